This design comes from an exercise in tuning for small area on the open sky130 flow, not from production work.
The RTL was checked by simulation tests, not by an equivalence proof against the original design.
Runs are listed by start time; runs that overlapped did not see each other's results, and the first one shown may already differ from the original design.
Some runs may be left out. An edit can pass the tests and still lose a function that they never use.
Power figures rest on the tool's default switching activity, not on a simulated workload. The clock port is modelled as an ideal driver; clocking choices that lean on that would not hold on a real chip.

$ cat flow/design.v
package neopixel_pkg;
  localparam int max_w = 13;
  localparam logic [1:0] reg_max_lo = 2'd0;
  localparam logic [1:0] reg_max_hi = 2'd1;
  localparam logic [1:0] reg_ctrl   = 2'd2;
  localparam logic [1:0] reg_status = 2'd3;
  typedef struct packed {
    logic [13:0] addr;
    logic [7:0]  wdata;
    logic        write;
    logic        read;
  } bus_req_t;
  typedef struct packed {
    logic buf_sel;
    logic mode32;
    logic loop;
    logic run;
    logic limit;
    logic init;
  } ctrl_t;
  typedef enum logic [1:0] {
    idle,
    init_low,
    send,
    latch
  } stream_state_e;
  typedef enum logic [1:0] {
    sym_none,
    sym_byte,
    sym_reset
  } symbol_e;
endpackage
`timescale 1ns/1ps
module neopixel_bit_encoder #(
  parameter int T0H    = 20,
  parameter int T1H    = 40,
  parameter int TBIT   = 63,
  parameter int TRESET = 2500,
  localparam int CNT_MAX = (TBIT > TRESET) ? TBIT : TRESET,
  localparam int CNT_W   = $clog2(CNT_MAX + 1)
) (
  input  logic                  busClk,
  input  logic                  rst,
  input  neopixel_pkg::symbol_e sym,
  input  logic [7:0]            sym_byte,
  output logic                  ready,
  output logic                  dout
);
  logic             busy;
  logic             in_reset;
  logic [7:0]       shift_q;
  logic [2:0]       bit_cnt;
  logic [CNT_W-1:0] cyc_cnt;
  logic [CNT_W-1:0] high_len;
  logic             bit_end;
  assign ready    = !busy;
  assign high_len = shift_q[7] ? CNT_W'(T1H) : CNT_W'(T0H);
  assign bit_end  = cyc_cnt == CNT_W'(TBIT - 1);
  assign dout = busy && !in_reset && (cyc_cnt < high_len);
  always_ff @(posedge busClk) begin
    if (ready && sym == neopixel_pkg::sym_byte) begin
      shift_q <= sym_byte;
    end else if (busy && !in_reset && bit_end) begin
      shift_q <= {shift_q[6:0], 1'b0};
    end
  end
  always_ff @(posedge busClk) begin
    if (rst) begin
      busy     <= 1'b0;
      in_reset <= 1'b0;
      bit_cnt  <= '0;
      cyc_cnt  <= '0;
    end else if (!busy) begin
      cyc_cnt <= '0;
      bit_cnt <= 3'd7;
      if (sym != neopixel_pkg::sym_none) begin
        busy     <= 1'b1;
        in_reset <= (sym == neopixel_pkg::sym_reset);
      end
    end else if (in_reset) begin
      if (cyc_cnt == CNT_W'(TRESET - 1)) busy <= 1'b0;
      else cyc_cnt <= cyc_cnt + 1'b1;
    end else if (bit_end) begin
      cyc_cnt <= '0;
      if (bit_cnt == 3'd0) busy <= 1'b0;
      else bit_cnt <= bit_cnt - 1'b1;
    end else begin
      cyc_cnt <= cyc_cnt + 1'b1;
    end
  end
endmodule
`timescale 1ns/1ps
module neopixel_registers #(
  parameter int BUFFER_END = 63,
  localparam int IDX_W = $clog2(BUFFER_END + 1)
) (
  input  logic                            busClk,
  input  logic                            rst,
  input  neopixel_pkg::bus_req_t          bus,
  output logic [7:0]                      bus_rdata,
  input  logic                            sync_start,
  input  logic [IDX_W-1:0]                rd_addr,
  output logic [7:0]                      rd_data,
  output neopixel_pkg::ctrl_t             ctrl,
  output logic [neopixel_pkg::max_w-1:0]  reg_max,
  input  neopixel_pkg::stream_state_e     state,
  input  logic                            init_done,
  input  logic                            frame_done
);
  logic [7:0] pix_mem [0:1][0:BUFFER_END];
  neopixel_pkg::ctrl_t ctrl_d;
  logic                buf_wr;
  logic                reg_wr;
  logic [IDX_W-1:0]    buf_idx;
  assign buf_wr  = bus.write && !bus.addr[13];
  assign reg_wr  = bus.write && bus.addr[13];
  assign buf_idx = bus.addr[IDX_W-1:0];
  assign rd_data = pix_mem[!ctrl.buf_sel][rd_addr];
  always_ff @(posedge busClk) begin
    if (buf_wr) begin
      pix_mem[ctrl.buf_sel][buf_idx] <= bus.wdata;
    end
  end
  always_comb begin
    ctrl_d = ctrl;
    if (reg_wr && bus.addr[1:0] == neopixel_pkg::reg_ctrl) begin
      ctrl_d = neopixel_pkg::ctrl_t'(bus.wdata[5:0]);
    end
    if (sync_start) begin
      ctrl_d.run = 1'b1;
    end
    if (ctrl_d.init) begin
      ctrl_d      = '0;
      ctrl_d.init = 1'b1;
    end
    if (init_done) begin
      ctrl_d.init = 1'b0;
    end
    if (frame_done) begin
      ctrl_d.run = ctrl_d.loop;
    end
  end
  always_ff @(posedge busClk) begin
    if (rst) begin
      ctrl    <= '0;
      reg_max <= '0;
    end else begin
      ctrl <= ctrl_d;
      if (reg_wr && bus.addr[1:0] == neopixel_pkg::reg_max_lo) begin
        reg_max[7:0] <= bus.wdata;
      end
      if (reg_wr && bus.addr[1:0] == neopixel_pkg::reg_max_hi) begin
        reg_max[neopixel_pkg::max_w-1:8] <= bus.wdata[neopixel_pkg::max_w-9:0];
      end
    end
  end
  always_ff @(posedge busClk) begin
    if (bus.read) begin
      if (!bus.addr[13]) begin
        bus_rdata <= pix_mem[ctrl.buf_sel][buf_idx];
      end else begin
        case (bus.addr[1:0])
          neopixel_pkg::reg_max_lo: bus_rdata <= reg_max[7:0];
          neopixel_pkg::reg_max_hi: bus_rdata <= 8'(reg_max[neopixel_pkg::max_w-1:8]);
          neopixel_pkg::reg_ctrl:   bus_rdata <= 8'(ctrl);
          default:                  bus_rdata <= {7'b0, state != neopixel_pkg::idle};
        endcase
      end
    end
  end
endmodule
`timescale 1ns/1ps
module neopixel_streamer #(
  parameter int BUFFER_END = 63,
  parameter int TRESET     = 2500,
  localparam int IDX_W = $clog2(BUFFER_END + 1)
) (
  input  logic                            busClk,
  input  logic                            rst,
  input  neopixel_pkg::ctrl_t             ctrl,
  input  logic [neopixel_pkg::max_w-1:0]  reg_max,
  output logic [IDX_W-1:0]                rd_addr,
  input  logic [7:0]                      rd_data,
  output neopixel_pkg::symbol_e           sym,
  output logic [7:0]                      sym_byte,
  input  logic                            ready,
  output neopixel_pkg::stream_state_e     state,
  output logic                            init_done,
  output logic                            frame_done,
  output logic                            start_seen
);
  logic [IDX_W-1:0] last_idx;
  logic             skip;
  logic             reset_sent;
  assign last_idx = (ctrl.limit && reg_max < BUFFER_END) ?
                    reg_max[IDX_W-1:0] : IDX_W'(BUFFER_END);
  assign skip = !ctrl.mode32 && (rd_addr[1:0] == 2'b11);
  assign sym_byte = rd_data;
  always_comb begin
    sym = neopixel_pkg::sym_none;
    if (ready) begin
      case (state)
        neopixel_pkg::send: begin
          if (!skip) sym = neopixel_pkg::sym_byte;
        end
        neopixel_pkg::init_low, neopixel_pkg::latch: begin
          if (!reset_sent) sym = neopixel_pkg::sym_reset;
        end
        default: sym = neopixel_pkg::sym_none;
      endcase
    end
  end
  assign init_done  = (state == neopixel_pkg::init_low) && ready && reset_sent;
  assign frame_done = (state == neopixel_pkg::latch) && ready && reset_sent;
  assign start_seen = (state == neopixel_pkg::idle) && !ctrl.init && ctrl.run;
  always_ff @(posedge busClk) begin
    if (rst) begin
      state      <= neopixel_pkg::idle;
      rd_addr    <= '0;
      reset_sent <= 1'b0;
    end else begin
      case (state)
        neopixel_pkg::idle: begin
          rd_addr <= '0;
          if (ctrl.init) begin
            state <= neopixel_pkg::init_low;
          end else if (ctrl.run) begin
            state <= neopixel_pkg::send;
          end
        end
        neopixel_pkg::send: begin
          if (skip || ready) begin
            if (rd_addr == last_idx) begin
              state <= neopixel_pkg::latch;
            end else begin
              rd_addr <= rd_addr + 1'b1;
            end
          end
        end
        default: begin
          if (ready) begin
            if (reset_sent) begin
              reset_sent <= 1'b0;
              state      <= neopixel_pkg::idle;
            end else begin
              reset_sent <= 1'b1;
            end
          end
        end
      endcase
    end
  end
endmodule
`timescale 1ns/1ps
module neopixel_top #(
  parameter int BUFFER_END = 63,
  parameter int T0H    = 20,
  parameter int T1H    = 40,
  parameter int TBIT   = 63,
  parameter int TRESET = 2500,
  localparam int IDX_W = $clog2(BUFFER_END + 1)
) (
  input  logic                   busClk,
  input  logic                   rst,
  input  logic [13:0]            bus_addr,
  input  logic [7:0]             bus_wdata,
  input  logic                   bus_write,
  input  logic                   bus_read,
  output logic [7:0]             bus_rdata,
  input  logic                   sync_start,
  output logic                   dout
);
  neopixel_pkg::bus_req_t        bus;
  neopixel_pkg::ctrl_t           ctrl;
  logic [neopixel_pkg::max_w-1:0] reg_max;
  logic [IDX_W-1:0]              rd_addr;
  logic [7:0]                    rd_data;
  neopixel_pkg::stream_state_e   state;
  logic                          init_done;
  logic                          frame_done;
  logic                          start_seen;
  neopixel_pkg::symbol_e         sym;
  logic [7:0]                    sym_byte;
  logic                          ready;
  assign bus = {bus_addr, bus_wdata, bus_write, bus_read};
  neopixel_registers #(.BUFFER_END(BUFFER_END)) i_registers (
    .busClk, .rst, .bus, .bus_rdata, .sync_start, .rd_addr, .rd_data,
    .ctrl, .reg_max, .state, .init_done, .frame_done
  );
  neopixel_streamer #(.BUFFER_END(BUFFER_END), .TRESET(TRESET)) i_streamer (
    .busClk, .rst, .ctrl, .reg_max, .rd_addr, .rd_data, .sym, .sym_byte,
    .ready, .state, .init_done, .frame_done, .start_seen
  );
  neopixel_bit_encoder #(.T0H(T0H), .T1H(T1H), .TBIT(TBIT), .TRESET(TRESET)) i_encoder (
    .busClk, .rst, .sym, .sym_byte, .ready, .dout
  );
endmodule
$ cat flow/run.sh
#!/bin/bash
# synth_recipe.tcl (not shown) runs the flow's synth.tcl, then flattens the netlist and writes it again
# the make line also repeats each setting of config.mk as NAME=value (left out here)
make -C /OpenROAD-flow-scripts/flow DESIGN_CONFIG=/design/flow/config.mk WORK_HOME=/design/flow/orfs CLKGATE_MAP_FILE= SYNTH_SCRIPT=/design/flow/synth_recipe.tcl finish
$ cat flow/config.mk
export PLATFORM = sky130hd
export DESIGN_NAME = neopixel_top
export DESIGN_NICKNAME = neopixel_top
export VERILOG_FILES = /design/flow/design.v
export SDC_FILE = /design/flow/constraint.sdc
export NUM_CORES = 4
export LEC_CHECK = 0
export CAP_MARGIN = 20
export CORE_MARGIN = 2
export CORE_UTILIZATION = 45
export SLEW_MARGIN = 20
$ cat flow/constraint.sdc
create_clock -name core_clock -period 20.0 [get_ports {busClk}]
set_input_delay 4.0000 -clock core_clock [delete_from_list [all_inputs] [get_ports {busClk}]]
set_output_delay 4.0000 -clock core_clock [all_outputs]
set_load 0.01 [all_outputs]
==> metrics.yaml, run 1 <==
grt:
  antenna_found_initial: 6
  grt_overflow: 0
  grt_usage_pct: 27.1
  grt_max_degree: 119
  grt_pass1_wl_mm: 226
  grt_pass1_vias: 30700
floorplanning:
  core_region_area_um2: 112000
  dieArea_um2: 116000
  die_h_um: 341
  die_w_um: 341
  core.rowCount: 123
  ioPinCount: 36
  start_util_pct: 45.4
synth:
  ys_top_cells_by_count: "edfxtp_1 (1040), mux4_2 (385), mux2i_1 (332)"
  synth_ff_type: "edfxtp_1"
  synth_edf_count: 1040
  yosys_warnings: 3
  synth_area_per_cell_um2: 17.1
  synthesis.nets: 3024
  synth_seq_area_share_pct: 62.9
  netlist.area_leader.share_pct: 61.2
  synth_area_leaders: "edfxtp_1 (61%), mux4_2 (17%), mux2i_1 (6.5%)"
  synth_area_um2: 51100
  yosys.cell_count.top_type: "edfxtp_1"
  syn_inst: 2989
  synth-seq-cells: 1085
  yosys.area.top_type: "edfxtp_1"
  yosysUniqueCellTypes: 66
  async_reset_ff_share_pct: 0
sta:
  worst_slew_pin_slew_ns: 1.12
  slew_headroom_pct: 25.1
  setup_violations: 0
  fin_crit_sh_pct: 39.3
  whs_ns: 0.483
  fin_worst_skew_ns: 0.0360
  tns_ns: 0
  min_period_ns: 7.87
  max_freq_mhz: 127
  maxSlewViolCount: 0
  finalHoldViolCount: 0
  rsz0062_at_grt: "no"
  setup_slack_ns: 12.13
critical_path:
  critPathBufInv: 3
  crit_required_ns: 20.44
  worstPathArrival_ns: 8.31
  crit_family: "buffers and inverters"
  start_kind: "input pin"
  crit_type: "input pin to flop"
  cp-end-kind: "flop"
  cp_cell_sequence: "buf_8 > buf_4 > buf_4 > mux4_2 > a2111oi_0 > a22o_1 > o22ai_1 > o31a_1"
  path_common_cell: "buf_4"
  cp-startpoint: "bus_addr[0]"
  path_max_fanout: 57
  critPathMaxStageDelay_ns: 0.75
  rr_startpoint: "i_streamer.rd_addr[0]$_SDFFE_PP0P_"
  slowest_stage: "a2111oi_0"
clock_network:
  post_cts_buffers: 0
  clk_pin_slew_ns: 0.06
  numClockSinks: 1085
  ctsResizeCount: 0
  ctsLongestPathBuffers: 3
  cts_hold_buffers: 0
  cts.htree.levels: 3
  cts_tree: "built"
  cts_buffers: 112
  clk_latency_ns: 0.72
  cts_root_buf: "clkbuf_16"
run:
  maxCapViolations: 0
route:
  via_per_inst: 6.78
  drcViolationCount: 0
  ant_nets: 0
  wire_per_inst_um: 34.8
  drt-total-wl_mm: 158
  vias: 30800
  first_iter_violations: 4282
  firstDrtPassIters: 5
run_status:
  status: "timing/DRC/antenna clean"
pwr:
  ir_drop_mv: 0.0598
  leakage_nw: 17.0
  power_density_nw_per_um2: 87.9
hold_path:
  holdCritPathClass: "flop to flop"
  hp-start: "i_streamer.reset_sent$_SDFFE_PP0P_"
final_layout:
  antenna_cells: 0
  stdcell_area_um2: 56100
  area_delta_synth_final_pct: 9.91
  final_net_count: 2992
  drive_gt1_share_pct: 21.3
place:
  placed_area_um2: 52400
  port_buffers: 28
  gp_congestion: 0.881
  pre_cts_ws_ns: 11.31
  hpwl_mm: 99.2
-- worst paths after layout --
kind | endpoint | slack, ns | cells past startpoint
worst min register to register | i_streamer.reset_sent$_SDFFE_PP0P_ | 0.48 | 2
worst max register to register | i_encoder.shift_q[3]$_DFFE_PP_ | 15.13 | 7
worst max-delay path | i_registers.bus_rdata[7]$_DFFE_PP_ | 12.13 | 8
worst min-delay path | i_streamer.reset_sent$_SDFFE_PP0P_ | 0.48 | 2
-- final cells by class --
class                           count  area, um2
Clock buffer                      143       3120
Timing Repair Buffer               91        801
Fill cell                        9112      56400
Clock inverter                     60        548
Sequential cell                  1085      32100
Inverter                           13       48.8
Tap cell                         1500       1880
Multi-Input combinational cell   1654      17600
-- power by group --
part / total (mW) / switching, mW / internal [mW]
Combinational: 0.330 / 0.211 / 0.119
Clock: 2.10 / 0.881 / 1.22
Sequential: 2.50 / 0.00825 / 2.50
Total: 4.94 / 1.10 / 3.84
-- stage by stage --
stage                     total power, mW  cells  utilization, %
after floorplan                      2.75   2989               -
after global placement               2.87   4342            46.6
after detailed placement             2.88   4342            46.6
after CTS                            4.95   4545            49.9
after global routing                 5.05   4546            49.9
final                                4.94   4546            49.9
-- placed cells by master, fill, tap and decap left out, types with 7 or more instances in the layout --
cell and count:
nor2b_1 11, xnor2_1 8, clkbuf_1 18, mux2i_1 332, dfxtp_1 40, nand4_1 12
nor2_1 168, a22o_1 11, clkinv_2 13, a31oi_1 10, clkdlybuf4s50_1 15, o22ai_1 38
o21ai_0 76, buf_4 67, a21oi_1 111, nand3_1 36, inv_1 12, clkbuf_8 7
a221oi_1 54, a211oi_1 43, mux4_2 385, and3_1 10, ha_1 8, edfxtp_1 1040
bufinv_16 10, clkbuf_16 118, or3_1 8, xor2_1 8, nand2b_1 15, nor3_1 13
o221ai_1 56, nand3b_1 9, nand2_1 106, o211ai_1 7, a22oi_1 47, clkinv_1 28
-- state kept, by name, indices dropped and copies added, names as in the netlist --
register / count
i_registers.pix_mem: 1024
i_encoder.bit_cnt: 3
i_streamer.rd_addr: 6
i_encoder.busy: 1
i_encoder.shift_q: 8
i_registers.bus_rdata: 8
i_registers.reg_max: 13
i_streamer.state: 2
i_encoder.in_reset: 1
i_registers.ctrl: 6
i_streamer.reset_sent: 1
i_encoder.cyc_cnt: 12
-- metal layers --
layer  up-vias  wire (um)  GRT usage (%)
li1      12400          -              -
met1     16200      62100           38.3
met2      1863      74300           42.4
met3       308      15600           4.92
met4         4       6190           10.0
met5         -         25              0
-- worst reg2reg max path: stages, from the launching register on --
cell      delay, ns
dfxtp_4        0.77
buf_4          0.87
buf_4          0.93
mux4_2         0.69
a211oi_1       0.50
o21ai_0        0.33
a21oi_1        0.33
o221ai_1       0.17
-- kinds of logic (layout without fill, tap and decap cells) --
group | Yosys count | after routing | share of synthesized area (%)
AO/OA/AOI/OAI | 486 | 486 | 6.52
XOR/XNOR | 16 | 16 | 0.274
adder cells (fa/ha/maj) | 8 | 8 | 0.196
buffers and inverters | 250 | 307 | 2.77
flip-flops | 1085 | 1085 | 62.9
multiplexers | 722 | 722 | 23.6
AND/OR/NAND/NOR | 422 | 422 | 3.72
==> inputs of run 2 (changes only) <==
--- a/flow/design.v
+++ b/flow/design.v
@@ -94,3 +94,4 @@
   parameter int BUFFER_END = 63,
-  localparam int IDX_W = $clog2(BUFFER_END + 1)
+  localparam int IDX_W = $clog2(BUFFER_END + 1),
+  localparam int DEPTH = BUFFER_END + 1
 ) (
@@ -109,3 +110,2 @@
 );
-  logic [7:0] pix_mem [0:1][0:BUFFER_END];
   neopixel_pkg::ctrl_t ctrl_d;
@@ -117,8 +117,35 @@
   assign buf_idx = bus.addr[IDX_W-1:0];
-  assign rd_data = pix_mem[!ctrl.buf_sel][rd_addr];
-  always_ff @(posedge busClk) begin
-    if (buf_wr) begin
-      pix_mem[ctrl.buf_sel][buf_idx] <= bus.wdata;
+  logic [7:0] bank_q [0:1];
+  for (genvar b = 0; b < 2; b++) begin : g_bank
+    logic [7:0]       mem_q [0:DEPTH-1];
+    logic             is_sw;
+    logic [IDX_W-1:0] addr;
+    logic [DEPTH-1:0] wsel;
+    logic [DEPTH-1:0] hold;
+    logic [DEPTH-1:0] rsel;
+    logic [7:0]       rd_or;
+    assign is_sw = (ctrl.buf_sel == 1'(b));
+    assign addr  = is_sw ? buf_idx : rd_addr;
+    for (genvar i = 0; i < DEPTH; i++) begin : g_word
+      assign wsel[i] = buf_wr && is_sw && (buf_idx == IDX_W'(i));
+      assign hold[i] = !bus.write || bus.addr[13] || !is_sw || (buf_idx != IDX_W'(i));
+      assign rsel[i] = (addr == IDX_W'(i));
+      logic [7:0] q;
+      always_ff @(posedge busClk) begin
+        q <= ({8{wsel[i]}} & bus.wdata) | ({8{hold[i]}} & q);
+      end
+      assign mem_q[i] = q;
+    end
+    always_comb begin
+      rd_or = '0;
+      for (int r = 0; r < 8; r++) begin
+        logic [7:0] row;
+        row = '0;
+        for (int c = 0; c < 8; c++) row = row | ({8{addr[2:0] == 3'(c)}} & mem_q[r*8+c]);
+        rd_or = rd_or | ({8{addr[5:3] == 3'(r)}} & row);
+      end
     end
+    assign bank_q[b] = rd_or;
   end
+  assign rd_data = ctrl.buf_sel ? bank_q[0] : bank_q[1];
   always_comb begin
@@ -159,3 +186,3 @@
       if (!bus.addr[13]) begin
-        bus_rdata <= pix_mem[ctrl.buf_sel][buf_idx];
+        bus_rdata <= ctrl.buf_sel ? bank_q[1] : bank_q[0];
       end else begin
==> run 2 against run 1 <==
  * Still clean on timing, DRC and antenna
  * Critical path depth is 5 higher
  * Worst setup slack lost 1.5 ns
  * Via count is 15% lower
  * Critical endpoint is now i_registers.bus_rdata[1]$_DFFE_PP_
==> metrics.yaml, run 2 <==
run_status:
  status: "timing/DRC/antenna clean"  # unchanged
synth:
  synth-seq-cells: 1085  # unchanged
  synth_seq_area_share_pct: 75.3  # was 62.9%
  synth_xor_area_share_pct: 0.349  # was 0.274%
  synth_comb_area_leader: "compound AO/OA/AOI/OAI gates"  # was multiplexers
  yosys.cell_count.top_type: "edfxtp_1"  # unchanged
  synthesis.nets: 2773  # was 3024
  async_reset_ff_share_pct: 0  # unchanged
  synth_compound_area_share_pct: 11.6  # was 6.52%
  yosys.area.top_type: "edfxtp_1"  # unchanged
  synth_area_um2: 42700  # was 51100 um2
  syn_inst: 2738  # was 2989
  netlist.area_leader.share_pct: 73.1  # was 61.2%
  ys_top_cells_by_count: "edfxtp_1 (1040), nand2_1 (217), nor2_1 (213)"  # was edfxtp_1 (1040), mux4_2 (385), mux2i_1 (332)
  yosys_warnings: 6  # was 3
  synth_ff_type: "edfxtp_1"  # unchanged
  synth-simple-area-share_pct: 6.76  # was 3.72%
  synthMuxAreaShare_pct: 3.90  # was 23.6%
  synth_edf_count: 1040  # unchanged
  yosysUniqueCellTypes: 85  # was 66
  yosys.area_share.adder_pct: 0.234  # was 0.196%
  synth_area_leaders: "edfxtp_1 (73%), a22oi_1 (3.7%), dfxtp_1 (2.1%)"  # was edfxtp_1 (61%), mux4_2 (17%), mux2i_1 (6.5%)
  synth_area_per_cell_um2: 15.6  # was 17.1 um2
sta:
  maxSlewViolCount: 0  # unchanged
  min_period_ns: 9.35  # was 7.87 ns
  fin_crit_sh_pct: 46.8  # was 39.3%
  setup_slack_ns: 10.65  # was 12.13 ns
  max_freq_mhz: 107  # was 127 MHz
  slew_headroom_pct: 17.6  # was 25.1%
  fin_worst_skew_ns: 0.0235  # was 0.0360 ns
  setup_violations: 0  # unchanged
  worst_slew_pin_slew_ns: 1.21  # was 1.12 ns
  rsz0062_at_grt: "no"  # unchanged
  tns_ns: 0  # unchanged
  finalHoldViolCount: 0  # unchanged
grt:
  grt_max_degree: 93  # was 119
  grt_pass1_wl_mm: 178  # was 226 mm
  antenna_found_initial: 0  # was 6
  grt_overflow: 0  # unchanged
  grt_usage_pct: 25.0  # was 27.1%
  grt_pass1_vias: 25100  # was 30700
pwr:
  power.share.switching_pct: 22.4  # was 22.3%
  total_power_mw: 4.69  # was 4.94 mW
  switchingPower_mw: 1.05  # was 1.10 mW
  ir_drop_mv: 0.0726  # was 0.0598 mV
  p_comb_share_pct: 6.4  # was 6.7%
  power_density_nw_per_um2: 98.6  # was 87.9 nW/um2
  p_int_mw: 3.64  # was 3.84 mW
  leakage_nw: 14.7  # was 17.0 nW
  p_seq_share_pct: 53.6  # was 50.7%
  clkPwrFrac_pct: 40.0  # was 42.6%
place:
  pre_cts_ws_ns: 10.11  # was 11.31 ns
  placed_area_um2: 44400  # was 52400 um2
  hpwl_mm: 74.7  # was 99.2 mm
  port_buffers: 28  # unchanged
  gp_congestion: 0.892  # was 0.881
critical_path:
  crit_family: "buffers and inverters"  # unchanged
  path_common_cell: "buf_4"  # unchanged
  cp_cell_sequence: "clkdlybuf4s50_1 > buf_4 > mux2_4 > buf_4 > buf_4 > nor2_1 > buf_4 > a22oi_1 > o22ai_1 > o21ai_0 > o2111ai_1 > nor4_1 > a221oi_1"  # was buf_8 > buf_4 > buf_4 > mux4_2 > a2111oi_0 > a22o_1 > o22ai_1 > o31a_1
  critPathBufInv: 5  # was 3
  cp-end-kind: "flop"  # unchanged
  slowest_stage: "nor4_1"  # was a2111oi_0
  start_kind: "input pin"  # unchanged
  crit_required_ns: 20.35  # was 20.44 ns
  critPathMaxStageDelay_ns: 1.11  # was 0.75 ns
  path_max_fanout: 50  # was 57
  worstPathArrival_ns: 9.70  # was 8.31 ns
  crit_type: "input pin to flop"  # unchanged
final_layout:
  drive_gt1_share_pct: 11.4  # was 21.3%
  mostFrequentLayoutCells: "edfxtp_1 (1040), nand2_1 (217), nor2_1 (209)"  # was edfxtp_1 (1040), mux4_2 (385), mux2i_1 (332)
  area_delta_synth_final_pct: 11.4  # was 9.91%
  final_common_cell: "edfxtp_1"  # unchanged
  multi_input_area_um2: 9880  # was 17600 um2
  nFillCells: 7836  # was 9112
  final_net_count: 2811  # was 2992
  stdcell_area_um2: 47600  # was 56100 um2
  antenna_cells: 0  # unchanged
  regArea_um2: 32100  # about the same
  post-route-util_pct: 50.8  # was 49.9%
floorplanning:
  die_w_um: 312  # was 341 um
  ioPinCount: 36  # unchanged
  core.rowCount: 112  # was 123
  die_h_um: 312  # was 341 um
  core_region_area_um2: 93600  # was 112000 um2
  start_util_pct: 45.6  # was 45.4%
  dieArea_um2: 97400  # was 116000 um2
route:
  via_per_inst: 6.36  # was 6.78
  wire_per_inst_um: 30.2  # was 34.8 um
  vias: 26100  # was 30800
  firstDrtPassIters: 8  # was 5
  drt-total-wl_mm: 124  # was 158 mm
  ant_nets: 0  # unchanged
  first_iter_violations: 3534  # was 4282
  drcViolationCount: 0  # unchanged
clock_network:
  ctsResizeCount: 0  # unchanged
  post_cts_buffers: 0  # unchanged
  numClockSinks: 1085  # unchanged
  cts_tree: "built"  # unchanged
  cts_buffers: 105  # was 112
  cts.htree.levels: 3  # unchanged
  clk_latency_ns: 0.69  # was 0.72 ns
  cts_hold_buffers: 0  # unchanged
  clk_pin_slew_ns: 0.06  # about the same
  ctsLongestPathBuffers: 3  # unchanged
  cts_root_buf: "clkbuf_16"  # unchanged
run:
  maxCapViolations: 0  # unchanged
hold_path:
  holdCritPathClass: "flop to flop"  # unchanged
[run 2: cell types whose count changed in the layout (fill, tap and decap cells not counted), sizes merged, moves of 18 or more]
cell | before | now
mux4 | 385 | 8
nor2 | 173 | 216
mux2 | 5 | 70
o221ai | 56 | 7
a22oi | 47 | 208
a211oi | 43 | 19
o22ai | 38 | 20
a222oi | 0 | 45
nand2 | 109 | 217
mux2i | 332 | 67
[run 2: area by class of cell]
| type | count | area share (%) |
|---|---|---|
| Clock buffer | 137 | 5.82 |
| Clock inverter | 52 | 0.918 |
| Inverter | 12 | 0.0947 |
| Multi-Input combinational cell | 1480 | 20.8 |
| Sequential cell | 1085 | 67.5 |
| Tap cell | 1254 | 3.30 |
| Timing Repair Buffer | 92 | 1.57 |
[run 2: power by group through the flow]
stage          Clock, mW  Sequential [mW]  Combinational [mW]
6_report            1.87             2.51               0.302
5_1_grt             1.97             2.51               0.317
4_1_cts             1.88             2.51               0.297
3_5_place_dp           0             2.56               0.296
3_3_place_gp           0             2.56               0.291
2_1_floorplan          0             2.56               0.156
[run 2: kinds of logic (layout without fill, tap and decap cells)]
family / Yosys count / after routing
DFF: 1085 / 1085
and+or+nand+nor: 626 / 626
buffers and inverters: 173 / 293
AOI/OAI and AO/OA: 684 / 684
xor gates and xnor gates: 17 / 17
adders and majority gates: 8 / 8
muxes: 145 / 145
[run 2: per-layer routing]
| metal | GRT usage, % | up-vias | wire, um |
|---|---|---|---|
| met5 | 0 | - | 0 |
| met4 | 8.48 | 0 | 4270 |
| met3 | 5.08 | 236 | 12200 |
| met2 | 39.3 | 1454 | 57800 |
| met1 | 35.1 | 13300 | 49800 |
| li1 | - | 11100 | - |
[run 2: worst paths after layout]
path                                        end  depth (start not counted)                               start  slack, ns
max reg2reg  i_registers.bus_rdata[1]$_DFFE_PP_                         12    i_registers.ctrl[5]$_SDFFE_PP0P_      14.19
max          i_registers.bus_rdata[1]$_DFFE_PP_                         13                         bus_addr[0]      10.65
min          i_streamer.reset_sent$_SDFFE_PP0P_                          2  i_streamer.reset_sent$_SDFFE_PP0P_       0.46
min reg2reg  i_streamer.reset_sent$_SDFFE_PP0P_                          2  i_streamer.reset_sent$_SDFFE_PP0P_       0.46
[run 2: metrics by stage]
stage	std cells	hold WS [ns]
global placement	3922	0.445
detailed placement	3922	0.454
floorplan	2738	0.436
global route	4112	0.495
CTS	4111	0.463
finish	4112	0.460
[run 2: worst register-to-register path, cell delays in order, from the launching register on]
cell and delay (ns):
dfxtp_2 0.34, buf_4 0.62, mux2_4 0.55, buf_4 0.46, buf_4 0.55, nor2_1 0.22
buf_4 0.25, a22oi_1 0.22, o22ai_1 0.10, o21ai_0 0.39, o2111ai_1 0.39, nor4_1 1.11
a221oi_1 0.28
==> inputs of run 3 (changes only) <==
--- a/flow/design.v
+++ b/flow/design.v
@@ -21,6 +21,6 @@
   typedef enum logic [1:0] {
-    idle,
-    init_low,
-    send,
-    latch
+    idle     = 2'b00,
+    init_low = 2'b01,
+    send     = 2'b10,
+    latch    = 2'b11
   } stream_state_e;
@@ -39,27 +39,33 @@
   localparam int CNT_MAX = (TBIT > TRESET) ? TBIT : TRESET,
-  localparam int CNT_W   = $clog2(CNT_MAX + 1)
+  localparam int CNT_W   = $clog2(CNT_MAX + 1),
+  localparam int BIT_W   = $clog2(TBIT)
 ) (
-  input  logic                  busClk,
-  input  logic                  rst,
-  input  neopixel_pkg::symbol_e sym,
-  input  logic [7:0]            sym_byte,
-  output logic                  ready,
-  output logic                  dout
+  input  logic       busClk,
+  input  logic       rst,
+  input  logic       start,       
+  input  logic       load,        
+  input  logic       in_reset,    
+  input  logic [7:0] sym_byte,
+  output logic       ready,
+  output logic       dout
 );
   logic             busy;
-  logic             in_reset;
-  logic [7:0]       shift_q;
-  logic [2:0]       bit_cnt;
+  logic [8:0]       shift_q;
   logic [CNT_W-1:0] cyc_cnt;
-  logic [CNT_W-1:0] high_len;
   logic             bit_end;
-  assign ready    = !busy;
-  assign high_len = shift_q[7] ? CNT_W'(T1H) : CNT_W'(T0H);
-  assign bit_end  = cyc_cnt == CNT_W'(TBIT - 1);
-  assign dout = busy && !in_reset && (cyc_cnt < high_len);
+  logic             last_bit;
+  logic             reset_end;
+  logic [BIT_W-1:0] cyc_lo;
+  assign ready  = !busy;
+  assign cyc_lo = cyc_cnt[BIT_W-1:0];
+  assign bit_end   = (cyc_lo & BIT_W'(TBIT - 1)) == BIT_W'(TBIT - 1);
+  assign reset_end = (cyc_cnt & CNT_W'(TRESET - 1)) == CNT_W'(TRESET - 1);
+  assign last_bit  = shift_q[7:0] == 8'h80;
+  assign dout = busy && !in_reset &&
+                (cyc_lo < (shift_q[8] ? BIT_W'(T1H) : BIT_W'(T0H)));
   always_ff @(posedge busClk) begin
-    if (ready && sym == neopixel_pkg::sym_byte) begin
-      shift_q <= sym_byte;
+    if (load) begin
+      shift_q <= {sym_byte, 1'b1};
     end else if (busy && !in_reset && bit_end) begin
-      shift_q <= {shift_q[6:0], 1'b0};
+      shift_q <= {shift_q[7:0], 1'b0};
     end
@@ -68,15 +74,9 @@
     if (rst) begin
-      busy     <= 1'b0;
-      in_reset <= 1'b0;
-      bit_cnt  <= '0;
-      cyc_cnt  <= '0;
+      busy    <= 1'b0;
+      cyc_cnt <= '0;
     end else if (!busy) begin
       cyc_cnt <= '0;
-      bit_cnt <= 3'd7;
-      if (sym != neopixel_pkg::sym_none) begin
-        busy     <= 1'b1;
-        in_reset <= (sym == neopixel_pkg::sym_reset);
-      end
+      busy    <= start;
     end else if (in_reset) begin
-      if (cyc_cnt == CNT_W'(TRESET - 1)) busy <= 1'b0;
+      if (reset_end) busy <= 1'b0;
       else cyc_cnt <= cyc_cnt + 1'b1;
@@ -84,4 +84,3 @@
       cyc_cnt <= '0;
-      if (bit_cnt == 3'd0) busy <= 1'b0;
-      else bit_cnt <= bit_cnt - 1'b1;
+      if (last_bit) busy <= 1'b0;
     end else begin
@@ -121,16 +120,22 @@
     logic             is_sw;
+    logic             wr;
     logic [IDX_W-1:0] addr;
-    logic [DEPTH-1:0] wsel;
-    logic [DEPTH-1:0] hold;
     logic [DEPTH-1:0] rsel;
     logic [7:0]       rd_or;
-    assign is_sw = (ctrl.buf_sel == 1'(b));
-    assign addr  = is_sw ? buf_idx : rd_addr;
+    logic [7:0]       wr_data;
+    assign is_sw   = (ctrl.buf_sel == 1'(b));
+    assign wr      = buf_wr && is_sw;
+    assign wr_data = {8{wr}} & bus.wdata;
+    assign addr    = is_sw ? buf_idx : rd_addr;
     for (genvar i = 0; i < DEPTH; i++) begin : g_word
-      assign wsel[i] = buf_wr && is_sw && (buf_idx == IDX_W'(i));
-      assign hold[i] = !bus.write || bus.addr[13] || !is_sw || (buf_idx != IDX_W'(i));
-      assign rsel[i] = (addr == IDX_W'(i));
+      logic       we_n;
+      logic [7:0] d;
       logic [7:0] q;
+      assign rsel[i] = (addr == IDX_W'(i));
+      assign we_n    = !(rsel[i] && wr);
+      for (genvar k = 0; k < 8; k++) begin : g_bit
+        neopixel_ao22 i_hold (.a(wr_data[k]), .sa(rsel[i]), .b(q[k]), .sb(we_n), .y(d[k]));
+      end
       always_ff @(posedge busClk) begin
-        q <= ({8{wsel[i]}} & bus.wdata) | ({8{hold[i]}} & q);
+        q <= d;
       end
@@ -138,10 +143,19 @@
     end
-    always_comb begin
-      rd_or = '0;
-      for (int r = 0; r < 8; r++) begin
-        logic [7:0] row;
-        row = '0;
-        for (int c = 0; c < 8; c++) row = row | ({8{addr[2:0] == 3'(c)}} & mem_q[r*8+c]);
-        rd_or = rd_or | ({8{addr[5:3] == 3'(r)}} & row);
+    localparam int NG = DEPTH / 3;
+    for (genvar k = 0; k < 8; k++) begin : g_bit
+      logic [NG:0] grp_n;
+      for (genvar g = 0; g < NG; g++) begin : g_grp
+        neopixel_aoi222 i_aoi (
+          .a0(mem_q[3*g][k]),   .s0(rsel[3*g]),
+          .a1(mem_q[3*g+1][k]), .s1(rsel[3*g+1]),
+          .a2(mem_q[3*g+2][k]), .s2(rsel[3*g+2]),
+          .y_n(grp_n[g])
+        );
       end
+      if (DEPTH % 3 == 1) begin : g_last
+        assign grp_n[NG] = !(mem_q[DEPTH-1][k] && rsel[DEPTH-1]);
+      end else begin : g_nolast
+        assign grp_n[NG] = 1'b1;
+      end
+      assign rd_or[k] = !(&grp_n);
     end
@@ -198,2 +212,17 @@
 endmodule
+module neopixel_aoi222 (
+  input  logic a0, s0, a1, s1, a2, s2,
+  output logic y_n
+);
+  assign y_n = !((a0 && s0) || (a1 && s1) || (a2 && s2));
+endmodule
+module neopixel_ao22 (
+  input  logic a,
+  input  logic sa,
+  input  logic b,
+  input  logic sb,
+  output logic y
+);
+  assign y = (sa && a) || (sb && b);
+endmodule
 `timescale 1ns/1ps
@@ -209,35 +238,20 @@
   output logic [IDX_W-1:0]                rd_addr,
-  input  logic [7:0]                      rd_data,
-  output neopixel_pkg::symbol_e           sym,
-  output logic [7:0]                      sym_byte,
   input  logic                            ready,
+  output logic                            start,
+  output logic                            load,
+  output logic                            reset_sent,
   output neopixel_pkg::stream_state_e     state,
   output logic                            init_done,
-  output logic                            frame_done,
-  output logic                            start_seen
+  output logic                            frame_done
 );
-  logic [IDX_W-1:0] last_idx;
-  logic             skip;
-  logic             reset_sent;
-  assign last_idx = (ctrl.limit && reg_max < BUFFER_END) ?
-                    reg_max[IDX_W-1:0] : IDX_W'(BUFFER_END);
+  logic skip;
+  logic at_last;
+  logic use_max;
+  assign use_max = ctrl.limit && (reg_max[neopixel_pkg::max_w-1:IDX_W] == '0);
+  assign at_last = use_max ? (rd_addr == reg_max[IDX_W-1:0]) : (&rd_addr);
   assign skip = !ctrl.mode32 && (rd_addr[1:0] == 2'b11);
-  assign sym_byte = rd_data;
-  always_comb begin
-    sym = neopixel_pkg::sym_none;
-    if (ready) begin
-      case (state)
-        neopixel_pkg::send: begin
-          if (!skip) sym = neopixel_pkg::sym_byte;
-        end
-        neopixel_pkg::init_low, neopixel_pkg::latch: begin
-          if (!reset_sent) sym = neopixel_pkg::sym_reset;
-        end
-        default: sym = neopixel_pkg::sym_none;
-      endcase
-    end
-  end
+  assign load  = ready && (state == neopixel_pkg::send) && !skip;
+  assign start = load || (ready && state[0] && !reset_sent);
   assign init_done  = (state == neopixel_pkg::init_low) && ready && reset_sent;
   assign frame_done = (state == neopixel_pkg::latch) && ready && reset_sent;
-  assign start_seen = (state == neopixel_pkg::idle) && !ctrl.init && ctrl.run;
   always_ff @(posedge busClk) begin
@@ -259,3 +273,3 @@
           if (skip || ready) begin
-            if (rd_addr == last_idx) begin
+            if (at_last) begin
               state <= neopixel_pkg::latch;
@@ -307,5 +321,5 @@
   logic                          frame_done;
-  logic                          start_seen;
-  neopixel_pkg::symbol_e         sym;
-  logic [7:0]                    sym_byte;
+  logic                          start;
+  logic                          load;
+  logic                          reset_sent;
   logic                          ready;
@@ -317,7 +331,8 @@
   neopixel_streamer #(.BUFFER_END(BUFFER_END), .TRESET(TRESET)) i_streamer (
-    .busClk, .rst, .ctrl, .reg_max, .rd_addr, .rd_data, .sym, .sym_byte,
-    .ready, .state, .init_done, .frame_done, .start_seen
+    .busClk, .rst, .ctrl, .reg_max, .rd_addr, .ready, .start, .load,
+    .reset_sent, .state, .init_done, .frame_done
   );
   neopixel_bit_encoder #(.T0H(T0H), .T1H(T1H), .TBIT(TBIT), .TRESET(TRESET)) i_encoder (
-    .busClk, .rst, .sym, .sym_byte, .ready, .dout
+    .busClk, .rst, .start, .load, .in_reset(reset_sent), .sym_byte(rd_data),
+    .ready, .dout
   );
--- a/flow/config.mk
+++ b/flow/config.mk
@@ -10,2 +10,7 @@
 export CORE_UTILIZATION = 45
+export CTS_BUF_LIST = sky130_fd_sc_hd__clkbuf_8
+export CTS_CLUSTER_DIAMETER = 60
+export CTS_CLUSTER_SIZE = 16
 export SLEW_MARGIN = 20
+export SYNTH_HIERARCHICAL = 1
+export SYNTH_MINIMUM_KEEP_SIZE = 0
==> run 3 against run 2 <==
  * Final area decreased by 9.8%
  * Via count increased by 25%
  * Still clean on timing, DRC and antenna
  * Die area decreased by 8.9%
  * Synthesized area decreased by 9.0%
  * Sequential power decreased by 8%
  * Largest cell class unchanged
  * Highest routed layer is now met5
==> metrics.yaml, run 3 <==
grt:
  grt_overflow: 0  # unchanged
  antenna_found_initial: 15  # was 0
  grt_usage_pct: 27.9  # was 25.0%
  grt_pass1_wl_mm: 195  # was 178 mm
  grt_max_degree: 74  # was 93
  grt_pass1_vias: 30800  # was 25100
floorplanning:
  core.rowCount: 107  # was 112
  die_h_um: 298  # was 312 um
  start_util_pct: 45.5  # was 45.6%
  ioPinCount: 36  # unchanged
  die_w_um: 298  # was 312 um
  core_region_area_um2: 85400  # was 93600 um2
  dieArea_um2: 88700  # was 97400 um2
clock_network:
  ctsResizeCount: 0  # unchanged
  ctsLongestPathBuffers: 3  # unchanged
  cts_buffers: 87  # was 105
  cts_tree: "built"  # unchanged
  cts_hold_buffers: 0  # unchanged
  post_cts_buffers: 0  # unchanged
  clk_latency_ns: 0.76  # was 0.69 ns
  cts_root_buf: "clkbuf_8"  # was clkbuf_16
  clk_pin_slew_ns: 0.10  # was 0.06 ns
  cts.htree.levels: 3  # unchanged
  numClockSinks: 1082  # was 1085
place:
  dp_cells: 4511  # was 3922
  port_buffers: 28  # unchanged
  gp_congestion: 0.944  # was 0.892
  hpwl_mm: 84.0  # was 74.7 mm
route:
  via_per_inst: 6.99  # was 6.36
  firstDrtPassIters: 10  # was 8
  drt-total-wl_mm: 129  # was 124 mm
  vias: 32600  # was 26100
  ant_nets: 0  # unchanged
  drcViolationCount: 0  # unchanged
  wire_per_inst_um: 27.7  # was 30.2 um
  first_iter_violations: 5278  # was 3534
critical_path:
  crit_end: "i_registers.bus_rdata[1]$_DFFE_PP_"  # unchanged
  path_max_fanout: 16  # was 50
  cp-startpoint: "bus_addr[1]"  # was bus_addr[0]
  cp_cell_sequence: "clkdlybuf4s50_1 > nor2b_1 > a21bo_2 > nand2_1 > nor2_1 > a222oi_1 > nand4_1 > or4_1 > a2111oi_0 > o31ai_1"  # was clkdlybuf4s50_1 > buf_4 > mux2_4 > buf_4 > buf_4 > nor2_1 > buf_4 > a22oi_1 > o22ai_1 > o21ai_0 > o2111ai_1 > nor4_1 > a221oi_1
  r2r-end: "i_registers.bus_rdata[6]$_DFFE_PP_"  # was i_registers.bus_rdata[1]$_DFFE_PP_
  crit_type: "input pin to flop"  # unchanged
  r2r_slack_ns: 14.17  # was 14.19 ns
  worstPathArrival_ns: 9.37  # was 9.70 ns
  crit_required_ns: 20.39  # was 20.35 ns
  start_kind: "input pin"  # unchanged
  slowest_stage: "a2111oi_0"  # was nor4_1
  reg2reg_depth: 9  # was 12
  cp-end-kind: "flop"  # unchanged
  critPathMaxStageDelay_ns: 1.00  # was 1.11 ns
  rr_startpoint: "i_registers.ctrl[5]$_SDFFE_PP0N_"  # was i_registers.ctrl[5]$_SDFFE_PP0P_
synth:
  syn_inst: 3319  # was 2738
  synth_area_um2: 38800  # was 42700 um2
  synthesis.nets: 3351  # was 2773
  yosys_warnings: 15  # was 6
  synth_area_per_cell_um2: 11.7  # was 15.6 um2
final_layout:
  top_regs: "i_registers.g_bank.g_word.q x1024, i_registers.reg_max x13, i_encoder.cyc_cnt x12"
  area_delta_synth_final_pct: 10.4  # was 11.4%
  final_net_count: 3496  # was 2811
  mostFrequentLayoutCells: "dfxtp_1 (1065), a22o_1 (1032), a222oi_1 (338)"  # was edfxtp_1 (1040), nand2_1 (217), nor2_1 (209)
  largest_reg_flops: 1024
  nFillCells: 7614  # was 7836
  largest-register: "i_registers.g_bank.g_word.q"
  drive_gt1_share_pct: 7.72  # was 11.4%
  final_common_cell: "dfxtp_1"  # was edfxtp_1
  final_cells: 4663  # was 4112
pwr:
  ir_drop_mv: 0.0619  # was 0.0726 mV
  switchingPower_uw: 914  # was 1.05 mW
  clkPwrFrac_pct: 34.8  # was 40.0%
  p_int_mw: 2.93  # was 3.64 mW
  power.share.switching_pct: 23.8  # was 22.4%
  total_power_mw: 3.85  # was 4.69 mW
  p_comb_share_pct: 5.0  # was 6.4%
  leakage_nw: 15.8  # was 14.7 nW
  power_density_nw_per_um2: 89.7  # was 98.6 nW/um2
  p_seq_share_pct: 60.2  # was 53.6%
sta:
  rsz0062_at_grt: "no"  # unchanged
  finalHoldViolCount: 0  # unchanged
  tns_ns: 0  # unchanged
  setup_violations: 0  # unchanged
  fin_crit_sh_pct: 44.9  # was 46.8%
  max_freq_mhz: 111  # was 107 MHz
  worst_slew_pin_slew_ns: 1.27  # was 1.21 ns
  maxSlewViolCount: 0  # unchanged
  min_period_ns: 8.97  # was 9.35 ns
  slew_headroom_pct: 13.2  # was 17.6%
  fin_worst_skew_ns: 0.0631  # was 0.0235 ns
hold_path:
  holdCritPathClass: "flop to flop"  # unchanged
run_status:
  status: "timing/DRC/antenna clean"  # unchanged
run:
  maxCapViolations: 0  # unchanged
[run 3: how the worst min path moves through the flow]
stage	from	to	slack [ns]	depth (start not counted)
2_1_floorplan	i_registers.g_bank[0].g_word[0].q[0]$_DFF_P_	i_registers.g_bank[0].g_word[0].q[0]$_DFF_P_	0.44	1
3_3_place_gp	i_registers.g_bank[0].g_word[48].q[7]$_DFF_P_	i_registers.g_bank[0].g_word[48].q[7]$_DFF_P_	0.45	1
3_5_place_dp	i_registers.g_bank[0].g_word[30].q[0]$_DFF_P_	i_registers.g_bank[0].g_word[30].q[0]$_DFF_P_	0.45	1
4_1_cts	i_registers.g_bank[1].g_word[24].q[6]$_DFF_P_	i_registers.g_bank[1].g_word[24].q[6]$_DFF_P_	0.48	1
5_1_grt	i_registers.g_bank[0].g_word[58].q[4]$_DFF_P_	i_registers.g_bank[0].g_word[58].q[4]$_DFF_P_	0.49	1
6_report	i_registers.g_bank[1].g_word[21].q[6]$_DFF_P_	i_registers.g_bank[1].g_word[21].q[6]$_DFF_P_	0.48	1
[run 3: power by group through the flow]
| stage | Sequential [mW] | Combinational (mW) | Clock, mW |
|---|---|---|---|
| after floorplan | 2.35 | 0.126 | 0 |
| after global placement | 2.36 | 0.180 | 0 |
| after detailed placement | 2.36 | 0.187 | 0 |
| after CTS | 2.31 | 0.188 | 1.37 |
| after global routing | 2.33 | 0.205 | 1.45 |
| final | 2.32 | 0.192 | 1.34 |
[run 3: final cells by class]
type	count	area (um2)	area share, %
antenna	7	17.5	0.0408
sequential	1082	21800	50.9
multi-input combinational	2175	16900	39.3
clock inverter	38	492	1.15
clock buffer	99	1360	3.18
inverter	11	41.3	0.0963
tap	1144	1430	3.34
timing repair buffer	107	873	2.04
[run 3: critical path, delay by kind of cell]
kind,cells,cell delay (ns)
simple gates,5,2.17
compound gates,4,2.38
buf+inv,1,0.81
[run 3: routing by layer]
metal  track usage (%)  part of all wire (%)
met1              40.6                    44
met2              40.8                    43
met3              5.86                   9.6
met4              9.45                   3.2
met5                 0                 0.070
[run 3: metrics by stage]
stage          hold WS, ns  setup WS, ns  util (%)  area [um2]
6_report             0.476         11.03      50.2       42900
5_1_grt              0.492         11.12      50.2       42900
4_1_cts              0.480         11.33      50.1       42800
3_5_place_dp         0.452         10.53      47.9       40900
3_3_place_gp         0.451         10.59      47.9       40900
2_1_floorplan        0.439         13.05         -       38800
==> inputs of run 4 (changes only) <==
--- a/flow/config.mk
+++ b/flow/config.mk
@@ -10,5 +10,5 @@
 export CORE_UTILIZATION = 45
-export CTS_BUF_LIST = sky130_fd_sc_hd__clkbuf_8
-export CTS_CLUSTER_DIAMETER = 60
-export CTS_CLUSTER_SIZE = 16
+export CTS_BUF_LIST = sky130_fd_sc_hd__clkbuf_16
+export CTS_CLUSTER_DIAMETER = 100
+export CTS_CLUSTER_SIZE = 30
 export SLEW_MARGIN = 20
==> run 4 against run 3 <==
  * Clock-buffer cell count is 56 lower
  * Utilization is 0.83 points lower
  * Sequential power hardly changed
  * Combinational power hardly changed
  * Register-to-register slack worse by 0.09 ns
  * Still clean on timing, DRC and antenna
  * Clock power is 19% lower
  * Cell count is 2.0% lower
  * Wire length is 1.2% lower
  * Via count is 0.85% lower
  * Critical path depth stayed put
  * Die area stayed put
  * Highest routed layer unchanged
  * Largest power group unchanged
  * Global-route usage is 0.44 points lower
==> metrics.yaml, run 4 <==
final_layout:
  area_delta_synth_final_pct: 8.60  # was 10.4%
  final_common_cell: "dfxtp_1"  # unchanged
  post-route-util_pct: 49.4  # was 50.2%
  multi_input_area_um2: 16900  # about the same
  mostFrequentLayoutCells: "dfxtp_1 (1065), a22o_1 (1032), a222oi_1 (338)"  # unchanged
  final_cells: 4572  # was 4663
  nFillCells: 7643  # was 7614
  largest_reg_flops: 1024  # unchanged
  final_net_count: 3450  # was 3496
  largest-register: "i_registers.g_bank.g_word.q"  # unchanged
  drive_gt1_share_pct: 5.55  # was 7.72%
  regArea_um2: 21800  # unchanged
  top_regs: "i_registers.g_bank.g_word.q x1024, i_registers.reg_max x13, i_encoder.cyc_cnt x12"  # unchanged
clock_network:
  clk_pin_slew_ns: 0.10  # about the same
  cts_tree: "built"  # unchanged
  ctsLongestPathBuffers: 3  # unchanged
  cts_root_buf: "clkbuf_16"  # was clkbuf_8
  ctsResizeCount: 0  # unchanged
  cts_hold_buffers: 0  # unchanged
  numClockSinks: 1082  # unchanged
  post_cts_buffers: 0  # unchanged
  cts_buffers: 42  # was 87
  cts.htree.levels: 2  # was 3
  clk_latency_ns: 0.64  # was 0.76 ns
pwr:
  clkPwrFrac_pct: 30.0  # was 34.8%
  power.share.switching_pct: 23.3  # was 23.8%
  p_int_mw: 2.75  # was 2.93 mW
  p_seq_share_pct: 64.6  # was 60.2%
  leakage_nw: 15.4  # was 15.8 nW
  p_comb_share_pct: 5.4  # was 5.0%
  switchingPower_uw: 835  # was 914 uW
  ir_drop_mv: 0.0688  # was 0.0619 mV
  power_density_nw_per_um2: 85.0  # was 89.7 nW/um2
sta:
  worst_slew_pin_slew_ns: 1.23  # was 1.27 ns
  max_freq_mhz: 109  # was 111 MHz
  finalHoldViolCount: 0  # unchanged
  tns_ns: 0  # unchanged
  rsz0062_at_grt: "no"  # unchanged
  maxSlewViolCount: 0  # unchanged
  min_period_ns: 9.16  # was 8.97 ns
  fin_worst_skew_ns: 0.0379  # was 0.0631 ns
  slew_headroom_pct: 16.0  # was 13.2%
  fin_crit_sh_pct: 45.8  # was 44.9%
  whs_ns: 0.480  # was 0.476 ns
  setup_violations: 0  # unchanged
floorplanning:
  die_h_um: 298  # unchanged
  start_util_pct: 45.5  # unchanged
  core.rowCount: 107  # unchanged
  ioPinCount: 36  # unchanged
  core_region_area_um2: 85400  # unchanged
  die_w_um: 298  # unchanged
  dieArea_um2: 88700  # unchanged
critical_path:
  slowest_stage: "a2111oi_0"  # unchanged
  crit_family: "compound AO/OA/AOI/OAI gates"  # unchanged
  cp_cell_sequence: "clkdlybuf4s50_1 > nor2b_1 > a21bo_2 > nand2_1 > nor2_1 > a222oi_1 > nand3_1 > or4_1 > a2111oi_0 > o31ai_1"  # was clkdlybuf4s50_1 > nor2b_1 > a21bo_2 > nand2_1 > nor2_1 > a222oi_1 > nand4_1 > or4_1 > a2111oi_0 > o31ai_1
  worstPathArrival_ns: 9.44  # was 9.37 ns
  start_kind: "input pin"  # unchanged
  crit_required_ns: 20.28  # was 20.39 ns
  critPathBufInv: 1  # unchanged
  crit_type: "input pin to flop"  # unchanged
  path_depth: 10  # unchanged
  cp-end-kind: "flop"  # unchanged
  path_max_fanout: 16  # unchanged
  critPathMaxStageDelay_ns: 1.09  # was 1.00 ns
  reg2reg_depth: 9  # unchanged
grt:
  grt_usage_pct: 27.4  # was 27.9%
  grt_pass1_wl_mm: 192  # was 195 mm
  antenna_found_initial: 13  # was 15
  grt_overflow: 0  # unchanged
  grt_pass1_vias: 30300  # was 30800
  grt_max_degree: 74  # unchanged
run_status:
  status: "timing/DRC/antenna clean"  # unchanged
synth:
  synth_area_per_cell_um2: 11.7  # unchanged
  yosys_warnings: 15  # unchanged
  synthesis.nets: 3351  # unchanged
  syn_inst: 3319  # unchanged
  synth_area_um2: 38800  # unchanged
run:
  maxCapViolations: 0  # unchanged
place:
  hpwl_mm: 84.0  # unchanged
  gp_congestion: 0.944  # unchanged
  dp_cells: 4511  # unchanged
  port_buffers: 28  # unchanged
hold_path:
  holdCritPathClass: "flop to flop"  # unchanged
  hold-path-cell-count: 1  # unchanged
route:
  via_per_inst: 7.07  # was 6.99
  drt-total-wl_mm: 128  # was 129 mm
  drcViolationCount: 0  # unchanged
  ant_nets: 0  # unchanged
  firstDrtPassIters: 13  # was 10
  wire_per_inst_um: 27.9  # was 27.7 um
  vias: 32300  # was 32600
  first_iter_violations: 5169  # was 5278
[run 4: area by class of cell]
cell class | instances | area share [%]
flip-flops and latches | 1082 | 51.7
multi-input cells | 2175 | 40.0
well taps | 1144 | 3.39
clock buffers | 43 | 2.55
repair buffers | 106 | 2.05
clock inverters | 8 | 0.190
inverters | 11 | 0.0979
diodes | 3 | 0.0178
[run 4: per-layer routing]
layer  up-vias  wire (um)  share of wire (%)  track usage (%)
met4        14       3690                2.9             7.93
met5         -        100              0.078                0
met3       237      12300                9.6             5.17
met2      1681      55300                 43             40.9
met1     16200      56200                 44             40.2
li1      14200          -                  -                -
[run 4: path summary, 6_finish.rpt]
kind / startpoint / to / slack (ns)
worst min register to register: i_registers.g_bank[0].g_word[25].q[0]$_DFF_P_ / i_registers.g_bank[0].g_word[25].q[0]$_DFF_P_ / 0.48
worst max-delay path: bus_addr[1] / i_registers.bus_rdata[6]$_DFFE_PP_ / 10.84
worst max register to register: i_registers.ctrl[5]$_SDFFE_PP0N_ / i_registers.bus_rdata[6]$_DFFE_PP_ / 14.08
worst min-delay path: i_registers.g_bank[0].g_word[25].q[0]$_DFF_P_ / i_registers.g_bank[0].g_word[25].q[0]$_DFF_P_ / 0.48
[run 4: metrics by stage]
step	area [um2]	power (mW)	setup slack, ns
after floorplan	38800	2.47	13.05
after global placement	40900	2.54	10.59
after detailed placement	40900	2.55	10.53
after CTS	42100	3.60	11.20
after global routing	42200	3.70	11.02
final	42200	3.59	10.84
[run 4: power by group through the flow]
| stage | clock, mW | sequential [mW] | combinational, mW |
|---|---|---|---|
| 2_1_floorplan | 0 | 2.35 | 0.126 |
| 3_3_place_gp | 0 | 2.36 | 0.180 |
| 3_5_place_dp | 0 | 2.36 | 0.187 |
| 4_1_cts | 1.10 | 2.31 | 0.188 |
| 5_1_grt | 1.17 | 2.33 | 0.205 |
| 6_report | 1.08 | 2.32 | 0.192 |
==> inputs of run 5 (changes only) <==
--- a/flow/config.mk
+++ b/flow/config.mk
@@ -11,3 +11,3 @@
 export CTS_BUF_LIST = sky130_fd_sc_hd__clkbuf_16
-export CTS_CLUSTER_DIAMETER = 100
+export CTS_CLUSTER_DIAMETER = 50
 export CTS_CLUSTER_SIZE = 30
==> run 5 against run 4 <==
  * Non-clock buffer count is 1 lower
  * Wire length is 1.4% higher
  * Synthesized area is the same
  * Total power grew 29%
  * Die area is the same
  * Critical path depth stayed put
  * First-iteration DRC count grew 3.9%
  * Clock skew up 0.0040 ns
  * Global-route usage up 0.57 points
  * Combinational power about the same
  * Highest routed layer unchanged
==> metrics.yaml, run 5 <==
clock_network:
  ctsResizeCount: 0  # unchanged
  cts_buffers: 108  # was 42
  numClockSinks: 1082  # unchanged
  clk_pin_slew_ns: 0.06  # was 0.10 ns
  cts_hold_buffers: 0  # unchanged
  cts_root_buf: "clkbuf_16"  # unchanged
  ctsLongestPathBuffers: 3  # unchanged
  clk_latency_ns: 0.71  # was 0.64 ns
  cts_tree: "built"  # unchanged
  post_cts_buffers: 0  # unchanged
  cts.htree.levels: 3  # was 2
synth:
  synth_area_um2: 38800  # unchanged
  syn_inst: 3319  # unchanged
  synth_area_per_cell_um2: 11.7  # unchanged
  synthesis.nets: 3351  # unchanged
  yosys_warnings: 15  # unchanged
grt:
  antenna_found_initial: 9  # was 13
  met1_usage_pct: 40.2  # about the same
  grt_pass1_wl_mm: 196  # was 192 mm
  grt_overflow: 0  # unchanged
  grtUsageMet3_pct: 6.40  # was 5.17%
  grt_usage_pct: 28.0  # was 27.4%
  grt_pass1_vias: 31200  # was 30300
  grt_busiest_layer: "met2"  # unchanged
  met2_usage_pct: 41.0  # was 40.9%
  grt_max_degree: 74  # unchanged
sta:
  max_freq_mhz: 111  # was 109 MHz
  worst_slew_pin_slew_ns: 1.18  # was 1.23 ns
  fin_worst_skew_ns: 0.0419  # was 0.0379 ns
  fin_crit_sh_pct: 45.2  # was 45.8%
  min_period_ns: 9.04  # was 9.16 ns
  tns_ns: 0  # unchanged
  maxSlewViolCount: 0  # unchanged
  setup_violations: 0  # unchanged
  finalHoldViolCount: 0  # unchanged
  whs_ns: 0.471  # was 0.480 ns
  rsz0062_at_grt: "no"  # unchanged
  slew_headroom_pct: 19.1  # was 16.0%
critical_path:
  slowest_stage: "a2111oi_0"  # unchanged
  worstPathArrival_ns: 9.36  # was 9.44 ns
  path_max_fanout: 16  # unchanged
  crit_required_ns: 20.32  # was 20.28 ns
  cp_cell_sequence: "clkdlybuf4s50_1 > nor2b_1 > a21bo_2 > nand2_1 > nor2_1 > a222oi_1 > nand4_1 > or4_1 > a2111oi_0 > o31ai_1"  # was clkdlybuf4s50_1 > nor2b_1 > a21bo_2 > nand2_1 > nor2_1 > a222oi_1 > nand3_1 > or4_1 > a2111oi_0 > o31ai_1
  cp-startpoint: "bus_addr[1]"  # unchanged
  start_kind: "input pin"  # unchanged
  cp-end-kind: "flop"  # unchanged
  critPathMaxStageDelay_ns: 1.02  # was 1.09 ns
  r2r-end: "i_registers.bus_rdata[0]$_DFFE_PP_"  # was i_registers.bus_rdata[6]$_DFFE_PP_
  r2r_slack_ns: 14.22  # was 14.08 ns
  critPathBufInv: 1  # unchanged
  crit_type: "input pin to flop"  # unchanged
  reg2reg_depth: 9  # unchanged
  path_depth: 10  # unchanged
  crit_end: "i_registers.bus_rdata[0]$_DFFE_PP_"  # was i_registers.bus_rdata[6]$_DFFE_PP_
  rr_startpoint: "i_registers.ctrl[5]$_SDFFE_PP0N_"  # unchanged
  crit_family: "compound AO/OA/AOI/OAI gates"  # unchanged
route:
  ant_nets: 0  # unchanged
  wire_per_inst_um: 27.4  # was 27.9 um
  drcViolationCount: 0  # unchanged
  firstDrtPassIters: 12  # was 13
  first_iter_violations: 5372  # was 5169
  via_per_inst: 6.98  # was 7.07
  drt-total-wl_mm: 129  # was 128 mm
  vias: 33000  # was 32300
place:
  gp_congestion: 0.944  # unchanged
  port_buffers: 28  # unchanged
  hpwl_mm: 84.0  # unchanged
  dp_cells: 4511  # unchanged
floorplanning:
  ioPinCount: 36  # unchanged
  dieArea_um2: 88700  # unchanged
  start_util_pct: 45.5  # unchanged
  die_h_um: 298  # unchanged
  core.rowCount: 107  # unchanged
  core_region_area_um2: 85400  # unchanged
  die_w_um: 298  # unchanged
final_layout:
  area_delta_synth_final_pct: 15.3  # was 8.60%
  largest_reg_flops: 1024  # unchanged
  final_net_count: 3515  # was 3450
  largest-register: "i_registers.g_bank.g_word.q"  # unchanged
  top_regs: "i_registers.g_bank.g_word.q x1024, i_registers.reg_max x13, i_encoder.cyc_cnt x12"  # unchanged
  mostFrequentLayoutCells: "dfxtp_1 (1065), a22o_1 (1032), a222oi_1 (338)"  # unchanged
  final_cells: 4724  # was 4572
  final_common_cell: "dfxtp_1"  # unchanged
  drive_gt1_share_pct: 9.23  # was 5.55%
pwr:
  leakage_nw: 16.6  # was 15.4 nW
  ir_drop_mv: 0.0820  # was 0.0688 mV
  power_density_nw_per_um2: 104  # was 85.0 nW/um2
run:
  maxCapViolations: 0  # unchanged
run_status:
  status: "timing/DRC/antenna clean"  # unchanged
hold_path:
  holdCritPathClass: "flop to flop"  # unchanged
==> run 5: cell type report <==
| cell class | count | area (um2) |
|---|---|---|
| diodes | 5 | 12.5 |
| clock buffers | 110 | 2750 |
| clock inverters | 92 | 1010 |
| fillers | 7428 | 40600 |
| inverters | 11 | 41.3 |
| multi-input cells | 2175 | 16900 |
| flip-flops and latches | 1082 | 21800 |
| well taps | 1144 | 1430 |
| repair buffers | 105 | 858 |
==> run 5: worst min path at each step <==
stage,from,depth (start not counted),slack [ns],end
after floorplan,i_registers.g_bank[0].g_word[0].q[0]$_DFF_P_,1,0.44,i_registers.g_bank[0].g_word[0].q[0]$_DFF_P_
after global placement,i_registers.g_bank[0].g_word[48].q[7]$_DFF_P_,1,0.45,i_registers.g_bank[0].g_word[48].q[7]$_DFF_P_
after detailed placement,i_registers.g_bank[0].g_word[30].q[0]$_DFF_P_,1,0.45,i_registers.g_bank[0].g_word[30].q[0]$_DFF_P_
after CTS,i_registers.g_bank[1].g_word[42].q[7]$_DFF_P_,1,0.47,i_registers.g_bank[1].g_word[42].q[7]$_DFF_P_
after global routing,i_registers.g_bank[0].g_word[58].q[4]$_DFF_P_,1,0.48,i_registers.g_bank[0].g_word[58].q[4]$_DFF_P_
final,i_registers.g_bank[0].g_word[43].q[3]$_DFF_P_,1,0.47,i_registers.g_bank[0].g_word[43].q[3]$_DFF_P_
==> run 5: metal layers <==
layer  up-vias  routed length [um]
met5         -                  53
met3       263               12700
met2      1687               55300
met1     16600               56900
met4         8                4440
li1      14400                   -
==> run 5: metrics by stage <==
step / instance area, um2 / util, % / total power [mW] / worst slack (ns)
after global placement: 40900 / 47.9 / 2.54 / 10.59
after CTS: 44700 / 52.3 / 4.66 / 11.26
after floorplan: 38800 / - / 2.47 / 13.05
after global routing: 44800 / 52.4 / 4.78 / 11.10
after detailed placement: 40900 / 47.9 / 2.55 / 10.53
final: 44800 / 52.4 / 4.64 / 10.96
==> run 5: power breakdown <==
group	leakage, nW	total [mW]	switching [mW]	internal, mW
Clock	1.82	2.13	0.966	1.16
Sequential	8.80	2.32	0.0592	2.26
Combinational	6.01	0.193	0.107	0.0852
Total	16.6	4.64	1.13	3.51
==> inputs of run 6 (changes only) <==
--- a/flow/design.v
+++ b/flow/design.v
@@ -38,5 +38,5 @@
   parameter int TRESET = 2500,
-  localparam int CNT_MAX = (TBIT > TRESET) ? TBIT : TRESET,
-  localparam int CNT_W   = $clog2(CNT_MAX + 1),
-  localparam int BIT_W   = $clog2(TBIT)
+  localparam int BIT_W     = $clog2(TBIT),
+  localparam int RST_CELLS = TRESET / TBIT,
+  localparam int RST_REM   = TRESET % TBIT
 ) (
@@ -51,5 +51,16 @@
 );
+  localparam logic [8:0] LFSR_SEED = 9'h1ff;
+  function automatic logic [8:0] lfsr_step(input logic [8:0] s);
+    lfsr_step = {s[7:0], s[8] ^ s[4]};
+  endfunction
+  function automatic logic [8:0] lfsr_after(input int n);
+    logic [8:0] s;
+    s = LFSR_SEED;
+    for (int i = 0; i < n; i++) s = lfsr_step(s);
+    lfsr_after = s;
+  endfunction
+  localparam logic [8:0] LFSR_END = lfsr_after(RST_CELLS);
   logic             busy;
   logic [8:0]       shift_q;
-  logic [CNT_W-1:0] cyc_cnt;
+  logic [BIT_W-1:0] cyc_cnt;
   logic             bit_end;
@@ -57,15 +68,14 @@
   logic             reset_end;
-  logic [BIT_W-1:0] cyc_lo;
-  assign ready  = !busy;
-  assign cyc_lo = cyc_cnt[BIT_W-1:0];
-  assign bit_end   = (cyc_lo & BIT_W'(TBIT - 1)) == BIT_W'(TBIT - 1);
-  assign reset_end = (cyc_cnt & CNT_W'(TRESET - 1)) == CNT_W'(TRESET - 1);
+  assign ready = !busy;
+  assign bit_end   = (cyc_cnt & BIT_W'(TBIT - 1)) == BIT_W'(TBIT - 1);
+  assign reset_end = (shift_q == LFSR_END) &&
+                     ((cyc_cnt & BIT_W'(RST_REM - 1)) == BIT_W'(RST_REM - 1));
   assign last_bit  = shift_q[7:0] == 8'h80;
   assign dout = busy && !in_reset &&
-                (cyc_lo < (shift_q[8] ? BIT_W'(T1H) : BIT_W'(T0H)));
+                (cyc_cnt < (shift_q[8] ? BIT_W'(T1H) : BIT_W'(T0H)));
   always_ff @(posedge busClk) begin
-    if (load) begin
-      shift_q <= {sym_byte, 1'b1};
-    end else if (busy && !in_reset && bit_end) begin
-      shift_q <= {shift_q[7:0], 1'b0};
+    if (!busy) begin
+      shift_q <= load ? {sym_byte, 1'b1} : LFSR_SEED;
+    end else if (bit_end) begin
+      shift_q <= in_reset ? lfsr_step(shift_q) : {shift_q[7:0], 1'b0};
     end
@@ -79,10 +89,5 @@
       busy    <= start;
-    end else if (in_reset) begin
-      if (reset_end) busy <= 1'b0;
-      else cyc_cnt <= cyc_cnt + 1'b1;
-    end else if (bit_end) begin
-      cyc_cnt <= '0;
-      if (last_bit) busy <= 1'b0;
     end else begin
-      cyc_cnt <= cyc_cnt + 1'b1;
+      cyc_cnt <= bit_end ? '0 : cyc_cnt + 1'b1;
+      if (in_reset ? reset_end : (bit_end && last_bit)) busy <= 1'b0;
     end
==> flow/flow/run.sh (new file) <==
#!/bin/bash
# Own layout flow: the standard flow (standard synthesis, floorplan,
# placement, routing) with two changes passed to ORFS through its own
# variables:
#  - CTS without dummy loads, clustering flip-flops 30 to a clkbuf_16
#  - the port buffers that global placement adds are buf_1 cells
# Every tool's output goes to standard.log here; ORFS keeps its per-step
# logs under orfs/logs.
set -euo pipefail
export CTS_ARGS="-sink_clustering_enable -repair_clock_nets -buf_list sky130_fd_sc_hd__clkbuf_16 -sink_clustering_size 30 -sink_clustering_max_diameter 100 -dont_use_dummy_load"
export BUFFER_PORTS_ARGS="-buffer_cell sky130_fd_sc_hd__buf_1"
bash standard.sh > standard.log 2>&1
==> flow/standard.sh (new file) <==
#!/bin/bash
# synth_recipe.tcl (not shown) runs the flow's synth.tcl, then flattens the netlist and writes it again
# the make line also repeats each setting of config.mk as NAME=value (left out here)
make -C /OpenROAD-flow-scripts/flow DESIGN_CONFIG=/design/flow/config.mk WORK_HOME=/design/flow/orfs CLKGATE_MAP_FILE= SYNTH_SCRIPT=/design/flow/synth_recipe.tcl "${@:-finish}"
--- a/flow/config.mk
+++ b/flow/config.mk
@@ -11,3 +11,3 @@
 export CTS_BUF_LIST = sky130_fd_sc_hd__clkbuf_16
-export CTS_CLUSTER_DIAMETER = 50
+export CTS_CLUSTER_DIAMETER = 100
 export CTS_CLUSTER_SIZE = 30
removed: flow/run.sh
==> run 6 against run 5 <==
  * First-iteration DRC count up 2.4%
  * Total power shrank 24%
  * Clock skew decreased by 0.0014 ns
  * Wire length fell by 5.0%
  * Synthesized area shrank 0.88%
  * Sequential power is essentially flat
  * Critical path type unchanged
==> metrics.yaml, run 6 <==
hold_path:
  holdCritPathClass: "flop to flop"  # unchanged
  hold-path-cell-count: 1  # unchanged
  worstHoldEndpoint: "i_encoder.cyc_cnt[0]$_SDFF_PP0_"  # was i_registers.g_bank[0].g_word[43].q[3]$_DFF_P_
  hp-start: "i_encoder.cyc_cnt[0]$_SDFF_PP0_"  # was i_registers.g_bank[0].g_word[43].q[3]$_DFF_P_
final_layout:
  top_regs: "i_registers.g_bank.g_word.q x1024, i_registers.reg_max x13, i_encoder.shift_q x9"  # was i_registers.g_bank.g_word.q x1024, i_registers.reg_max x13, i_encoder.cyc_cnt x12
  area_delta_synth_final_pct: 8.02  # was 15.3%
  largest-register: "i_registers.g_bank.g_word.q"  # unchanged
  largest_reg_flops: 1024  # unchanged
  nFillCells: 7493  # was 7428
  drive_gt1_share_pct: 5.35  # was 9.23%
  final_common_cell: "dfxtp_1"  # unchanged
  antenna_cells: 0  # was 5
  mostFrequentLayoutCells: "dfxtp_1 (1058), a22o_1 (1024), a222oi_1 (338)"  # was dfxtp_1 (1065), a22o_1 (1032), a222oi_1 (338)
  final_net_count: 3418  # was 3515
pwr:
  p_seq_share_pct: 65.5  # was 50.0%
  ir_drop_mv: 0.0561  # was 0.0820 mV
  power.share.switching_pct: 23.0  # was 24.4%
  power_density_nw_per_um2: 84.8  # was 104 nW/um2
  leakage_nw: 15.2  # was 16.6 nW
  p_int_mw: 2.71  # was 3.51 mW
  p_comb_share_pct: 5.3  # was 4.2%
  clkPwrFrac_pct: 29.2  # was 45.9%
  switchingPower_uw: 812  # was 1.13 mW
clock_network:
  cts_root_buf: "clkbuf_16"  # unchanged
  ctsResizeCount: 0  # unchanged
  clk_pin_slew_ns: 0.11  # was 0.06 ns
  cts_hold_buffers: 0  # unchanged
  cts.htree.levels: 2  # was 3
  post_cts_buffers: 0  # unchanged
  numClockSinks: 1076  # was 1082
  cts_tree: "built"  # unchanged
  cts_buffers: 42  # was 108
  clk_latency_ns: 0.64  # was 0.71 ns
  ctsLongestPathBuffers: 3  # unchanged
place:
  hpwl_mm: 81.9  # was 84.0 mm
  pre_cts_ws_ns: 10.84  # was 10.53 ns
  port_buffers: 28  # unchanged
  gp_congestion: 0.894  # was 0.944
floorplanning:
  ioPinCount: 36  # unchanged
  core_region_area_um2: 85000  # was 85400 um2
  dieArea_um2: 87900  # was 88700 um2
  die_h_um: 297  # was 298 um
  core.rowCount: 107  # unchanged
  die_w_um: 297  # was 298 um
  start_util_pct: 45.3  # was 45.5%
sta:
  whs_ns: 0.474  # was 0.471 ns
  max_freq_mhz: 115  # was 111 MHz
  rsz0062_at_grt: "no"  # unchanged
  slew_headroom_pct: 19.3  # was 19.1%
  min_period_ns: 8.66  # was 9.04 ns
  tns_ns: 0  # unchanged
  maxSlewViolCount: 0  # unchanged
  finalHoldViolCount: 0  # unchanged
  fin_crit_sh_pct: 43.3  # was 45.2%
  setup_violations: 0  # unchanged
  fin_worst_skew_ns: 0.0405  # was 0.0419 ns
  setup_slack_ns: 11.34  # was 10.96 ns
  worst_slew_pin_slew_ns: 1.20  # was 1.18 ns
synth:
  yosys_warnings: 15  # unchanged
  syn_inst: 3283  # was 3319
  synth_area_um2: 38500  # was 38800 um2
  synth_area_per_cell_um2: 11.7  # about the same
  synthesis.nets: 3315  # was 3351
critical_path:
  r2r_slack_ns: 13.96  # was 14.22 ns
  reg2reg_depth: 11  # was 9
  start_kind: "input pin"  # unchanged
  crit_required_ns: 20.39  # was 20.32 ns
  crit_type: "input pin to flop"  # unchanged
  cp-end-kind: "flop"  # unchanged
  path_max_fanout: 16  # unchanged
  worstPathArrival_ns: 9.05  # was 9.36 ns
  rr_startpoint: "i_registers.ctrl[5]$_SDFFE_PP0N_"  # unchanged
  r2r-end: "i_encoder.shift_q[3]$_DFFE_PP_"  # was i_registers.bus_rdata[0]$_DFFE_PP_
route:
  drcViolationCount: 0  # unchanged
  vias: 31600  # was 33000
  drt-total-wl_mm: 123  # was 129 mm
  wire_per_inst_um: 27.2  # was 27.4 um
  via_per_inst: 6.97  # was 6.98
  first_iter_violations: 5499  # was 5372
  ant_nets: 0  # unchanged
  firstDrtPassIters: 14  # was 12
run:
  maxCapViolations: 0  # unchanged
grt:
  grt_pass1_wl_mm: 185  # was 196 mm
  grt_usage_pct: 26.9  # was 28.0%
  grt_pass1_vias: 29400  # was 31200
  antenna_found_initial: 6  # was 9
  grt_max_degree: 74  # unchanged
  grt_overflow: 0  # unchanged
run_status:
  status: "timing/DRC/antenna clean"  # unchanged
## run 6: how the worst max path moves through the flow
stage / startpoint / endpoint / cells past startpoint
2_1_floorplan: bus_addr[5] / i_encoder.shift_q[1]$_DFFE_PP_ / 11
3_3_place_gp: bus_addr[0] / i_registers.bus_rdata[2]$_DFFE_PP_ / 10
3_5_place_dp: bus_addr[1] / i_encoder.shift_q[1]$_DFFE_PP_ / 12
4_1_cts: bus_addr[1] / i_encoder.shift_q[1]$_DFFE_PP_ / 12
5_1_grt: bus_addr[1] / i_encoder.shift_q[1]$_DFFE_PP_ / 12
6_report: bus_addr[1] / i_encoder.shift_q[3]$_DFFE_PP_ / 11
## run 6: per-layer routing
layer / global-route usage, % / vias up / wire, um
li1: - / 14100 / -
met2: 39.1 / 1534 / 51600
met1: 40.9 / 15800 / 57200
met4: 6.57 / 6 / 2880
met5: 0.333 / - / 68
met3: 4.84 / 182 / 11300
## run 6: cell type report
| cell class | instances | area (um2) | area share [%] |
|---|---|---|---|
| Inverter | 13 | 48.8 | 0.117 |
| Tap cell | 1144 | 1430 | 3.44 |
| Multi-Input combinational cell | 2144 | 16600 | 40.0 |
| Timing Repair Buffer | 109 | 713 | 1.71 |
| Sequential cell | 1076 | 21700 | 52.2 |
| Clock buffer | 42 | 1050 | 2.53 |
## run 6: power by group through the flow
stage               sequential, mW  combinational, mW  clock [mW]
floorplan                     2.34              0.130           0
global placement              2.35              0.176           0
detailed placement            2.36              0.182           0
CTS                           2.31              0.183        1.05
global route                  2.32              0.201        1.12
finish                        2.31              0.186        1.03
## run 6: worst max-delay path, stage by stage
cell and delay (ns):
buf_1 0.65, nor2b_1 0.40, a21bo_2 0.35, nand2_1 0.33, nor2_1 0.34, a222oi_1 0.56, nand4_1 0.44, or4_1 0.64
a2111oi_0 0.90, nor2_1 0.19, o22a_1 0.22
## run 6: stage by stage
step                utilization [%]  power [mW]  std cells  cell area, um2
floorplan                         -        2.47       3283           38500
global placement               47.5        2.53       4478           40400
detailed placement             47.5        2.54       4478           40400
CTS                            48.8        3.54       4520           41500
global route                   48.9        3.64       4528           41600
finish                         48.9        3.53       4528           41600
==> inputs of run 7 (changes only) <==
--- a/flow/config.mk
+++ b/flow/config.mk
@@ -13,2 +13,3 @@
 export CTS_CLUSTER_SIZE = 30
+export PLACE_DENSITY = 0.75
 export SLEW_MARGIN = 20
==> run 7 against run 6 <==
  * Maximum frequency down 0.80%
  * First-iteration DRC count down 11%
  * Wire length down 5.2%
  * Sequential power about the same
  * Critical path type unchanged
  * Largest power group unchanged
==> metrics.yaml, run 7 <==
sta:
  maxSlewViolCount: 0  # unchanged
  max_freq_mhz: 115  # about the same
  rsz0062_at_grt: "no"  # unchanged
  fin_worst_skew_ns: 0.0643  # was 0.0405 ns
  worst_slew_pin_slew_ns: 1.09  # was 1.20 ns
  min_period_ns: 8.73  # was 8.66 ns
  setup_violations: 0  # unchanged
  fin_crit_sh_pct: 43.6  # was 43.3%
  slew_headroom_pct: 26.8  # was 19.3%
  tns_ns: 0  # unchanged
  finalHoldViolCount: 0  # unchanged
final_layout:
  drive_gt1_share_pct: 4.60  # was 5.35%
  final_net_count: 3403  # was 3418
  area_delta_synth_final_pct: 7.76  # was 8.02%
  largest-register: "i_registers.g_bank.g_word.q"  # unchanged
  nFillCells: 7642  # was 7493
  stdcell_area_um2: 41500  # was 41600 um2
  mostFrequentLayoutCells: "dfxtp_1 (1058), a22o_1 (1024), a222oi_1 (338)"  # unchanged
  top_regs: "i_registers.g_bank.g_word.q x1024, i_registers.reg_max x13, i_encoder.shift_q x9"  # unchanged
  final_cells: 4520  # was 4528
  largest_reg_flops: 1024  # unchanged
  post-route-util_pct: 48.8  # was 48.9%
  final_common_cell: "dfxtp_1"  # unchanged
floorplanning:
  dieArea_um2: 87900  # unchanged
  core_region_area_um2: 85000  # unchanged
  ioPinCount: 36  # unchanged
  die_h_um: 297  # unchanged
  core.rowCount: 107  # unchanged
  start_util_pct: 45.3  # unchanged
  die_w_um: 297  # unchanged
place:
  placed_area_um2: 40300  # was 40400 um2
  port_buffers: 28  # unchanged
  gp_congestion: 0.929  # was 0.894
  hpwl_mm: 73.0  # was 81.9 mm
  dp_cells: 4468  # was 4478
route:
  ant_nets: 0  # unchanged
  firstDrtPassIters: 10  # was 14
  via_per_inst: 6.93  # was 6.97
  wire_per_inst_um: 25.8  # was 27.2 um
  first_iter_violations: 4919  # was 5499
  drcViolationCount: 0  # unchanged
  vias: 31300  # was 31600
  drt-total-wl_mm: 117  # was 123 mm
grt:
  grt_overflow: 0  # unchanged
  grt_usage_pct: 25.5  # was 26.9%
  grt_max_degree: 73  # was 74
  antenna_found_initial: 14  # was 6
  grt_pass1_vias: 28400  # was 29400
  grt_pass1_wl_mm: 176  # was 185 mm
critical_path:
  worstPathArrival_ns: 9.11  # was 9.05 ns
  start_kind: "input pin"  # unchanged
  path_max_fanout: 16  # unchanged
  crit_required_ns: 20.39  # about the same
  cp-end-kind: "flop"  # unchanged
  crit_type: "input pin to flop"  # unchanged
clock_network:
  ctsResizeCount: 0  # unchanged
  cts_tree: "built"  # unchanged
  cts_hold_buffers: 0  # unchanged
  post_cts_buffers: 0  # unchanged
  clk_pin_slew_ns: 0.11  # about the same
  cts_buffers: 43  # was 42
  clk_latency_ns: 0.65  # was 0.64 ns
  numClockSinks: 1076  # unchanged
  cts_root_buf: "clkbuf_16"  # unchanged
  cts.htree.levels: 2  # unchanged
  ctsLongestPathBuffers: 3  # unchanged
pwr:
  power_density_nw_per_um2: 85.1  # was 84.8 nW/um2
  leakage_nw: 15.1  # was 15.2 nW
  total_power_mw: 3.53  # about the same
  ir_drop_mv: 0.0784  # was 0.0561 mV
synth:
  syn_inst: 3283  # unchanged
  yosys_warnings: 15  # unchanged
  synth_area_per_cell_um2: 11.7  # unchanged
  synth_area_um2: 38500  # unchanged
  synthesis.nets: 3315  # unchanged
run:
  maxCapViolations: 0  # unchanged
run_status:
  status: "timing/DRC/antenna clean"  # unchanged
hold_path:
  holdCritPathClass: "flop to flop"  # unchanged
## run 7: cell types whose count changed in the layout (fill, tap and decap cells not counted)
cell	change
clkbuf_16	+1
a31oi_2	-1
a31oi_4	+1
nor2_1	+10
buf_4	-16
diode_2	+7
nor2_2	-10
o31ai_2	-1
o31ai_1	+1
## run 7: layer usage
layer / vias to the layer above / wire, um / GRT usage [%]
met4: 16 / 4850 / 10.3
met5: - / 137 / 0.443
li1: 14000 / - / -
met3: 277 / 12900 / 5.90
met1: 15400 / 49400 / 36.4
met2: 1638 / 49400 / 37.0
## run 7: cell type report
class	count	area (um2)	share of cell area (%)
Multi-Input combinational cell	2144	16600	40.0
Timing Repair Buffer	93	593	1.43
Antenna cell	7	17.5	0.0422
Sequential cell	1076	21700	52.3
Inverter	13	48.8	0.118
Clock buffer	43	1080	2.59
Tap cell	1144	1430	3.45
## run 7: worst paths after layout
check	startpoint	endpoint	slack, ns	cells past startpoint
min reg2reg	i_registers.g_bank[0].g_word[57].q[0]$_DFF_P_	i_registers.g_bank[0].g_word[57].q[0]$_DFF_P_	0.47	1
max	bus_addr[1]	i_encoder.shift_q[1]$_DFFE_PP_	11.27	12
min	i_registers.g_bank[0].g_word[57].q[0]$_DFF_P_	i_registers.g_bank[0].g_word[57].q[0]$_DFF_P_	0.47	1
max reg2reg	i_registers.ctrl[5]$_SDFFE_PP0N_	i_encoder.shift_q[1]$_DFFE_PP_	14.45	11
## run 7: per-stage QoR
stage / setup WS (ns) / hold WS, ns
final: 11.27 / 0.467
after global routing: 11.26 / 0.478
after CTS: 11.66 / 0.469
after detailed placement: 11.00 / 0.452
after global placement: 11.08 / 0.446
after floorplan: 13.06 / 0.430
## run 7: report_power, final
part	internal, mW	switching, mW	leakage, nW
Sequential	2.25	0.0613	8.75
Combinational	0.0821	0.103	5.80
Clock	0.389	0.644	0.530
## run 7: critical path, cell delays in order
cell       delay (ns)
buf_1            0.76
nor2_1           0.32
a21o_1           0.31
nand2_1          0.41
nor2_1           0.37
a222oi_1         0.51
nand3_1          0.33
or4_1            0.69
a2111oi_0        0.90
nor2_1           0.19
nor3b_1          0.24
a21oi_1          0.07
==> inputs of run 8 (changes only) <==
--- a/flow/design.v
+++ b/flow/design.v
@@ -26,7 +26,2 @@
   } stream_state_e;
-  typedef enum logic [1:0] {
-    sym_none,
-    sym_byte,
-    sym_reset
-  } symbol_e;
 endpackage
@@ -130,2 +125,4 @@
     logic [7:0]       wr_data;
+    logic [7:0]       hi_n;
+    logic [7:0]       lo_n;
     assign is_sw   = (ctrl.buf_sel == 1'(b));
@@ -134,2 +131,6 @@
     assign addr    = is_sw ? buf_idx : rd_addr;
+    for (genvar j = 0; j < 8; j++) begin : g_pre
+      assign hi_n[j] = (addr[5:3] != 3'(j));
+      assign lo_n[j] = (addr[2:0] != 3'(j));
+    end
     for (genvar i = 0; i < DEPTH; i++) begin : g_word
@@ -138,4 +139,4 @@
       logic [7:0] q;
-      assign rsel[i] = (addr == IDX_W'(i));
-      assign we_n    = !(rsel[i] && wr);
+      neopixel_nor2  i_rsel (.a(hi_n[i/8]), .b(lo_n[i%8]), .y(rsel[i]));
+      neopixel_nand2 i_we   (.a(rsel[i]), .b(wr), .y(we_n));
       for (genvar k = 0; k < 8; k++) begin : g_bit
@@ -159,8 +160,4 @@
       end
-      if (DEPTH % 3 == 1) begin : g_last
-        assign grp_n[NG] = !(mem_q[DEPTH-1][k] && rsel[DEPTH-1]);
-      end else begin : g_nolast
-        assign grp_n[NG] = 1'b1;
-      end
-      assign rd_or[k] = !(&grp_n);
+      assign grp_n[NG] = !(mem_q[DEPTH-1][k] && rsel[DEPTH-1]);
+      neopixel_nand22 i_or (.a_n(grp_n), .y(rd_or[k]));
     end
@@ -232,2 +229,22 @@
 endmodule
+module neopixel_nand22 (
+  input  logic [21:0] a_n,
+  output logic        y
+);
+  assign y = !(&a_n);
+endmodule
+module neopixel_nor2 (
+  input  logic a,
+  input  logic b,
+  output logic y
+);
+  assign y = !(a || b);
+endmodule
+module neopixel_nand2 (
+  input  logic a,
+  input  logic b,
+  output logic y
+);
+  assign y = !(a && b);
+endmodule
 `timescale 1ns/1ps
==> run 8 against run 7 <==
  * Critical path depth did not move
  * Wire length fell by 10%
  * Still clean on timing, DRC and antenna
  * Clock power barely moved
  * Combinational power rose by 9%
  * Global-route usage fell by 2.5 points
  * Largest cell class unchanged
  * Critical endpoint is now i_registers.bus_rdata[2]$_DFFE_PP_
  * Synthesized area fell by 1.4%
  * Largest power group unchanged
  * Final area fell by 1.2%
==> metrics.yaml, run 8 <==
route:
  wire_per_inst_um: 24.0  # was 25.8 um
  firstDrtPassIters: 12  # was 10
  first_iter_violations: 4467  # was 4919
  drt-total-wl_mm: 105  # was 117 mm
  drcViolationCount: 0  # unchanged
  ant_nets: 0  # unchanged
  vias: 29800  # was 31300
  via_per_inst: 6.84  # was 6.93
floorplanning:
  core.rowCount: 106  # was 107
  die_h_um: 294  # was 297 um
  die_w_um: 294  # was 297 um
  ioPinCount: 36  # unchanged
  core_region_area_um2: 83600  # was 85000 um2
  dieArea_um2: 86700  # was 87900 um2
  start_util_pct: 45.4  # was 45.3%
final_layout:
  area_delta_synth_final_pct: 8.03  # was 7.76%
  final_net_count: 3311  # was 3403
  drive_gt1_share_pct: 5.58  # was 4.60%
  regArea_um2: 21700  # unchanged
  mostFrequentLayoutCells: "dfxtp_1 (1058), a22o_1 (1026), a222oi_1 (336)"  # was dfxtp_1 (1058), a22o_1 (1024), a222oi_1 (338)
  top_regs: "i_registers.g_bank.g_word.q x1024, i_registers.reg_max x13, i_encoder.shift_q x9"  # unchanged
  largest-register: "i_registers.g_bank.g_word.q"  # unchanged
  post-route-util_pct: 49.1  # was 48.8%
  multi_input_area_um2: 16200  # was 16600 um2
  final_common_cell: "dfxtp_1"  # unchanged
  nFillCells: 7372  # was 7642
  largest_reg_flops: 1024  # unchanged
sta:
  fin_worst_skew_ns: 0.0473  # was 0.0643 ns
  tns_ns: 0  # unchanged
  setup_slack_ns: 12.23  # was 11.27 ns
  whs_ns: 0.480  # was 0.467 ns
  rsz0062_at_grt: "no"  # unchanged
  maxSlewViolCount: 0  # unchanged
  finalHoldViolCount: 0  # unchanged
  fin_crit_sh_pct: 38.9  # was 43.6%
  slew_headroom_pct: 23.8  # was 26.8%
  worst_slew_pin_slew_ns: 1.14  # was 1.09 ns
  max_freq_mhz: 129  # was 115 MHz
  min_period_ns: 7.77  # was 8.73 ns
  setup_violations: 0  # unchanged
critical_path:
  rr_startpoint: "i_registers.ctrl[5]$_SDFFE_PP0N_"  # unchanged
  critPathMaxStageDelay_ns: 0.72  # was 0.90 ns
  worstPathArrival_ns: 8.06  # was 9.11 ns
  cp-startpoint: "bus_addr[0]"  # was bus_addr[1]
  crit_end: "i_registers.bus_rdata[2]$_DFFE_PP_"  # was i_encoder.shift_q[1]$_DFFE_PP_
  start_kind: "input pin"  # unchanged
  cp_cell_sequence: "buf_1 > buf_4 > mux2_2 > nand2_1 > nor2_1 > a222oi_1 > nand4_1 > nor4_1 > nand4_1 > nor2b_1 > a211oi_1 > a21oi_1"  # was buf_1 > nor2_1 > a21o_1 > nand2_1 > nor2_1 > a222oi_1 > nand3_1 > or4_1 > a2111oi_0 > nor2_1 > nor3b_1 > a21oi_1
  crit_family: "simple AND/OR/NAND/NOR gates"  # unchanged
  r2r-end: "i_registers.bus_rdata[2]$_DFFE_PP_"  # was i_encoder.shift_q[1]$_DFFE_PP_
  slowest_stage: "a222oi_1"  # was a2111oi_0
  cp-end-kind: "flop"  # unchanged
  crit_required_ns: 20.29  # was 20.39 ns
  crit_type: "input pin to flop"  # unchanged
  path_depth: 12  # unchanged
  critPathBufInv: 2  # was 1
  r2r_slack_ns: 14.92  # was 14.45 ns
  path_max_fanout: 17  # was 16
  path_common_cell: "nand4_1"  # was nor2_1
  reg2reg_depth: 11  # unchanged
pwr:
  leakage_nw: 14.9  # was 15.1 nW
  power_density_nw_per_um2: 86.3  # was 85.1 nW/um2
  power.share.switching_pct: 22.9  # about the same
  p_seq_share_pct: 65.7  # was 65.5%
  clkPwrFrac_pct: 28.6  # was 29.3%
  total_power_mw: 3.54  # was 3.53 mW
  p_int_mw: 2.73  # was 2.72 mW
  p_comb_share_pct: 5.7  # was 5.2%
  ir_drop_mv: 0.0597  # was 0.0784 mV
  switchingPower_uw: 812  # was 808 uW
run_status:
  status: "timing/DRC/antenna clean"  # unchanged
clock_network:
  post_cts_buffers: 0  # unchanged
  clk_latency_ns: 0.64  # was 0.65 ns
  cts_hold_buffers: 0  # unchanged
  cts_buffers: 41  # was 43
  cts_root_buf: "clkbuf_16"  # unchanged
  clk_pin_slew_ns: 0.11  # about the same
  ctsLongestPathBuffers: 3  # unchanged
  numClockSinks: 1076  # unchanged
  cts_tree: "built"  # unchanged
  ctsResizeCount: 0  # unchanged
  cts.htree.levels: 2  # unchanged
synth:
  synth_area_per_cell_um2: 12.0  # was 11.7 um2
  synth_area_um2: 38000  # was 38500 um2
  syn_inst: 3152  # was 3283
  yosys_warnings: 15  # unchanged
  synthesis.nets: 3184  # was 3315
grt:
  grt_pass1_wl_mm: 160  # was 176 mm
  antenna_found_initial: 5  # was 14
  grt_max_degree: 73  # unchanged
  grt_pass1_vias: 26800  # was 28400
  grt_usage_pct: 23.0  # was 25.5%
  grt_overflow: 0  # unchanged
place:
  port_buffers: 28  # unchanged
  gp_congestion: 0.840  # was 0.929
  pre_cts_ws_ns: 11.78  # was 11.00 ns
  hpwl_mm: 63.1  # was 73.0 mm
hold_path:
  holdCritPathClass: "flop to flop"  # unchanged
run:
  maxCapViolations: 0  # unchanged
## run 8: cell types whose count changed in the layout (fill, tap and decap cells not counted), moves of 11 or more
cell	change
a21oi_1	-14
a2111oi_0	-32
nand3b_1	-11
nor4_1	+16
or4_1	-16
mux2i_1	+19
buf_4	+13
nand3_1	-42
nand4_1	+31
mux2_2	+12
nor2_1	-44
## run 8: area by class of cell
cell class	instances	share of cell area, %
multi-input cells	2040	39.4
flip-flops and latches	1076	53.0
repair buffers	106	1.68
diodes	2	0.0122
well taps	1080	3.30
clock buffers	41	2.50
inverters	14	0.128
## run 8: power groups by stage
stage	clock [mW]	sequential [mW]	combinational, mW
floorplan	0	2.35	0.143
global placement	0	2.37	0.191
finish	1.01	2.33	0.201
global route	1.09	2.34	0.218
CTS	1.02	2.32	0.198
detailed placement	0	2.37	0.198
## run 8: metal layers
| metal | routed length, um | global-route usage [%] |
|---|---|---|
| met1 | 47800 | 34.5 |
| met2 | 45000 | 33.8 |
| met3 | 9140 | 3.87 |
| met4 | 2640 | 6.11 |
| met5 | 47 | 0 |
## run 8: metrics by stage
stage / instances / instance area (um2)
after CTS: 4351 / 40900
after global placement: 4310 / 39900
after detailed placement: 4310 / 39900
final: 4359 / 41000
after global routing: 4358 / 41000
after floorplan: 3152 / 38000
## run 8: how the worst min path moves through the flow
stage                     cells after the start                                          start                                             to
after floorplan                               1                i_encoder.cyc_cnt[0]$_SDFF_PP0_                i_encoder.cyc_cnt[0]$_SDFF_PP0_
after global placement                        1  i_registers.g_bank[1].g_word[21].q[2]$_DFF_P_  i_registers.g_bank[1].g_word[21].q[2]$_DFF_P_
after detailed placement                      1  i_registers.g_bank[1].g_word[30].q[5]$_DFF_P_  i_registers.g_bank[1].g_word[30].q[5]$_DFF_P_
after CTS                                     1  i_registers.g_bank[0].g_word[54].q[4]$_DFF_P_  i_registers.g_bank[0].g_word[54].q[4]$_DFF_P_
after global routing                          1  i_registers.g_bank[1].g_word[37].q[3]$_DFF_P_  i_registers.g_bank[1].g_word[37].q[3]$_DFF_P_
final                                         1   i_registers.g_bank[0].g_word[4].q[6]$_DFF_P_   i_registers.g_bank[0].g_word[4].q[6]$_DFF_P_
==> inputs of run 9 (changes only) <==
==> flow/run.sh (new file) <==
#!/bin/bash
# synth_recipe.tcl (not shown) runs the flow's synth.tcl, then flattens the netlist and writes it again
# the make line also repeats each setting of config.mk as NAME=value (left out here)
make -C /OpenROAD-flow-scripts/flow DESIGN_CONFIG=/design/flow/config.mk WORK_HOME=/design/flow/orfs CLKGATE_MAP_FILE= SYNTH_SCRIPT=/design/flow/synth_recipe.tcl finish
removed: flow/flow/run.sh
removed: flow/standard.sh
==> run 9 against run 8 <==
  * Synthesized cell count unchanged
  * Wire length up 0.29%
  * Die area unchanged
  * Cell count hardly changed
  * Utilization grew 0.23 points
==> metrics.yaml, run 9 <==
hold_path:
  hp-start: "i_registers.g_bank[1].g_word[22].q[7]$_DFF_P_"  # was i_registers.g_bank[0].g_word[4].q[6]$_DFF_P_
  holdCritPathClass: "flop to flop"  # unchanged
clock_network:
  ctsResizeCount: 0  # unchanged
  ctsLongestPathBuffers: 3  # unchanged
  cts_hold_buffers: 0  # unchanged
  post_cts_buffers: 0  # unchanged
  clk_latency_ns: 0.63  # was 0.64 ns
  clk_pin_slew_ns: 0.11  # about the same
  cts_root_buf: "clkbuf_16"  # unchanged
  numClockSinks: 1076  # unchanged
  cts_buffers: 41  # unchanged
  cts_tree: "built"  # unchanged
  cts.htree.levels: 2  # unchanged
final_layout:
  post-route-util_pct: 49.3  # was 49.1%
  drive_gt1_share_pct: 5.62  # was 5.58%
  largest-register: "i_registers.g_bank.g_word.q"  # unchanged
  final_net_count: 3303  # was 3311
  stdcell_area_um2: 41200  # was 41000 um2
  nFillCells: 7378  # was 7372
  final_common_cell: "dfxtp_1"  # unchanged
  top_regs: "i_registers.g_bank.g_word.q x1024, i_registers.reg_max x13, i_encoder.shift_q x9"  # unchanged
  mostFrequentLayoutCells: "dfxtp_1 (1058), a22o_1 (1026), a222oi_1 (336)"  # unchanged
  area_delta_synth_final_pct: 8.53  # was 8.03%
  largest_reg_flops: 1024  # unchanged
floorplanning:
  core_region_area_um2: 83600  # unchanged
  dieArea_um2: 86700  # unchanged
  die_h_um: 294  # unchanged
  start_util_pct: 45.4  # unchanged
  ioPinCount: 36  # unchanged
  die_w_um: 294  # unchanged
  core.rowCount: 106  # unchanged
critical_path:
  path_max_fanout: 17  # unchanged
  worstPathArrival_ns: 8.85  # was 8.06 ns
  cp-end-kind: "flop"  # unchanged
  path_common_cell: "nand4_1"  # unchanged
  cp_cell_sequence: "clkdlybuf4s50_1 > mux2i_1 > nand2_1 > nor2_1 > a222oi_1 > nand4_1 > nor4_1 > nand4_1 > nor2b_1 > a211oi_1 > a21oi_1"  # was buf_1 > buf_4 > mux2_2 > nand2_1 > nor2_1 > a222oi_1 > nand4_1 > nor4_1 > nand4_1 > nor2b_1 > a211oi_1 > a21oi_1
  critPathMaxStageDelay_ns: 0.96  # was 0.72 ns
  slowest_stage: "clkdlybuf4s50_1"  # was a222oi_1
  rr_startpoint: "i_registers.ctrl[5]$_SDFFE_PP0N_"  # unchanged
  crit_required_ns: 20.32  # was 20.29 ns
  crit_type: "input pin to flop"  # unchanged
  start_kind: "input pin"  # unchanged
  cp-startpoint: "bus_addr[0]"  # unchanged
grt:
  grt_overflow: 0  # unchanged
  grt_pass1_vias: 26700  # was 26800
  grt_pass1_wl_mm: 160  # about the same
  antenna_found_initial: 2  # was 5
  grt_usage_pct: 23.0  # about the same
  grt_max_degree: 73  # unchanged
pwr:
  p_seq_share_pct: 65.4  # was 65.7%
  power_density_nw_per_um2: 86.3  # about the same
  switchingPower_uw: 810  # was 812 uW
  power.share.switching_pct: 22.8  # was 22.9%
  p_comb_share_pct: 5.8  # was 5.7%
  clkPwrFrac_pct: 28.8  # was 28.6%
  leakage_nw: 15.0  # was 14.9 nW
  p_int_mw: 2.75  # was 2.73 mW
  ir_drop_mv: 0.0541  # was 0.0597 mV
synth:
  synthesis.nets: 3184  # unchanged
  yosys_warnings: 15  # unchanged
  syn_inst: 3152  # unchanged
  synth_area_um2: 38000  # unchanged
  synth_area_per_cell_um2: 12.0  # unchanged
route:
  topRoutingLayerUsed: "met5"  # unchanged
  wl_met1_mm: 48.2  # was 47.8 mm
  vias: 29900  # was 29800
  firstDrtPassIters: 10  # was 12
  drt-total-wl_mm: 105  # about the same
  wire_per_inst_um: 24.1  # was 24.0 um
  first_iter_violations: 4703  # was 4467
  wl_met3_mm: 9.04  # was 9.14 mm
  via_per_inst: 6.85  # was 6.84
  drcViolationCount: 0  # unchanged
  ant_nets: 0  # unchanged
  wl_met2_mm: 45.7  # was 45.0 mm
sta:
  max_freq_mhz: 117  # was 129 MHz
  setup_violations: 0  # unchanged
  rsz0062_at_grt: "no"  # unchanged
  min_period_ns: 8.53  # was 7.77 ns
  whs_ns: 0.481  # was 0.480 ns
  worst_slew_pin_slew_ns: 1.12  # was 1.14 ns
  fin_worst_skew_ns: 0.0393  # was 0.0473 ns
  maxSlewViolCount: 0  # unchanged
  finalHoldViolCount: 0  # unchanged
  tns_ns: 0  # unchanged
  slew_headroom_pct: 25.3  # was 23.8%
  fin_crit_sh_pct: 42.6  # was 38.9%
run:
  maxCapViolations: 0  # unchanged
run_status:
  status: "timing/DRC/antenna clean"  # unchanged
place:
  placed_area_um2: 40000  # was 39900 um2
  port_buffers: 28  # unchanged
  gp_congestion: 0.845  # was 0.840
  hpwl_mm: 63.0  # was 63.1 mm
-- run 9: final timing paths --
path / cells past startpoint / slack (ns) / end
setup / recovery: 11 / 11.47 / i_registers.bus_rdata[4]$_DFFE_PP_
hold / removal: 1 / 0.48 / i_registers.g_bank[1].g_word[22].q[7]$_DFF_P_
setup reg to reg: 11 / 14.90 / i_registers.bus_rdata[4]$_DFFE_PP_
hold reg to reg: 1 / 0.48 / i_registers.g_bank[1].g_word[22].q[7]$_DFF_P_
-- run 9: cell type report --
cell class | count | area (um2) | area share [%]
inverter | 14 | 52.6 | 0.128
timing repair buffer | 98 | 806 | 1.96
sequential | 1076 | 21700 | 52.7
tap | 1080 | 1350 | 3.28
antenna | 1 | 2.50 | 0.00608
multi-input combinational | 2040 | 16200 | 39.3
clock inverter | 7 | 62.6 | 0.152
clock buffer | 41 | 1030 | 2.49
-- run 9: stage by stage --
| step | worst slack, ns | power, mW | cells |
|---|---|---|---|
| 2_1_floorplan | 10.51 | 2.50 | 3152 |
| 3_3_place_gp | 11.10 | 2.56 | 4302 |
| 3_5_place_dp | 11.00 | 2.57 | 4302 |
| 4_1_cts | 11.73 | 3.57 | 4350 |
| 5_1_grt | 11.46 | 3.67 | 4356 |
| 6_report | 11.47 | 3.56 | 4357 |
-- run 9: routing by layer --
metal / vias up / track usage, %
li1: 13700 / -
met1: 14800 / 35.2
met2: 1264 / 34.2
met3: 120 / 3.15
met4: 2 / 4.88
met5: - / 0
-- run 9: critical path, delay by kind of cell --
| kind | cells | cell delay [ns] |
|---|---|---|
| muxes | 1 | 0.28 |
| buffers and inverters | 1 | 0.96 |
| and+or+nand+nor | 6 | 2.57 |
| AOI/OAI and AO/OA | 3 | 1.02 |
-- run 9: power groups by stage --
stage | clock (mW) | combinational [mW] | sequential (mW)
floorplan | 0 | 0.143 | 2.35
global placement | 0 | 0.194 | 2.37
detailed placement | 0 | 0.201 | 2.37
CTS | 1.04 | 0.202 | 2.32
global route | 1.11 | 0.221 | 2.34
finish | 1.03 | 0.205 | 2.33
==> inputs of run 10 (changes only) <==
--- a/flow/config.mk
+++ b/flow/config.mk
@@ -13,3 +13,2 @@
 export CTS_CLUSTER_SIZE = 30
-export PLACE_DENSITY = 0.75
 export SLEW_MARGIN = 20
==> run 10 against run 9 <==
  * Combinational power increased by 3%
  * Critical path type unchanged
  * Critical path depth is the same
  * Utilization up 0.29 points
  * First-iteration DRC count down 3.0%
  * Sequential power barely moved
  * Clock power about the same
  * Worst hold slack got worse by 0.0010 ns
==> metrics.yaml, run 10 <==
run_status:
  status: "timing/DRC/antenna clean"  # unchanged
grt:
  grt_usage_pct: 25.1  # was 23.0%
  grt_pass1_wl_mm: 173  # was 160 mm
  grt_overflow: 0  # unchanged
  grt_max_degree: 70  # was 73
  antenna_found_initial: 7  # was 2
  grt_pass1_vias: 28500  # was 26700
synth:
  synth_area_per_cell_um2: 12.0  # unchanged
  synthesis.nets: 3184  # unchanged
  syn_inst: 3152  # unchanged
  synth_area_um2: 38000  # unchanged
  yosys_warnings: 15  # unchanged
sta:
  fin_crit_sh_pct: 44.7  # was 42.6%
  fin_worst_skew_ns: 0.0328  # was 0.0393 ns
  slew_headroom_pct: 24.3  # was 25.3%
  min_period_ns: 8.95  # was 8.53 ns
  setup_slack_ns: 11.05  # was 11.47 ns
  tns_ns: 0  # unchanged
  maxSlewViolCount: 0  # unchanged
  setup_violations: 0  # unchanged
  max_freq_mhz: 112  # was 117 MHz
  rsz0062_at_grt: "no"  # unchanged
  finalHoldViolCount: 0  # unchanged
  worst_slew_pin_slew_ns: 1.13  # was 1.12 ns
clock_network:
  cts_hold_buffers: 0  # unchanged
  clk_pin_slew_ns: 0.11  # about the same
  ctsResizeCount: 0  # unchanged
  cts_root_buf: "clkbuf_16"  # unchanged
  cts_tree: "built"  # unchanged
  cts_buffers: 42  # was 41
  numClockSinks: 1076  # unchanged
  post_cts_buffers: 0  # unchanged
  ctsLongestPathBuffers: 3  # unchanged
  cts.htree.levels: 2  # unchanged
  clk_latency_ns: 0.63  # about the same
route:
  ant_nets: 0  # unchanged
  wire_per_inst_um: 26.1  # was 24.1 um
  drcViolationCount: 0  # unchanged
  firstDrtPassIters: 13  # was 10
  vias: 30500  # was 29900
  via_per_inst: 6.96  # was 6.85
  first_iter_violations: 4561  # was 4703
  drt-total-wl_mm: 114  # was 105 mm
place:
  port_buffers: 28  # unchanged
  gp_congestion: 0.833  # was 0.845
  hpwl_mm: 72.6  # was 63.0 mm
  pre_cts_ws_ns: 10.42  # was 11.00 ns
  placed_area_um2: 40100  # was 40000 um2
critical_path:
  path_max_fanout: 17  # unchanged
  worstPathArrival_ns: 9.23  # was 8.85 ns
  start_kind: "input pin"  # unchanged
  cp-end-kind: "flop"  # unchanged
  crit_type: "input pin to flop"  # unchanged
  crit_required_ns: 20.28  # was 20.32 ns
  reg2reg_depth: 10  # was 11
floorplanning:
  dieArea_um2: 86700  # unchanged
  core.rowCount: 106  # unchanged
  start_util_pct: 45.4  # unchanged
  die_h_um: 294  # unchanged
  ioPinCount: 36  # unchanged
  die_w_um: 294  # unchanged
  core_region_area_um2: 83600  # unchanged
hold_path:
  holdCritPathClass: "flop to flop"  # unchanged
  hold-path-cell-count: 1  # unchanged
pwr:
  leakage_nw: 15.1  # was 15.0 nW
  ir_drop_mv: 0.0671  # was 0.0541 mV
  power_density_nw_per_um2: 86.8  # was 86.3 nW/um2
  total_power_mw: 3.60  # was 3.56 mW
final_layout:
  drive_gt1_share_pct: 6.39  # was 5.62%
  largest_reg_flops: 1024  # unchanged
  top_regs: "i_registers.g_bank.g_word.q x1024, i_registers.reg_max x13, i_encoder.shift_q x9"  # unchanged
  final_common_cell: "dfxtp_1"  # unchanged
  final_net_count: 3326  # was 3303
  largest-register: "i_registers.g_bank.g_word.q"  # unchanged
  stdcell_area_um2: 41400  # was 41200 um2
  mostFrequentLayoutCells: "dfxtp_1 (1058), a22o_1 (1026), a222oi_1 (336)"  # unchanged
  area_delta_synth_final_pct: 9.16  # was 8.53%
run:
  maxCapViolations: 0  # unchanged
[run 10: area by class of cell]
cell class,count,area [um2]
clock buffer,43,1080
tap,1080,1350
clock inverter,8,73.8
antenna,2,5.00
multi-input combinational,2040,16200
fill,7303,42100
inverter,14,52.6
sequential,1076,21700
timing repair buffer,120,971
[run 10: path summary, 6_finish.rpt]
kind,slack (ns),from,to
max,11.05,bus_addr[0],i_registers.bus_rdata[4]$_DFFE_PP_
min,0.48,i_registers.g_bank[0].g_word[19].q[7]$_DFF_P_,i_registers.g_bank[0].g_word[19].q[7]$_DFF_P_
min reg2reg,0.48,i_registers.g_bank[0].g_word[19].q[7]$_DFF_P_,i_registers.g_bank[0].g_word[19].q[7]$_DFF_P_
max reg2reg,14.53,i_registers.ctrl[5]$_SDFFE_PP0N_,i_registers.bus_rdata[4]$_DFFE_PP_
[run 10: routing by layer]
| metal | global-route usage [%] | vias up | part of all wire [%] |
|---|---|---|---|
| met4 | 7.93 | 8 | 2.9 |
| met3 | 3.26 | 172 | 7.1 |
| met1 | 36.2 | 15400 | 45 |
| met2 | 39.0 | 1260 | 45 |
| li1 | - | 13700 | - |
| met5 | 0 | - | 0.047 |
[run 10: power by group]
group	leakage (nW)	internal, mW	switching, mW
Clock	0.579	0.397	0.662
Sequential	8.75	2.26	0.0666
Combinational	5.79	0.0975	0.114
Total	15.1	2.75	0.843
[run 10: critical path: stages]
cell and delay (ns):
clkdlybuf4s50_1 0.93, mux2i_1 0.28, nand2_1 0.73, nor2_1 0.48
a222oi_1 0.59, nand4_1 0.29, nor4_1 0.89, nand4_1 0.33
nor2b_1 0.23, a211oi_1 0.25, a21oi_1 0.20
[run 10: per-stage QoR]
stage | util, % | instances | hold slack (ns)
floorplan | - | 3152 | 0.430
detailed placement | 48.1 | 4323 | 0.452
global placement | 48.1 | 4323 | 0.447
global route | 49.6 | 4383 | 0.492
finish | 49.6 | 4383 | 0.480
CTS | 49.4 | 4374 | 0.481

==> re-timing with driven ports <==
In the flow no input, the clock included, has a driving cell. The finished layouts below were timed again as built, in two steps. Step 1 assumes that a clkbuf_16 drives the clock port and a buf_2 every other input. Step 2 adds t to the input delays and takes it off the output delays; t is the mean of the earliest and latest rising clock arrival at the registers after step 1. Input paths then give back, and output paths get back, about the clock's delay inside the block. Slacks: no drivers / after step 1 / after step 2; pairs: no drivers / after step 1.
| run | t, ns | slack for setup (ns) | worst setup path at the end | clock arrival spread, ns |
|---|---|---|---|---|
| run 1 | 0.786 | 12.130 / 12.144 / 11.358 | input to register | 0.037 / 0.036 |
| run 2 | 0.742 | 10.646 / 10.680 / 9.938 | input to register | 0.026 / 0.025 |
| run 3 | 0.789 | 11.028 / 11.007 / 10.217 | input to register | 0.071 / 0.071 |
| run 4 | 0.693 | 10.840 / 10.834 / 10.141 | input to register | 0.039 / 0.038 |
| run 5 | 0.754 | 10.955 / 10.941 / 10.187 | input to register | 0.042 / 0.042 |
| run 6 | 0.679 | 11.341 / 11.370 / 10.691 | input to register | 0.048 / 0.048 |
| run 7 | 0.680 | 11.271 / 11.257 / 10.577 | input to register | 0.068 / 0.068 |
| run 8 | 0.674 | 12.230 / 12.272 / 11.598 | input to register | 0.054 / 0.054 |
| run 9 | 0.676 | 11.474 / 11.508 / 10.832 | input to register | 0.040 / 0.040 |
| run 10 | 0.684 | 11.053 / 11.035 / 10.351 | input to register | 0.036 / 0.036 |
After both steps every run listed still meets setup and hold. The setup slack of run 3, which loses most, moves by -0.021 ns with the drivers and by -0.811 ns with both steps.
